Source: an optimization exercise on an open RTL-to-GDS flow (aim: small area). Production flows keep margins and buffers that such runs may drop.
Only simulation tests tie the RTL to the original design; equivalence was not proved.
The runs stand in the order in which they began. Some may have run side by side, so a run need not build on the results above it, and the first need not be the original design.
Not every run is shown, and edits may drop behaviour that the tests do not exercise.
No activity file was given, so power comes from the tool's default toggle rates. The clock port is modelled as an ideal driver; clocking choices that lean on that would not hold on a real chip.

## flow/run.sh

```bash
#!/bin/bash
# synth_recipe.tcl (not shown) runs the flow's synth.tcl, then flattens the netlist and writes it again
# the make line also repeats each setting of config.mk as NAME=value (left out here)
make -C /OpenROAD-flow-scripts/flow DESIGN_CONFIG=/design/flow/config.mk WORK_HOME=/design/flow/orfs CLKGATE_MAP_FILE= SYNTH_SCRIPT=/design/flow/synth_recipe.tcl finish
```

## flow/config.mk

```make
export PLATFORM = sky130hd
export DESIGN_NAME = cpu_top
export DESIGN_NICKNAME = cpu_top
export VERILOG_FILES = /design/flow/design.v
export SDC_FILE = /design/flow/constraint.sdc
export NUM_CORES = 4
export LEC_CHECK = 0
export CAP_MARGIN = 20
export CORE_MARGIN = 2
export CORE_UTILIZATION = 40
export SLEW_MARGIN = 20
```

## flow/constraint.sdc

```tcl
create_clock -name core_clock -period 8.0 [get_ports {clk}]
set_input_delay 1.6000 -clock core_clock [delete_from_list [all_inputs] [get_ports {clk}]]
set_output_delay 1.6000 -clock core_clock [all_outputs]
set_load 0.01 [all_outputs]
```

## flow/design.v

```verilog
`timescale 1ns/1ps
package cpu_pkg;
    typedef enum logic [4:0] {
        st_if  = 5'b00001,
        st_id  = 5'b00010,
        st_exe = 5'b00100,
        st_mem = 5'b01000,
        st_wb  = 5'b10000
    } cpu_state_e;
    typedef enum logic [5:0] {
        op_special = 6'b000000,
        op_j       = 6'b000010,
        op_jal     = 6'b000011,
        op_beq     = 6'b000100,
        op_bne     = 6'b000101,
        op_addiu   = 6'b001001,
        op_slti    = 6'b001010,
        op_sltiu   = 6'b001011,
        op_andi    = 6'b001100,
        op_ori     = 6'b001101,
        op_xori    = 6'b001110,
        op_lui     = 6'b001111,
        op_lw      = 6'b100011,
        op_sw      = 6'b101011
    } opcode_e;
    typedef enum logic [5:0] {
        fn_jr   = 6'b001000,
        fn_addu = 6'b100001,
        fn_subu = 6'b100011,
        fn_and  = 6'b100100,
        fn_or   = 6'b100101,
        fn_xor  = 6'b100110,
        fn_nor  = 6'b100111,
        fn_slt  = 6'b101010,
        fn_sltu = 6'b101011
    } funct_e;
    typedef enum logic [2:0] {
        alu_and  = 3'b000,
        alu_or   = 3'b001,
        alu_add  = 3'b010,
        alu_sltu = 3'b011,
        alu_xor  = 3'b100,
        alu_nor  = 3'b101,
        alu_sub  = 3'b110,
        alu_slt  = 3'b111
    } alu_op_e;
    typedef enum logic [2:0] {
        cls_nop,
        cls_alu,
        cls_branch,
        cls_jump,
        cls_load,
        cls_store
    } instr_class_e;
    typedef struct packed {
        instr_class_e              cls;
        alu_op_e                   alu_op;
        logic                      use_imm;
        logic                      zero_ext;
        logic                      is_lui;
        logic                      is_bne;
        logic                      link;
        logic                      jreg;
        logic [5-1:0]   rd;
        logic [15:0]               imm;
        logic [25:0]               jidx;
    } decode_ctrl_t;
    typedef struct packed {
        logic [32-1:0] rs_val;
        logic [32-1:0] rt_val;
    } operands_t;
    typedef struct packed {
        logic [32-1:0]    value;       
        logic [32-1:0]    store_data;
        logic [5-1:0] rd;
        logic                    wen;
        logic                    load;
        logic                    store;
    } exec_result_t;
    typedef struct packed {
        logic [32-1:0] pc;
    } imem_port_t;
    typedef struct packed {
        logic [32-1:0] addr;
        logic [32-1:0] wdata;
        logic                 write;
        logic                 read;
    } dmem_req_t;
endpackage
`timescale 1ns/1ps
module reg_file (
    input  logic                    clk,
    input  logic [5-1:0] raddr1,
    input  logic [5-1:0] raddr2,
    output cpu_pkg::operands_t               rdata,
    input  logic                    wen,
    input  logic [5-1:0] waddr,
    input  logic [32-1:0]    wdata
);
    logic [32-1:0] regs [32];
    always_ff @(posedge clk) begin
        if (wen && waddr != '0) begin
            regs[waddr] <= wdata;
        end
    end
    assign rdata.rs_val = (raddr1 == '0) ? '0 : regs[raddr1];
    assign rdata.rt_val = (raddr2 == '0) ? '0 : regs[raddr2];
endmodule
`timescale 1ns/1ps
module alu (
    input  logic [32-1:0] a,
    input  logic [32-1:0] b,
    input  cpu_pkg::alu_op_e              op,
    output logic [32-1:0] result,
    output logic                 zero
);
    logic lt_signed;
    logic lt_unsigned;
    assign lt_signed   = $signed(a) < $signed(b);
    assign lt_unsigned = a < b;
    always_comb begin
        case (op)
            cpu_pkg::alu_and:  result = a & b;
            cpu_pkg::alu_or:   result = a | b;
            cpu_pkg::alu_add:  result = a + b;
            cpu_pkg::alu_sub:  result = a - b;
            cpu_pkg::alu_xor:  result = a ^ b;
            cpu_pkg::alu_nor:  result = ~(a | b);
            cpu_pkg::alu_slt:  result = {{(32-1){1'b0}}, lt_signed};
            cpu_pkg::alu_sltu: result = {{(32-1){1'b0}}, lt_unsigned};
            default:  result = a + b;
        endcase
    end
    assign zero = (result == '0);    
endmodule
`timescale 1ns/1ps
module cpu_fsm (
    input  logic         clk,
    input  logic         rst,
    input  cpu_pkg::decode_ctrl_t ctrl,
    output cpu_pkg::cpu_state_e   state
);
    cpu_pkg::cpu_state_e   next_state;
    cpu_pkg::instr_class_e cls_q;
    logic         link_q;
    always_ff @(posedge clk) begin
        if (rst) begin
            state  <= cpu_pkg::st_if;
            cls_q  <= cpu_pkg::cls_nop;
            link_q <= 1'b0;
        end else begin
            state <= next_state;
            if (state == cpu_pkg::st_id) begin
                cls_q  <= ctrl.cls;
                link_q <= ctrl.link;
            end
        end
    end
    always_comb begin
        case (state)
            cpu_pkg::st_if:  next_state = cpu_pkg::st_id;
            cpu_pkg::st_id:  next_state = (ctrl.cls == cpu_pkg::cls_nop) ? cpu_pkg::st_if : cpu_pkg::st_exe;
            cpu_pkg::st_exe: begin
                case (cls_q)
                    cpu_pkg::cls_alu:              next_state = cpu_pkg::st_wb;
                    cpu_pkg::cls_jump:             next_state = link_q ? cpu_pkg::st_wb : cpu_pkg::st_if;
                    cpu_pkg::cls_load, cpu_pkg::cls_store:  next_state = cpu_pkg::st_mem;
                    default:              next_state = cpu_pkg::st_if;    
                endcase
            end
            cpu_pkg::st_mem: next_state = (cls_q == cpu_pkg::cls_load) ? cpu_pkg::st_wb : cpu_pkg::st_if;
            default: next_state = cpu_pkg::st_if;
        endcase
    end
endmodule
`timescale 1ns/1ps
module fetch_unit (
    input  logic                 clk,
    input  logic                 rst,
    input  cpu_pkg::cpu_state_e           state,
    input  logic [32-1:0] instruction,
    input  logic                 redirect,
    input  logic [32-1:0] target,
    output cpu_pkg::imem_port_t           imem,
    output logic [32-1:0] instr,
    output logic [32-1:0] pc_plus
);
    logic [32-1:0] pc;
    always_ff @(posedge clk) begin
        if (rst) begin
            pc <= 32'h0000_0000;
        end else if (state == cpu_pkg::st_if) begin
            pc <= pc + 32'd4;
        end else if (state == cpu_pkg::st_exe && redirect) begin
            pc <= target;
        end
    end
    always_ff @(posedge clk) begin
        if (state == cpu_pkg::st_if) begin
            instr <= instruction;
        end
    end
    assign imem.pc = pc;
    assign pc_plus = pc;    
endmodule
`timescale 1ns/1ps
module decoder (
    input  logic [32-1:0]    instr,
    output logic [5-1:0] raddr1,
    output logic [5-1:0] raddr2,
    output cpu_pkg::decode_ctrl_t            ctrl
);
    cpu_pkg::opcode_e                 opcode;
    cpu_pkg::funct_e                  funct;
    logic [5-1:0] rt;
    logic [5-1:0] rd;
    cpu_pkg::alu_op_e                 r_op;
    cpu_pkg::alu_op_e                 i_op;
    logic                    r_valid;
    logic                    is_jr;
    assign opcode = cpu_pkg::opcode_e'(instr[31:26]);
    assign funct  = cpu_pkg::funct_e'(instr[5:0]);
    assign raddr1 = instr[25:21];
    assign rt     = instr[20:16];
    assign rd     = instr[15:11];
    assign raddr2 = rt;
    assign is_jr  = (funct == cpu_pkg::fn_jr);
    always_comb begin
        r_valid = 1'b1;
        case (funct)
            cpu_pkg::fn_addu: r_op = cpu_pkg::alu_add;
            cpu_pkg::fn_subu: r_op = cpu_pkg::alu_sub;
            cpu_pkg::fn_and:  r_op = cpu_pkg::alu_and;
            cpu_pkg::fn_or:   r_op = cpu_pkg::alu_or;
            cpu_pkg::fn_xor:  r_op = cpu_pkg::alu_xor;
            cpu_pkg::fn_nor:  r_op = cpu_pkg::alu_nor;
            cpu_pkg::fn_slt:  r_op = cpu_pkg::alu_slt;
            cpu_pkg::fn_sltu: r_op = cpu_pkg::alu_sltu;
            default: begin
                r_op    = cpu_pkg::alu_add;
                r_valid = 1'b0;    
            end
        endcase
    end
    always_comb begin
        case (opcode)
            cpu_pkg::op_slti:        i_op = cpu_pkg::alu_slt;
            cpu_pkg::op_sltiu:       i_op = cpu_pkg::alu_sltu;
            cpu_pkg::op_andi:        i_op = cpu_pkg::alu_and;
            cpu_pkg::op_ori:         i_op = cpu_pkg::alu_or;
            cpu_pkg::op_xori:        i_op = cpu_pkg::alu_xor;
            cpu_pkg::op_beq, cpu_pkg::op_bne: i_op = cpu_pkg::alu_sub;
            default:        i_op = cpu_pkg::alu_add;    
        endcase
    end
    always_comb begin
        ctrl.cls      = cpu_pkg::cls_nop;
        ctrl.alu_op   = i_op;
        ctrl.use_imm  = 1'b0;
        ctrl.zero_ext = (opcode == cpu_pkg::op_andi) || (opcode == cpu_pkg::op_ori) || (opcode == cpu_pkg::op_xori);
        ctrl.is_lui   = (opcode == cpu_pkg::op_lui);
        ctrl.is_bne   = (opcode == cpu_pkg::op_bne);
        ctrl.link     = (opcode == cpu_pkg::op_jal);
        ctrl.jreg     = 1'b0;
        ctrl.rd       = rt;
        ctrl.imm      = instr[15:0];
        ctrl.jidx     = instr[25:0];
        case (opcode)
            cpu_pkg::op_special: begin
                ctrl.alu_op = r_op;
                ctrl.rd     = rd;
                ctrl.jreg   = is_jr;
                if (r_valid) begin
                    ctrl.cls = cpu_pkg::cls_alu;
                end else if (is_jr) begin
                    ctrl.cls = cpu_pkg::cls_jump;
                end
            end
            cpu_pkg::op_addiu, cpu_pkg::op_slti, cpu_pkg::op_sltiu, cpu_pkg::op_andi, cpu_pkg::op_ori, cpu_pkg::op_xori, cpu_pkg::op_lui: begin
                ctrl.cls     = cpu_pkg::cls_alu;
                ctrl.use_imm = 1'b1;
            end
            cpu_pkg::op_beq, cpu_pkg::op_bne: ctrl.cls = cpu_pkg::cls_branch;
            cpu_pkg::op_j:           ctrl.cls = cpu_pkg::cls_jump;
            cpu_pkg::op_jal: begin
                ctrl.cls = cpu_pkg::cls_jump;
                ctrl.rd  = 5'(31);
            end
            cpu_pkg::op_lw: begin
                ctrl.cls     = cpu_pkg::cls_load;
                ctrl.use_imm = 1'b1;
            end
            cpu_pkg::op_sw: begin
                ctrl.cls     = cpu_pkg::cls_store;
                ctrl.use_imm = 1'b1;
            end
            default: ctrl.cls = cpu_pkg::cls_nop;
        endcase
    end
endmodule
`timescale 1ns/1ps
module exec_stage (
    input  logic                 clk,
    input  cpu_pkg::cpu_state_e           state,
    input  cpu_pkg::decode_ctrl_t         ctrl,
    input  cpu_pkg::operands_t            ops,
    input  logic [32-1:0] pc_plus,
    output logic                 redirect,
    output logic [32-1:0] target,
    output cpu_pkg::exec_result_t         result
);
    cpu_pkg::decode_ctrl_t         ctrl_q;
    cpu_pkg::operands_t            ops_q;
    logic [32-1:0] imm_ext;
    logic [32-1:0] alu_b;
    logic [32-1:0] alu_res;
    logic [32-1:0] lui_val;
    logic [32-1:0] br_target;
    logic [32-1:0] jump_target;
    logic                 alu_zero;
    logic                 taken;
    always_ff @(posedge clk) begin
        if (state == cpu_pkg::st_id) begin
            ctrl_q <= ctrl;
            ops_q  <= ops;
        end
    end
    assign imm_ext = ctrl_q.zero_ext ? {{(32-16){1'b0}}, ctrl_q.imm}
                                     : {{(32-16){ctrl_q.imm[15]}}, ctrl_q.imm};
    assign alu_b   = ctrl_q.use_imm ? imm_ext : ops_q.rt_val;
    assign lui_val = {ctrl_q.imm, {(32-16){1'b0}}};
    alu u_alu (
        .a      (ops_q.rs_val),
        .b      (alu_b),
        .op     (ctrl_q.alu_op),
        .result (alu_res),
        .zero   (alu_zero)
    );
    assign taken       = (ctrl_q.cls == cpu_pkg::cls_branch) && (alu_zero != ctrl_q.is_bne);
    assign br_target   = pc_plus + {imm_ext[32-3:0], 2'b00};
    assign jump_target = {pc_plus[32-1:28], ctrl_q.jidx, 2'b00};
    assign redirect = (state == cpu_pkg::st_exe) && (taken || ctrl_q.cls == cpu_pkg::cls_jump);
    assign target   = ctrl_q.jreg ? ops_q.rs_val :
                      (ctrl_q.cls == cpu_pkg::cls_jump) ? jump_target : br_target;
    always_ff @(posedge clk) begin
        if (state == cpu_pkg::st_exe) begin
            result.value      <= ctrl_q.link ? pc_plus : (ctrl_q.is_lui ? lui_val : alu_res);
            result.store_data <= ops_q.rt_val;
            result.rd         <= ctrl_q.rd;
            result.wen        <= (ctrl_q.cls == cpu_pkg::cls_alu) || (ctrl_q.cls == cpu_pkg::cls_load) ||
                                 ctrl_q.link;
            result.load       <= (ctrl_q.cls == cpu_pkg::cls_load);
            result.store      <= (ctrl_q.cls == cpu_pkg::cls_store);
        end
    end
endmodule
`timescale 1ns/1ps
module mem_wb_stage (
    input  logic                    clk,
    input  cpu_pkg::cpu_state_e              state,
    input  cpu_pkg::exec_result_t            result,
    output cpu_pkg::dmem_req_t               dmem,
    input  logic [32-1:0]    read_data,
    output logic                    wen,
    output logic [5-1:0] waddr,
    output logic [32-1:0]    wdata
);
    logic [32-1:0] load_q;
    assign dmem.addr  = {result.value[32-1:2], 2'b00};
    assign dmem.wdata = result.store_data;
    assign dmem.write = (state == cpu_pkg::st_mem) && result.store;
    assign dmem.read  = (state == cpu_pkg::st_mem) && result.load;
    always_ff @(posedge clk) begin
        if (dmem.read) begin
            load_q <= read_data;    
        end
    end
    assign wen   = (state == cpu_pkg::st_wb) && result.wen;
    assign waddr = result.rd;
    assign wdata = result.load ? load_q : result.value;
endmodule
`timescale 1ns/1ps
module simple_cpu (
    input  logic                 clk,
    input  logic                 rst,
    output cpu_pkg::imem_port_t           imem,
    input  logic [32-1:0] instruction,
    output cpu_pkg::dmem_req_t            dmem,
    input  logic [32-1:0] read_data
);
    cpu_pkg::cpu_state_e              state;
    cpu_pkg::decode_ctrl_t            ctrl;
    cpu_pkg::operands_t               ops;
    cpu_pkg::exec_result_t            ex_result;
    logic [32-1:0]    instr;
    logic [32-1:0]    pc_plus;
    logic [32-1:0]    target;
    logic                    redirect;
    logic [5-1:0] raddr1;
    logic [5-1:0] raddr2;
    logic                    rf_wen;
    logic [5-1:0] rf_waddr;
    logic [32-1:0]    rf_wdata;
    cpu_fsm u_fsm (
        .clk   (clk),
        .rst   (rst),
        .ctrl  (ctrl),
        .state (state)
    );
    fetch_unit u_fetch (
        .clk         (clk),
        .rst         (rst),
        .state       (state),
        .instruction (instruction),
        .redirect    (redirect),
        .target      (target),
        .imem        (imem),
        .instr       (instr),
        .pc_plus     (pc_plus)
    );
    decoder u_dec (
        .instr  (instr),
        .raddr1 (raddr1),
        .raddr2 (raddr2),
        .ctrl   (ctrl)
    );
    reg_file u_rf (
        .clk    (clk),
        .raddr1 (raddr1),
        .raddr2 (raddr2),
        .rdata  (ops),
        .wen    (rf_wen),
        .waddr  (rf_waddr),
        .wdata  (rf_wdata)
    );
    exec_stage u_exec (
        .clk      (clk),
        .state    (state),
        .ctrl     (ctrl),
        .ops      (ops),
        .pc_plus  (pc_plus),
        .redirect (redirect),
        .target   (target),
        .result   (ex_result)
    );
    mem_wb_stage u_mem_wb (
        .clk       (clk),
        .state     (state),
        .result    (ex_result),
        .dmem      (dmem),
        .read_data (read_data),
        .wen       (rf_wen),
        .waddr     (rf_waddr),
        .wdata     (rf_wdata)
    );
endmodule
`timescale 1ns/1ps
module cpu_top (
    input  logic                 clk,
    input  logic                 rst,
    output logic [32-1:0] imem_pc,
    input  logic [32-1:0] instruction,
    output logic [32-1:0] dmem_addr,
    output logic [32-1:0] dmem_wdata,
    output logic                 dmem_write,
    output logic                 dmem_read,
    input  logic [32-1:0] read_data
);
    cpu_pkg::imem_port_t imem;
    cpu_pkg::dmem_req_t  dmem;
    simple_cpu u_cpu (
        .clk         (clk),
        .rst         (rst),
        .imem        (imem),
        .instruction (instruction),
        .dmem        (dmem),
        .read_data   (read_data)
    );
    assign imem_pc    = imem.pc;
    assign dmem_addr  = dmem.addr;
    assign dmem_wdata = dmem.wdata;
    assign dmem_write = dmem.write;
    assign dmem_read  = dmem.read;
endmodule
```

==> results of run 1 <==
## logic make-up after synthesis
group	count (synthesis)	synth area share, %
and+or+nand+nor	738	5.32
buffers and inverters	497	3.20
adders and majority gates	148	2.78
DFF	1308	57.7
AOI/OAI and AO/OA	794	8.03
muxes	814	22.2
other	1	0.00556
xor gates and xnor gates	63	0.819
## synthesized netlist by cell type, types with 36 or more instances
master	n	area share, %
xnor2_1	44	0.57
nand3_1	49	0.36
buf_4	65	0.72
a31oi_1	37	0.34
a221oi_1	38	0.49
nand2_1	152	0.85
a211oi_1	58	0.65
o211ai_1	36	0.40
ha_1	145	2.7
nor2_1	254	1.4
mux4_2	534	18
o22ai_1	43	0.40
dfxtp_1	41	1.2
mux2_2	82	1.4
inv_1	130	0.72
buf_1	75	0.42
o21ai_0	109	0.81
mux2i_1	192	2.9
edfxtp_1	1267	56
nor3_1	67	0.50
a21oi_1	195	1.4
clkbuf_1	199	1.1
## layout make-up
class / count / area (um2)
fill: 14400 / 91100
sequential: 1308 / 38900
multi-input combinational: 2591 / 26800
clock buffer: 181 / 3840
tap: 2204 / 2760
timing repair buffer: 264 / 2520
clock inverter: 82 / 830
inverter: 134 / 509
antenna: 3 / 7.51
## registers in the layout (all words and copies together), names as in the netlist
register / cells
u_cpu.u_fetch.pc: 32
u_cpu.u_fsm.state: 5
u_cpu.u_fsm.cls_q: 3
u_cpu.u_exec.result: 72
u_cpu.u_mem_wb.load_q: 32
u_cpu.u_rf.regs: 1024
u_cpu.u_exec.ctrl_q: 43
u_cpu.u_fsm.link_q: 1
u_cpu.u_exec.ops_q: 64
u_cpu.u_fetch.instr: 32
## metal layers
metal  up-vias  part of all wire, %
li1      17900                    -
met1     23000                   39
met2      2499                   47
met3       491                  8.7
met4         0                  5.2
met5         -                    0
## worst max-delay path by stage
| stage | startpoint | end | slack [ns] | depth (start not counted) |
|---|---|---|---|---|
| finish | u_cpu.u_exec.ctrl_q[51] | u_cpu.u_fetch.pc[23] | 1.28 | 19 |
| global route | u_cpu.u_exec.ctrl_q[51] | u_cpu.u_fetch.pc[23] | 0.79 | 19 |
| CTS | u_cpu.u_exec.ctrl_q[51] | u_cpu.u_fetch.pc[23] | 1.44 | 19 |
| detailed placement | u_cpu.u_exec.ctrl_q[51] | u_cpu.u_fetch.pc[23] | 1.43 | 19 |
| global placement | u_cpu.u_exec.ctrl_q[51] | u_cpu.u_fetch.pc[15] | 1.54 | 20 |
| floorplan | u_cpu.u_exec.ctrl_q[41] | u_cpu.u_fetch.pc[29] | 2.09 | 24 |
## power breakdown
| group | total [W] | internal, W | switching [W] |
|---|---|---|---|
| Sequential | 0.00773 | 0.00758 | 0.000152 |
| Clock | 0.00662 | 0.00379 | 0.00284 |
| Combinational | 0.00357 | 0.00146 | 0.00211 |
| Total | 0.0179 | 0.0128 | 0.00510 |
## critical path: cells and delay by family, from the launching register on
family / cells / cell delay (ns)
compound gates: 8 / 2.27
xor+xnor: 1 / 0.13
fa+ha+maj: 1 / 0.67
buf+inv: 2 / 0.33
flops: 1 / 0.37
mux: 2 / 0.77
simple gates: 5 / 2.07
## per-stage QoR
| step | power (W) | hold slack, ns |
|---|---|---|
| after floorplan | 0.0102 | 0.400 |
| after global placement | 0.0114 | 0.404 |
| after detailed placement | 0.0114 | 0.407 |
| after CTS | 0.0179 | 0.421 |
| after global routing | 0.0184 | 0.427 |
| final | 0.0179 | 0.419 |
==> notes.md, run 1 <==
Slew Limit Fails 0; Setup Skew 0.0493 ns; maximum fanout along the worst path 19; crit-path cells nor2b_1 -> and2_1 -> a21o_1 -> inv_1 -> ha_1 -> inv_1 -> a21oi_1 -> o21ai_0 -> a221o_1 -> a31o_2 -> xnor2_1 -> a221oi_1 -> o21ai_0 -> or4_4 -> nor4_4 -> mux2i_2 -> and2_2 -> mux2_1 -> a311oi_1; # Post-CTS Setup Buffers 0; Finished Layout Cells 6767; Fmax achieved 0.149 GHz; r2r endpoint u_cpu.u_fetch.pc[23]; fin crit period 6.72 ns; post-synth cell types 103; Post-synth top flop edfxtp_1; Worst-path clk slew 0.06 ns; Final Hold Fails 0; global-route usage over all layers 27.3%; pwr dens 235 nW/um2; Worst Hold Class reg -> reg; Cell Area, Synth 67400 um2; period utilization 84.0%; Die Width 415 um; post-synthesis sequential area ratio 57.7%; # port buffers 161; # rows 150; Slew HR 19.0%; Place WS approximately 1.4 ns; CTS tree built; EDFF count, synth 1267; Placed Area 71400 um2; CORE AREA between 150000 and 200000 um2; r2r setup slk 1.28 ns; routability congestion estimate 0.998; post-cts resize count 0; first-pass GRT wire length 332000 um; most common cell after layout, fill and taps aside edfxtp_1; final core utilization 45.5%; FF-to-FF path depth 19; Final setup viols 0; grt total ovfl 0; Placed Cells approximately 6500; # nets final between 4000 and 5000; required time worst endpoint between 8 and 9 ns; clock sinks 1308; Post-synth ARST share 0%; PnR worst setup slack 1.28 ns; Seq cells post-synth 1308; DRC 0; Area Overhead vs Synth 12.9%; Synth Instances between 4000 and 5000; met1 usage 36.8%; setup_tns 0 ns; htree depth 4; Mean Syn Cell Area 15.4 um2; WHS Path Cells 0; most frequent cells in the layout edfxtp_1 (1267), mux4_2 (534), nor2_1 (225); Slew @ Worst Pin 1.21 ns; Worst-Skew Late Latency 0.80 ns; CP Data Arrival Time 7.42 ns; die height 415 um; vias in the first global route around 43000; slowest stage delay, CP ~0.67 ns; Via density 6.49; TritonCTS Buffers between 100 and 150; fin area 76100 um2; WS Path Type reg -> reg; Starting Density 40.3%; synth warn 7; hold-critical path endpoint u_cpu.u_exec.result[4]; Worst setup EP type register; routed wire length per instance 35.4 um; Root Buffer Master clkbuf_16; CTS Hold Bufs 0; area of the die 172000 um2; Final ANT Viol Nets 0; worst flop-to-flop path startpoint u_cpu.u_exec.ctrl_q[51]; WL final between 200000 and 250000 um; RSZ-0062 raised after global routing no; initial antenna violation count 9; DR pass1 iterations 5; GR Util met3 4.89%; VDD IR max around 0.19 mV; HP Start u_cpu.u_exec.ctrl_q[43]; GRT busiest layer met2; MaxCap Viol Count 0; routed vias around 44000; DR iter-0 viols 5932; slowest CP cell ha_1; layout cell share with drive strength beyond 1 21.8%; status finished clean; leakage 25.1 nW; Max clock buf depth 3; Post-DP HPWL 147000 um; M2 GR Usage 43.1%; critical path launch point type register; number of I/O pins 164; pin count of the biggest net entering global routing between 100 and 150
==> inputs of run 2 (changes only) <==
==> flow/design.v (replaced) <==
`timescale 1ns/1ps
module reg_file (
    input  logic       clk,
    input  logic [4:0] raddr1,
    input  logic [4:0] raddr2,
    output logic       rbit1,
    output logic       rbit2,
    input  logic       wen,
    input  logic [4:0] waddr,
    input  logic       wbit
);
    logic [31:0] tap;
    assign tap[0] = 1'b0;    
    genvar r;
    generate
        for (r = 1; r < 32; r++) begin : g_reg
            logic [31:0] ring;
            always_ff @(posedge clk) begin
                ring <= {(wen && waddr == 5'(r)) ? wbit : ring[0], ring[31:1]};
            end
            assign tap[r] = ring[0];
        end
    endgenerate
    assign rbit1 = tap[raddr1];
    assign rbit2 = tap[raddr2];
endmodule
`timescale 1ns/1ps
module cpu_top (
    input  logic        clk,
    input  logic        rst,
    output logic [31:0] imem_pc,
    input  logic [31:0] instruction,
    output logic [31:0] dmem_addr,
    output logic [31:0] dmem_wdata,
    output logic        dmem_write,
    output logic        dmem_read,
    input  logic [31:0] read_data
);
    logic [4:0]  ph;         
    logic        p2;         
    logic        stp;        
    logic        rz;         
    logic        f;          
    logic        cy;         
    logic        cyp;        
    logic        ib1, ib2;   
    logic [11:2] pch;
    logic [31:0] ring;
    logic [29:0] asr;        
    logic [31:0] wsr;        
    logic [31:0] ins;
    logic [5:0]  op, fn;
    logic        special, r_alu, i_alu, jr, jmp, jal, br, bne, lw, sw;
    logic        is_slt, slt_u, sub, lgc, zext, is_lui;
    logic [1:0]  lop;
    assign ins     = instruction;
    assign op      = ins[31:26];
    assign fn      = ins[5:0];
    assign special = (op == 6'h00);
    assign r_alu   = special && fn[5] && !fn[4] && (fn[3] ? (!fn[2] && fn[1]) : (fn[2] || fn[0]));
    assign jr      = special && (fn == 6'h08);
    assign i_alu   = (op[5:3] == 3'b001) && (op[2:0] != 3'b000);
    assign br      = (op[5:1] == 5'b00010);
    assign bne     = op[0];
    assign jmp     = (op[5:1] == 5'b00001);
    assign jal     = jmp && op[0];
    assign lw      = (op == 6'h23);
    assign sw      = (op == 6'h2b);
    assign is_slt  = r_alu ? fn[3] : (i_alu && !op[2] && op[1]);
    assign slt_u   = special ? fn[0] : op[0];
    assign sub     = special ? fn[1] : (!op[5] && op[1]);
    assign lgc     = special ? fn[2] : op[2];
    assign lop     = special ? fn[1:0] : op[1:0];
    assign zext    = i_alu && op[2];
    assign is_lui  = i_alu && (op[2:0] == 3'b111);
    logic ph0, ph31, ph2, lowph, ph_ge18, ph_ge28;
    assign ph0     = (ph == 5'd0);
    assign ph2     = (ph == 5'd2);
    assign ph31    = (ph == 5'd31);
    assign lowph   = (ph[4:1] == 4'd0);
    assign ph_ge18 = ph[4] && (ph[3:1] != 3'd0);
    assign ph_ge28 = (ph[4:2] == 3'b111);
    logic ibit;
    assign ibit = ins[{ph[4] && !is_lui, ph[3:0]}];
    logic a, b, wen, wbit;
    logic [4:0] wa;
    reg_file u_rf (
        .clk    (clk),
        .raddr1 (ins[25:21]),
        .raddr2 (ins[20:16]),
        .rbit1  (a),
        .rbit2  (b),
        .wen    (wen),
        .waddr  (wa),
        .wbit   (wbit)
    );
    logic immb, bsel, bb, cin, s, cy_n, lres, res, lt, e;
    assign immb = ph[4] ? (ins[15] && !zext) : ibit;
    assign bsel = special ? b : immb;
    assign bb   = bsel ^ sub;
    assign cin  = ph0 ? sub : cy;
    assign s    = a ^ bb ^ cin;
    assign cy_n = (a & bb) | (a & cin) | (bb & cin);
    always_comb begin
        case (lop)
            2'b00:   lres = a & bsel;
            2'b01:   lres = a | bsel;
            2'b10:   lres = a ^ bsel;
            default: lres = special ? !(a | bsel) : (ph[4] && ibit);
        endcase
    end
    assign res = lgc ? lres : s;
    assign lt  = (a ^ bsel) ? (slt_u ? bsel : a) : !cy_n;
    assign e   = !(a ^ b);
    logic pcb, offb, x, cyp_in, pcsum, ring_in;
    assign pcb    = ring[0] && !rz;
    assign offb   = ph_ge18 ? ins[15] : ib2;
    assign x      = p2 && br && offb;
    assign cyp_in = ph2 ? !p2 : cyp;
    assign pcsum  = !lowph && (pcb ^ x ^ cyp_in);
    always_comb begin
        if (lowph)                    ring_in = 1'b0;
        else if (!p2 && jmp && !ph_ge28) ring_in = ib2;
        else if (!p2 && jr)           ring_in = a;
        else                          ring_in = pcsum;
    end
    assign wa   = jal ? 5'd31 : (special ? ins[15:11] : ins[20:16]);
    assign wen  = p2 ? (is_slt || lw) : (((r_alu || i_alu) && !is_slt) || jal);
    assign wbit = p2 ? (lw ? (ph0 ? read_data[0] : wsr[0]) : (ph0 && f))
                     : (jal ? pcsum : res);
    logic taken, needs2;
    assign taken  = (f && e) ^ bne;
    assign needs2 = !p2 && (is_slt || lw || (br && taken));
    always_ff @(posedge clk) begin
        cy   <= cy_n;
        cyp  <= (pcb & x) | (pcb & cyp_in) | (x & cyp_in);
        ib1  <= ibit;
        ib2  <= ib1;
        ring <= {ring_in, ring[31:1]};
        asr  <= {s, asr[29:1]};
        if (p2 && lw && ph0) wsr <= {b, read_data[31:1]};
        else                 wsr <= {b, wsr[31:1]};
        f    <= (ph31 && is_slt) ? lt : ((ph0 || f) && e);
        if (rst) begin
            ph  <= 5'd0;
            p2  <= 1'b0;
            stp <= 1'b0;
            rz  <= 1'b1;
            pch <= '0;
        end else begin
            ph <= ph + 5'd1;
            if (ph31) begin
                p2  <= needs2;
                stp <= !p2 && sw;
                rz  <= 1'b0;
                if (!needs2) pch <= ring[12:3];
            end
        end
    end
    assign imem_pc    = {ring[31:12], pch, 2'b00};
    assign dmem_addr  = {asr, 2'b00};
    assign dmem_wdata = wsr;
    assign dmem_write = stp && ph0;
    assign dmem_read  = p2 && lw && ph0;
endmodule
==> notes.md, run 2 <==
routability congestion estimate 0.915 (was 0.998); Fmax achieved 0.176 GHz (was 0.149 GHz); Seq cells post-synth 1109 (was 1308); synth warn 2 (was 7); Yosys top cell area share 87.5% (was 56.4%); CP Data Arrival Time 4.09 ns (was 7.42 ns); Max clock buf depth 3 (unchanged); # Post-CTS Setup Buffers 0 (unchanged); TritonCTS Buffers 99 (was 147); CTS Hold Bufs 0 (unchanged); Placed Area 27700 um2 (was 71400 um2); DRC 0 (unchanged); fill count 5259 (was 14400); Largest register FFs 992 (was 1024); DR iter-0 viols 460 (was 5932); Root Buffer Master clkbuf_16 (unchanged); most frequent cells in the layout dfxtp_1 (1109), clkdlybuf4s50_1 (159), clkbuf_16 (99) (was edfxtp_1 (1267), mux4_2 (534), nor2_1 (225)); r2r setup slk 3.65 ns (was 1.28 ns); RSZ-0062 raised after global routing no (unchanged); Mean Syn Cell Area 16.8 um2 (was 15.4 um2); total power 0.0107 W (was 0.0179 W); Worst setup EP type primary output (was register); Slew Limit Fails 0 (unchanged); cell accounting for the most synthesized area dfxtp_1 (was edfxtp_1); most frequent cell after synthesis dfxtp_1 (was edfxtp_1); EDFF count, synth 0 (was 1267); CORE AREA 62900 um2 (was 167000 um2); fin area 31000 um2 (was 76100 um2); setup_tns 0 ns (unchanged); Post-DP HPWL 25600 um (was 147000 um); routed vias 10900 (was 43900); PnR worst setup slack 2.31 ns (was 1.28 ns); period utilization 71.2% (was 84.0%); # nets final 1796 (was 4660); grt total ovfl 0 (unchanged); area of the die 65500 um2 (was 172000 um2); leakage 12.3 nW (was 25.1 nW); routed wire length per instance 15.1 um (was 35.4 um); fin crit period 5.69 ns (was 6.72 ns); vias in the first global route 11000 (was 42500); pwr dens 346 nW/um2 (was 235 nW/um2); pin count of the biggest net entering global routing 32 (was 112); VDD IR max 0.175 mV (was 0.190 mV); Post-synth ARST share 0% (unchanged); CTS tree built (unchanged); critical path launch point type primary input (was register); Via density 4.10 (was 6.49); DR pass1 iterations 4 (was 5); maximum fanout along the worst path 8 (was 19); htree depth 3 (was 4); Area Overhead vs Synth 22.2% (was 12.9%); Top reg by flops u_rf.g.ring (was u_cpu.u_rf.regs); Slew HR 40.7% (was 19.0%); Starting Density 40.4% (was 40.3%); Post-synth top flop dfxtp_1 (was edfxtp_1); die height 256 um (was 415 um); layout cell share with drive strength beyond 1 13.4% (was 21.8%); Post-synth top cells dfxtp_1 (1109), mux2_2 (61), nand3_1 (45), mux2i_1 (39), buf_4 (25) (was edfxtp_1 (1267), mux4_2 (534), nor2_1 (254), clkbuf_1 (199), a21oi_1 (195)); post-synth cell types 54 (was 103); synth top area cells dfxtp_1 (87%), mux2_2 (2.7%), mux2i_1 (1.5%) (was edfxtp_1 (56%), mux4_2 (18%), mux2i_1 (2.9%)); # port buffers 159 (was 161); Slew @ Worst Pin 0.881 ns (was 1.21 ns); required time worst endpoint 6.40 ns (was 8.69 ns); Final setup viols 0 (unchanged); initial antenna violation count 4 (was 9); Synth Instances 1509 (was 4363); Final ANT Viol Nets 0 (unchanged); Setup Skew 0.0321 ns (was 0.0493 ns); post-cts resize count 0 (unchanged); clock sinks 1109 (was 1308); Cell Area, Synth 25400 um2 (was 67400 um2); WL final 40100 um (was 240000 um); biggest regs u_rf.g.ring: 992 flops, ring: 32 flops, wsr: 32 flops (was u_cpu.u_rf.regs: 1024 flops, u_cpu.u_exec.result: 72 flops, u_cpu.u_exec.ops_q: 64 flops); number of I/O pins 164 (unchanged); global-route usage over all layers 12.5% (was 27.3%); Worst-Skew Late Latency 0.65 ns (was 0.80 ns); WS Path Type in -> out (was reg -> reg); Worst Hold Class reg -> reg (unchanged); Place WS 1.94 ns (was 1.43 ns); post-synthesis sequential area ratio 87.5% (was 57.7%); status finished clean (unchanged); # rows 92 (was 150); most common cell after layout, fill and taps aside dfxtp_1 (was edfxtp_1); Final Hold Fails 0 (unchanged); Die Width 256 um (was 415 um); Worst-path clk slew 0.06 ns (about the same); MaxCap Viol Count 0 (unchanged); first-pass GRT wire length 63100 um (was 332000 um)
## run 2: cell count changes after synthesis, sizes merged, moves of 154 or more
cell | previous run | this run
edfxtp | 1267 | 0
dfxtp | 41 | 1109
mux4 | 534 | 14
nor2 | 254 | 16
clkbuf | 199 | 15
a21oi | 195 | 16
mux2i | 193 | 39
## run 2: critical path: stages
cell,delay [ns]
clkdlybuf4s50_1,0.64
nor2b_1,0.42
nand3_1,0.15
nor3_1,0.44
and3_1,0.26
clkdlybuf4s50_1,0.57
## run 2: metal layers
metal	routed length, um	GRT usage, %
met4	862	4.68
met2	16900	18.3
met3	2820	4.39
met1	19500	17.0
met5	24	0
## run 2: power breakdown
group / total [W] / leakage (nW) / internal, W / switching [W]
Clock: 0.00457 / 1.58 / 0.00262 / 0.00195
Sequential: 0.00573 / 8.96 / 0.00566 / 0.0000692
Combinational: 0.000443 / 1.74 / 0.000253 / 0.000189
## run 2: final timing paths
check	from	to	cells past startpoint
setup / recovery	instruction[27]	dmem_read	6
hold / removal	u_rf.g_reg[30].ring[24]	u_rf.g_reg[30].ring[23]	0
setup reg to reg	ph[0]	u_rf.g_reg[21].ring[31]	12
hold reg to reg	u_rf.g_reg[30].ring[24]	u_rf.g_reg[30].ring[23]	0
## run 2: cell type report
class	instances	area [um2]	area share, %
Inverter	10	37.5	0.121
Tap cell	846	1060	3.41
Timing Repair Buffer	162	1610	5.20
Antenna cell	6	15.0	0.0484
Clock buffer	141	2830	9.11
Multi-Input combinational cell	340	2820	9.11
Sequential cell	1109	22200	71.6
Clock inverter	36	439	1.42
## run 2: per-stage QoR
stage,std cells,hold WS (ns),util [%]
finish,2650,0.307,49.3
global route,2644,0.311,49.3
CTS,2644,0.307,49.3
detailed placement,2467,0.312,44.1
global placement,2467,0.310,44.1
floorplan,1512,0.310,-
## run 2: kinds of logic (layout without fill, tap and decap cells)
| group | Yosys count | in the layout | share of synthesized area (%) |
|---|---|---|---|
| XOR/XNOR | 4 | 4 | 0.212 |
| AO/OA/AOI/OAI | 48 | 48 | 1.22 |
| multiplexers | 118 | 118 | 5.67 |
| flip-flops | 1109 | 1109 | 87.5 |
| AND/OR/NAND/NOR | 158 | 158 | 3.47 |
| other | 1 | 10 | 0.0148 |
| buffers and inverters | 63 | 349 | 1.47 |
| adder cells (fa/ha/maj) | 8 | 8 | 0.454 |
==> inputs of run 3 (changes only) <==
--- a/flow/design.v
+++ b/flow/design.v
@@ -40,13 +40,14 @@
     logic        p2;         
     logic        stp;        
     logic        rz;         
+    logic        pend;       
     logic        f;          
     logic        cy;         
     logic        cyp;        
     logic        ib1, ib2;   
     logic [11:2] pch;
     logic [31:0] ring;
-    logic [29:0] asr;        
+    logic [31:0] asr;        
     logic [31:0] wsr;        
     logic [31:0] ins;
     logic [5:0]  op, fn;
@@ -94,13 +95,16 @@
         .waddr  (wa),
         .wbit   (wbit)
     );
-    logic immb, bsel, bb, cin, s, cy_n, lres, res, lt, e;
+    logic aa, immb, offb, bsel, bb, cin, s, cy_n, lres, res, lt, e;
+    logic pcsum;
+    assign aa   = br ? pcsum : a;    
     assign immb = ph[4] ? (ins[15] && !zext) : ibit;
-    assign bsel = special ? b : immb;
+    assign offb = !lowph && (ph_ge18 ? ins[15] : ib2);
+    assign bsel = special ? b : (br ? offb : immb);
     assign bb   = bsel ^ sub;
     assign cin  = ph0 ? sub : cy;
-    assign s    = a ^ bb ^ cin;
-    assign cy_n = (a & bb) | (a & cin) | (bb & cin);
+    assign s    = aa ^ bb ^ cin;
+    assign cy_n = (aa & bb) | (aa & cin) | (bb & cin);
     always_comb begin
         case (lop)
             2'b00:   lres = a & bsel;
@@ -112,12 +116,10 @@
     assign res = lgc ? lres : s;
     assign lt  = (a ^ bsel) ? (slt_u ? bsel : a) : !cy_n;
     assign e   = !(a ^ b);
-    logic pcb, offb, x, cyp_in, pcsum, ring_in;
-    assign pcb    = ring[0] && !rz;
-    assign offb   = ph_ge18 ? ins[15] : ib2;
-    assign x      = p2 && br && offb;
+    logic pcb, cyp_in, ring_in;
+    assign pcb    = !rz && (pend ? asr[0] : ring[0]);
     assign cyp_in = ph2 ? !p2 : cyp;
-    assign pcsum  = !lowph && (pcb ^ x ^ cyp_in);
+    assign pcsum  = !lowph && (pcb ^ cyp_in);
     always_comb begin
         if (lowph)                    ring_in = 1'b0;
         else if (!p2 && jmp && !ph_ge28) ring_in = ib2;
@@ -130,14 +132,14 @@
                      : (jal ? pcsum : res);
     logic taken, needs2;
     assign taken  = (f && e) ^ bne;
-    assign needs2 = !p2 && (is_slt || lw || (br && taken));
+    assign needs2 = !p2 && (is_slt || lw);
     always_ff @(posedge clk) begin
         cy   <= cy_n;
-        cyp  <= (pcb & x) | (pcb & cyp_in) | (x & cyp_in);
+        cyp  <= pcb & cyp_in;
         ib1  <= ibit;
         ib2  <= ib1;
         ring <= {ring_in, ring[31:1]};
-        asr  <= {s, asr[29:1]};
+        asr  <= {s, asr[31:1]};
         if (p2 && lw && ph0) wsr <= {b, read_data[31:1]};
         else                 wsr <= {b, wsr[31:1]};
         f    <= (ph31 && is_slt) ? lt : ((ph0 || f) && e);
@@ -146,6 +148,7 @@
             p2  <= 1'b0;
             stp <= 1'b0;
             rz  <= 1'b1;
+            pend <= 1'b0;
             pch <= '0;
         end else begin
             ph <= ph + 5'd1;
@@ -153,12 +156,14 @@
                 p2  <= needs2;
                 stp <= !p2 && sw;
                 rz  <= 1'b0;
-                if (!needs2) pch <= ring[12:3];
+                pend <= !p2 && br && taken;
+                if (!p2 && br && taken) pch <= asr[12:3];
+                else if (!needs2)       pch <= ring[12:3];
             end
         end
     end
     assign imem_pc    = {ring[31:12], pch, 2'b00};
-    assign dmem_addr  = {asr, 2'b00};
+    assign dmem_addr  = {asr[31:2], 2'b00};
     assign dmem_wdata = wsr;
     assign dmem_write = stp && ph0;
     assign dmem_read  = p2 && lw && ph0;
==> flow/flow/run.sh (new file) <==
#!/bin/bash
# Standard ORFS layout with smaller port buffers and a leaner clock tree.
export BUFFER_PORTS_ARGS="-buffer_cell sky130_fd_sc_hd__buf_1"
export CTS_ARGS="-sink_clustering_enable -repair_clock_nets -dont_use_dummy_load -sink_clustering_size 30 -buf_list sky130_fd_sc_hd__clkbuf_16"
bash standard.sh > standard.log 2>&1
==> flow/standard.sh (new file) <==
#!/bin/bash
# synth_recipe.tcl (not shown) runs the flow's synth.tcl, then flattens the netlist and writes it again
# the make line also repeats each setting of config.mk as NAME=value (left out here)
make -C /OpenROAD-flow-scripts/flow DESIGN_CONFIG=/design/flow/config.mk WORK_HOME=/design/flow/orfs CLKGATE_MAP_FILE= SYNTH_SCRIPT=/design/flow/synth_recipe.tcl "${@:-finish}"
removed: flow/run.sh
==> notes.md, run 3 <==
routed vias 10900 (about the same); Max clock buf depth 3 (unchanged); DR pass1 iterations 4 (unchanged); die height 258 um (was 256 um); Die Width 258 um (was 256 um); CTS tree built (unchanged); DRC 0 (unchanged); DR iter-0 viols 514 (was 460); period utilization 64.8% (was 71.2%); main combinational cell family by area after synthesis multiplexers (unchanged); area of the die 66600 um2 (was 65500 um2); routed wire length per instance 14.4 um (was 15.1 um); Yosys top cell area share 86.2% (was 87.5%); # rows 93 (was 92); VDD IR max 0.164 mV (was 0.175 mV); synth top area cells dfxtp_1 (86%), mux2_2 (2.2%), buf_4 (1.6%) (was dfxtp_1 (87%), mux2_2 (2.7%), mux2i_1 (1.5%)); number of I/O pins 164 (unchanged); fin crit period 5.18 ns (was 5.69 ns); setup_tns 0 ns (unchanged); slowest stage delay, CP 0.76 ns (was 0.64 ns); xor/xnor cell area share of the yosys netlist 0.136% (was 0.212%); Slew HR 29.9% (was 40.7%); simple-gate share of the synthesized area 3.60% (was 3.47%); clock network power share 38.3% (was 42.5%); WL final 37600 um (was 40100 um); Int Power 0.00789 W (was 0.00853 W); Worst-path clk slew 0.06 ns (about the same); Post-synth ARST share 0% (unchanged); Most common cell on crit path mux2_2 (was clkdlybuf4s50_1); Top reg by flops u_rf.g.ring (unchanged); worst path bufs/invs 1 (was 2); grt total ovfl 0 (unchanged); Seq cells post-synth 1112 (was 1109); Worst-Skew Late Latency 0.64 ns (was 0.65 ns); # nets final 1833 (was 1796); sw power 0.00193 W (was 0.00221 W); RSZ-0062 raised after global routing no (unchanged); Final ANT Viol Nets 0 (unchanged); cell accounting for the most synthesized area dfxtp_1 (unchanged); Cell Area, Synth 25800 um2 (was 25400 um2); Worst setup EP type register (was primary output); Finished Layout Cells 2617 (was 2650); most frequent cell after synthesis dfxtp_1 (unchanged); Slew Limit Fails 0 (unchanged); EDFF count, synth 0 (unchanged); # Post-CTS Setup Buffers 0 (unchanged); sw frac 19.7% (was 20.6%); Post-synth top cells dfxtp_1 (1112), buf_4 (54), nand2_1 (54), mux2_2 (50), nor2_1 (39) (was dfxtp_1 (1109), mux2_2 (61), nand3_1 (45), mux2i_1 (39), buf_4 (25)); post-synthesis adder-cell area fraction 0.417% (was 0.454%); initial antenna violation count 1 (was 4); Top delay family on crit path simple AND/OR/NAND/NOR gates (unchanged); Final setup viols 0 (unchanged); Largest register FFs 992 (unchanged); Mean Syn Cell Area 16.3 um2 (was 16.8 um2); most frequent cells in the layout dfxtp_1 (1112), buf_1 (159), clkbuf_16 (96) (was dfxtp_1 (1109), clkdlybuf4s50_1 (159), clkbuf_16 (99)); TritonCTS Buffers 96 (was 99); critical path launch point type primary input (unchanged); Via density 4.15 (was 4.10); pwr dens 334 nW/um2 (was 346 nW/um2); CORE AREA 64100 um2 (was 62900 um2); post-cts resize count 0 (unchanged); synth warn 2 (unchanged); Combinational Power Share 3.0% (was 4.1%); Root Buffer Master clkbuf_16 (unchanged); clock sinks 1112 (was 1109); first-pass GRT wire length 59600 um (was 63100 um); CP Data Arrival Time 5.69 ns (was 4.09 ns); Starting Density 40.3% (was 40.4%); Placed Cells 2516 (was 2467); CTS Hold Bufs 0 (unchanged); Synth Instances 1584 (was 1509); post-synth cell types 55 (was 54); Area Overhead vs Synth 13.8% (was 22.2%); required time worst endpoint 8.51 ns (was 6.40 ns); status finished clean (unchanged); crit-path cells buf_1 -> mux4_2 -> nor2b_1 -> or4_1 -> and4_1 -> mux2_2 -> fa_1 -> nor3_1 -> a2111oi_4 -> a21oi_4 -> mux2_2 (was clkdlybuf4s50_1 -> nor2b_1 -> nand3_1 -> nor3_1 -> and3_1 -> clkdlybuf4s50_1); Post-synth top flop dfxtp_1 (unchanged); mux contribution to synthesized area 5.69% (was 5.67%); Fmax achieved 0.193 GHz (was 0.176 GHz); Worst Hold Class reg -> reg (unchanged); Setup Skew 0.0783 ns (was 0.0321 ns); leakage 11.6 nW (was 12.3 nW); Post-DP HPWL 24300 um (was 25600 um); routability congestion estimate 0.842 (was 0.915); # port buffers 159 (unchanged); MaxCap Viol Count 0 (unchanged); Final Hold Fails 0 (unchanged); most common cell after layout, fill and taps aside dfxtp_1 (unchanged); WS Path Type in -> reg (was in -> out); maximum fanout along the worst path 31 (was 8); layout cell share with drive strength beyond 1 10.2% (was 13.4%); vias in the first global route 11100 (was 11000); slowest CP cell buf_1 (was clkdlybuf4s50_1); sequential power share 58.7% (was 53.3%); pin count of the biggest net entering global routing 32 (unchanged); post-synthesis sequential area ratio 86.2% (was 87.5%); fill count 5571 (was 5259); global-route usage over all layers 11.5% (was 12.5%); compound-cell area share of the yosys netlist 1.57% (was 1.22%); Slew @ Worst Pin 1.05 ns (was 0.881 ns); htree depth 3 (unchanged)
-- run 3: changes by cell type after synthesis, moves of 7 or more --
| cell | previous run | this run |
|---|---|---|
| nand2b_1 | 22 | 4 |
| mux2i_1 | 39 | 32 |
| mux2_4 | 0 | 17 |
| mux2_2 | 61 | 50 |
| buf_4 | 25 | 54 |
| nand3_1 | 45 | 32 |
| nor2_1 | 15 | 39 |
| nand2_1 | 21 | 54 |
| o211ai_1 | 1 | 11 |
| or3_1 | 2 | 10 |
-- run 3: through the flow --
step | instance area, um2 | utilization, % | setup WS (ns) | power, W | hold slack (ns)
2_1_floorplan | 25800 | - | 2.96 | 0.00614 | 0.310
3_3_place_gp | 27000 | 42.1 | 1.98 | 0.00617 | 0.310
3_5_place_dp | 27000 | 42.1 | 2.24 | 0.00618 | 0.312
4_1_cts | 29400 | 45.8 | 2.87 | 0.00998 | 0.244
5_1_grt | 29400 | 45.8 | 2.59 | 0.0102 | 0.252
6_report | 29400 | 45.8 | 2.82 | 0.00982 | 0.251
-- run 3: worst register-to-register path, cell delays in order, from the launching register on --
cell and delay [ns]:
dfxtp_1 0.78, mux4_2 0.60, mux2i_1 0.19, mux2i_1 0.13
a21oi_1 0.22, o22ai_1 0.17, xnor2_1 0.26, fa_1 0.48
nor3_1 0.33, a2111oi_4 0.11, a21oi_4 0.64, mux2_2 0.32
-- run 3: worst paths after layout --
path	startpoint	endpoint	slack, ns	depth (start not counted)
hold / removal	u_rf.g_reg[31].ring[29]	u_rf.g_reg[31].ring[28]	0.25	0
hold reg to reg	u_rf.g_reg[31].ring[29]	u_rf.g_reg[31].ring[28]	0.25	0
setup / recovery	instruction[22]	u_rf.g_reg[9].ring[31]	2.82	11
setup reg to reg	ph[0]	u_rf.g_reg[9].ring[31]	3.72	11
-- run 3: final cells by class --
type | instances | area [um2] | area share [%]
flip-flops and latches | 1112 | 22300 | 75.7
well taps | 855 | 1070 | 3.64
clock buffers | 96 | 2400 | 8.17
multi-input cells | 375 | 2980 | 10.1
inverters | 13 | 48.8 | 0.166
diodes | 5 | 12.5 | 0.0426
repair buffers | 161 | 612 | 2.08
-- run 3: routing by layer --
metal  vias to the layer above  share of wire [%]  GRT usage (%)  routed length (um)
li1                       5373                  -              -                   -
met1                      5161                 49           15.7               18400
met2                       263                 43           17.4               16200
met3                        64                5.7           2.79                2130
met4                         0                2.3           4.75                 863
met5                         -                  0              0                   0
-- run 3: kinds of logic (layout without fill, tap and decap cells) --
family,count (synthesis),count (layout)
XOR/XNOR,4,4
AO/OA/AOI/OAI,57,57
other,1,9
flip-flops,1112,1112
multiplexers,113,113
adder cells (fa/ha/maj),8,8
AND/OR/NAND/NOR,189,189
buffers and inverters,100,270
-- run 3: power by group through the flow --
| stage | logic (W) | registers, W | clock network [W] |
|---|---|---|---|
| 2_1_floorplan | 0.000288 | 0.00586 | 0 |
| 3_3_place_gp | 0.000292 | 0.00588 | 0 |
| 3_5_place_dp | 0.000294 | 0.00589 | 0 |
| 4_1_cts | 0.000295 | 0.00577 | 0.00392 |
| 5_1_grt | 0.000315 | 0.00578 | 0.00412 |
| 6_report | 0.000291 | 0.00576 | 0.00376 |
==> inputs of run 4 (changes only) <==
==> flow/flow/run.sh (replaced) <==
#!/bin/bash
# The standard ORFS layout (standard.sh), with two changes:
#  - ports are buffered with buf_1 instead of the flow's default buffer cell;
#  - the clock tree clusters up to 30 flip-flops per clkbuf_16 within 120 um and
#    inserts no dummy loads.
# make's output goes to standard.log; each ORFS step logs under orfs/logs/.
set -euo pipefail
export BUFFER_PORTS_ARGS="-buffer_cell sky130_fd_sc_hd__buf_1"
export CTS_ARGS="-sink_clustering_enable -repair_clock_nets -dont_use_dummy_load -buf_list sky130_fd_sc_hd__clkbuf_16 -sink_clustering_size 30 -sink_clustering_max_diameter 120"
bash standard.sh > standard.log 2>&1
==> notes.md, run 4 <==
leakage 11.0 nW (was 11.6 nW); global-route usage over all layers 11.0% (was 11.5%); # port buffers 159 (unchanged); post-cts resize count 0 (unchanged); first-pass GRT wire length 57600 um (was 59600 um); # Post-CTS Setup Buffers 0 (unchanged); required time worst endpoint 8.50 ns (was 8.51 ns); r2r endpoint u_rf.g_reg[2].ring[31] (was u_rf.g_reg[9].ring[31]); worst path bufs/invs 1 (unchanged); CORE AREA 64100 um2 (unchanged); RSZ-0062 raised after global routing no (unchanged); Largest register FFs 992 (unchanged); clock sinks 1112 (unchanged); most frequent cell after synthesis dfxtp_1 (unchanged); number of I/O pins 164 (unchanged); Int Power 0.00677 W (was 0.00789 W); slowest CP cell buf_1 (unchanged); Top delay family on crit path simple AND/OR/NAND/NOR gates (unchanged); DRC 0 (unchanged); post-synthesis sequential area ratio 86.2% (unchanged); post-synth cell types 55 (unchanged); MaxCap Viol Count 0 (unchanged); # rows 93 (unchanged); fill count 5691 (was 5571); CTS tree built (unchanged); Worst setup EP type register (unchanged); pwr dens 303 nW/um2 (was 334 nW/um2); pin count of the biggest net entering global routing 32 (unchanged); grt total ovfl 0 (unchanged); Cell Area, Synth 25800 um2 (unchanged); vias in the first global route 10500 (was 11100); Via density 4.11 (was 4.15); final core utilization 43.8% (was 45.8%); fin crit period 5.20 ns (was 5.18 ns); CP Launch Point instruction[22] (unchanged); DR pass1 iterations 4 (unchanged); Final Hold Fails 0 (unchanged); synth top area cells dfxtp_1 (86%), mux2_2 (2.2%), buf_4 (1.6%) (unchanged); status finished clean (unchanged); TritonCTS Buffers 44 (was 96); critical path launch point type primary input (unchanged); routed wire length per instance 14.4 um (about the same); CP Data Arrival Time 5.69 ns (about the same); Seq cells post-synth 1112 (unchanged); Crit path depth 11 (unchanged); worst flop-to-flop path startpoint ph[0] (unchanged); Post-DP HPWL 24300 um (unchanged); sw frac 20.4% (was 19.7%); area of the die 66600 um2 (unchanged); DR iter-0 viols 573 (was 514); Post-synth ARST share 0% (unchanged); CTS Hold Bufs 0 (unchanged); slowest stage delay, CP 0.77 ns (was 0.76 ns); r2r setup slk 3.64 ns (was 3.72 ns); cell accounting for the most synthesized area dfxtp_1 (unchanged); Die Width 258 um (unchanged); Root Buffer Master clkbuf_16 (unchanged); crit-path cells buf_1 -> mux4_2 -> nor2b_1 -> or4_1 -> and4_1 -> mux2_2 -> fa_1 -> nor3_1 -> a2111oi_4 -> a21oi_4 -> mux2_2 (unchanged); Combinational Power Share 3.4% (was 3.0%); FF-to-FF path depth 11 (unchanged); Fin Hold WS 0.289 ns (was 0.251 ns); synth warn 2 (unchanged); Fmax achieved 0.192 GHz (was 0.193 GHz); area of the multi-input gates 2980 um2 (unchanged); Slew @ Worst Pin 1.06 ns (was 1.05 ns); die height 258 um (unchanged); sequential power share 67.6% (was 58.7%); Worst-path clk slew 0.10 ns (was 0.06 ns); Worst Hold Class reg -> reg (unchanged); Final setup viols 0 (unchanged); most frequent cells in the layout dfxtp_1 (1112), buf_1 (159), nand2_1 (54) (was dfxtp_1 (1112), buf_1 (159), clkbuf_16 (96)); period utilization 65.0% (was 64.8%); clock network power share 28.9% (was 38.3%); Starting Density 40.3% (unchanged); Max clock buf depth 3 (unchanged); Final ANT Viol Nets 0 (unchanged); initial antenna violation count 1 (unchanged); register area 22300 um2 (unchanged); routability congestion estimate 0.842 (unchanged); Synth Instances 1584 (unchanged); Area Overhead vs Synth 8.72% (was 13.8%); routed vias 10500 (was 10900); Post-synth top flop dfxtp_1 (unchanged); VDD IR max 0.150 mV (was 0.164 mV); Most common cell on crit path mux2_2 (unchanged); total power 0.00851 W (was 0.00982 W); setup_tns 0 ns (unchanged); Slew Limit Fails 0 (unchanged); # nets final 1781 (was 1833); EDFF count, synth 0 (unchanged); Top reg by flops u_rf.g.ring (unchanged); most common cell after layout, fill and taps aside dfxtp_1 (unchanged); Setup Skew 0.0509 ns (was 0.0783 ns); Mean Syn Cell Area 16.3 um2 (unchanged); Setup crit end u_rf.g_reg[2].ring[31] (was u_rf.g_reg[9].ring[31]); htree depth 2 (was 3); WS Path Type in -> reg (unchanged); sw power 0.00174 W (was 0.00193 W); Yosys top cell area share 86.2% (unchanged); WL final 36900 um (was 37600 um); Post-synth top cells dfxtp_1 (1112), buf_4 (54), nand2_1 (54), mux2_2 (50), nor2_1 (39) (unchanged); Slew HR 29.1% (was 29.9%); maximum fanout along the worst path 31 (unchanged); layout cell share with drive strength beyond 1 7.51% (was 10.2%); Worst-Skew Late Latency 0.60 ns (was 0.64 ns)
==> run 4: cell counts after synthesis <==
Identical to the previous run, type by type.
==> run 4: logic make-up (layout without fill, tap and decap cells) <==
group | after synthesis | in the layout | share of synthesized area [%]
xor+xnor | 4 | 4 | 0.136
flops | 1112 | 1112 | 86.2
simple gates | 189 | 189 | 3.60
mux | 113 | 113 | 5.69
compound gates | 57 | 57 | 1.57
fa+ha+maj | 8 | 8 | 0.417
buf+inv | 100 | 218 | 2.39
other cells | 1 | 7 | 0.0145
==> run 4: area by class of cell <==
| type | count | area share (%) |
|---|---|---|
| Clock buffer | 44 | 3.92 |
| Timing Repair Buffer | 161 | 2.18 |
| Inverter | 13 | 0.174 |
| Sequential cell | 1112 | 79.3 |
| Tap cell | 855 | 3.81 |
| Antenna cell | 3 | 0.0267 |
| Multi-Input combinational cell | 375 | 10.6 |
==> run 4: metrics by stage <==
| step | worst slack [ns] | cells | cell area (um2) |
|---|---|---|---|
| 4_1_cts | 2.86 | 2560 | 28100 |
| 5_1_grt | 2.59 | 2560 | 28100 |
| 3_3_place_gp | 1.98 | 2516 | 27000 |
| 2_1_floorplan | 2.96 | 1587 | 25800 |
| 6_report | 2.80 | 2563 | 28100 |
| 3_5_place_dp | 2.24 | 2516 | 27000 |
==> run 4: per-layer routing <==
| metal | wire, um | track usage (%) |
|---|---|---|
| met1 | 18700 | 15.9 |
| met4 | 680 | 3.24 |
| met3 | 2000 | 2.01 |
| met2 | 15500 | 16.8 |
| met5 | 0 | 0 |
==> run 4: power by group through the flow <==
stage	combinational (W)	clock (W)	sequential, W
6_report	0.000292	0.00246	0.00576
5_1_grt	0.000315	0.00276	0.00578
4_1_cts	0.000295	0.00257	0.00576
3_5_place_dp	0.000294	0	0.00589
3_3_place_gp	0.000292	0	0.00588
2_1_floorplan	0.000288	0	0.00586
==> run 4: how the worst min path moves through the flow <==
stage               depth (start not counted)                      end  slack, ns               startpoint
finish                                      0  u_rf.g_reg[21].ring[13]       0.29  u_rf.g_reg[21].ring[14]
detailed placement                          0                  ring[0]       0.31                  ring[1]
global route                                0   u_rf.g_reg[3].ring[21]       0.28   u_rf.g_reg[3].ring[22]
floorplan                                   0                   asr[0]       0.31                   asr[1]
global placement                            0  u_rf.g_reg[19].ring[10]       0.31  u_rf.g_reg[19].ring[11]
CTS                                         0  u_rf.g_reg[21].ring[13]       0.28  u_rf.g_reg[21].ring[14]
==> inputs of run 5 (changes only) <==
--- a/flow/design.v
+++ b/flow/design.v
@@ -38,7 +38,6 @@
 );
     logic [4:0]  ph;         
     logic        p2;         
-    logic        stp;        
     logic        rz;         
     logic        pend;       
     logic        f;          
@@ -128,7 +127,7 @@
     end
     assign wa   = jal ? 5'd31 : (special ? ins[15:11] : ins[20:16]);
     assign wen  = p2 ? (is_slt || lw) : (((r_alu || i_alu) && !is_slt) || jal);
-    assign wbit = p2 ? (lw ? (ph0 ? read_data[0] : wsr[0]) : (ph0 && f))
+    assign wbit = p2 ? (lw ? wsr[0] : (ph0 && f))
                      : (jal ? pcsum : res);
     logic taken, needs2;
     assign taken  = (f && e) ^ bne;
@@ -140,13 +139,12 @@
         ib2  <= ib1;
         ring <= {ring_in, ring[31:1]};
         asr  <= {s, asr[31:1]};
-        if (p2 && lw && ph0) wsr <= {b, read_data[31:1]};
-        else                 wsr <= {b, wsr[31:1]};
+        if (dmem_read) wsr <= read_data;
+        else           wsr <= {b, wsr[31:1]};
         f    <= (ph31 && is_slt) ? lt : ((ph0 || f) && e);
         if (rst) begin
             ph  <= 5'd0;
             p2  <= 1'b0;
-            stp <= 1'b0;
             rz  <= 1'b1;
             pend <= 1'b0;
             pch <= '0;
@@ -154,7 +152,6 @@
             ph <= ph + 5'd1;
             if (ph31) begin
                 p2  <= needs2;
-                stp <= !p2 && sw;
                 rz  <= 1'b0;
                 pend <= !p2 && br && taken;
                 if (!p2 && br && taken) pch <= asr[12:3];
@@ -163,8 +160,8 @@
         end
     end
     assign imem_pc    = {ring[31:12], pch, 2'b00};
-    assign dmem_addr  = {asr[31:2], 2'b00};
-    assign dmem_wdata = wsr;
-    assign dmem_write = stp && ph0;
-    assign dmem_read  = p2 && lw && ph0;
+    assign dmem_addr  = {s, asr[31:3], 2'b00};
+    assign dmem_wdata = {b, wsr[31:1]};
+    assign dmem_write = !p2 && sw && ph31;
+    assign dmem_read  = !p2 && lw && ph31;
 endmodule
==> flow/flow/run.sh (replaced) <==
#!/bin/bash
# The standard ORFS layout (standard.sh), with two changes:
#  - ports are buffered with buf_1 instead of the flow's default buffer cell;
#  - the clock tree clusters up to 35 flip-flops per clkbuf_16 within 100 um and
#    inserts no dummy loads.
# make's output goes to standard.log; each ORFS step logs under orfs/logs/.
set -euo pipefail
export BUFFER_PORTS_ARGS="-buffer_cell sky130_fd_sc_hd__buf_1"
export CTS_ARGS="-sink_clustering_enable -repair_clock_nets -dont_use_dummy_load -buf_list sky130_fd_sc_hd__clkbuf_16 -sink_clustering_size 35 -sink_clustering_max_diameter 100"
bash standard.sh > standard.log 2>&1
==> notes.md, run 5 <==
sw power 0.00170 W (was 0.00174 W); status finished clean (unchanged); maximum fanout along the worst path 13 (was 31); required time worst endpoint 6.40 ns (was 8.50 ns); post-synthesis sequential area ratio 85.5% (was 86.2%); sequential power share 68.8% (was 67.6%); post-synth cell types 56 (was 55); synth warn 2 (unchanged); most frequent cell after synthesis dfxtp_1 (unchanged); routed vias 10600 (was 10500); Worst setup EP type primary output (was register); Fmax achieved 0.162 GHz (was 0.192 GHz); Post-synth top cells dfxtp_1 (1111), buf_4 (89), mux2_2 (64), nand2_1 (63), mux2i_1 (34) (was dfxtp_1 (1112), buf_4 (54), nand2_1 (54), mux2_2 (50), nor2_1 (39)); WS Path Type in -> out (was in -> reg); Seq cells post-synth 1111 (was 1112); Worst-path clk slew 0.11 ns (was 0.10 ns); layout cell share with drive strength beyond 1 7.45% (was 7.51%); global-route usage over all layers 11.0% (about the same); TritonCTS Buffers 39 (was 44); WL final 37100 um (was 36900 um); htree depth 2 (unchanged); die height 259 um (was 258 um); CORE AREA 64300 um2 (was 64100 um2); Fin Hold WS 0.243 ns (was 0.289 ns); Final setup viols 0 (unchanged); Top reg by flops u_rf.g.ring (unchanged); leakage 10.8 nW (was 11.0 nW); post-cts resize count 0 (unchanged); DR pass1 iterations 5 (was 4); # nets final 1767 (was 1781); Root Buffer Master clkbuf_16 (unchanged); # rows 93 (unchanged); grt total ovfl 0 (unchanged); CTS Hold Bufs 0 (unchanged); Mean Syn Cell Area 16.2 um2 (was 16.3 um2); CP Data Arrival Time 4.59 ns (was 5.69 ns); critical path launch point type primary input (unchanged); clock network power share 27.7% (was 28.9%); most common cell after layout, fill and taps aside dfxtp_1 (unchanged); fill count 5695 (was 5691); clock sinks 1111 (was 1112); MaxCap Viol Count 0 (unchanged); Via density 4.18 (was 4.11); Worst-Skew Late Latency 0.57 ns (was 0.60 ns); routability congestion estimate 0.845 (was 0.842); DRC 0 (unchanged); Final ANT Viol Nets 0 (unchanged); Max clock buf depth 3 (unchanged); Slew @ Worst Pin 1.02 ns (was 1.06 ns); Combinational Power Share 3.4% (about the same); synth top area cells dfxtp_1 (86%), mux2_2 (2.8%), buf_4 (2.6%) (was dfxtp_1 (86%), mux2_2 (2.2%), buf_4 (1.6%)); DR iter-0 viols 480 (was 573); final core utilization 43.3% (was 43.8%); Yosys top cell area share 85.5% (was 86.2%); Final Hold Fails 0 (unchanged); VDD IR max 0.134 mV (was 0.150 mV); number of I/O pins 164 (unchanged); Setup Skew 0.0707 ns (was 0.0509 ns); # Post-CTS Setup Buffers 0 (unchanged); Slew HR 31.9% (was 29.1%); RSZ-0062 raised after global routing no (unchanged); Area Overhead vs Synth 7.09% (was 8.72%); # port buffers 159 (unchanged); Slew Limit Fails 0 (unchanged); Finished Layout Cells 2548 (was 2563); vias in the first global route 10400 (was 10500); pwr dens 300 nW/um2 (was 303 nW/um2); EDFF count, synth 0 (unchanged); Synth Instances 1605 (was 1584); Placed Cells 2507 (was 2516); Worst Hold Class reg -> reg (unchanged); Int Power 0.00665 W (was 0.00677 W); area of the die 67100 um2 (was 66600 um2); setup_tns 0 ns (unchanged); period utilization 77.4% (was 65.0%); initial antenna violation count 3 (was 1); routed wire length per instance 14.5 um (was 14.4 um); Post-synth top flop dfxtp_1 (unchanged); sw frac 20.3% (was 20.4%); first-pass GRT wire length 57500 um (was 57600 um); Starting Density 40.4% (was 40.3%); most frequent cells in the layout dfxtp_1 (1111), buf_1 (159), mux2_2 (64) (was dfxtp_1 (1112), buf_1 (159), nand2_1 (54)); Die Width 259 um (was 258 um); Largest register FFs 992 (unchanged); pin count of the biggest net entering global routing 36 (was 32); CTS tree built (unchanged); cell accounting for the most synthesized area dfxtp_1 (unchanged); fin crit period 6.19 ns (was 5.20 ns); Cell Area, Synth 26000 um2 (was 25800 um2); Post-DP HPWL 24800 um (was 24300 um); Post-synth ARST share 0% (unchanged)
-- run 5: worst paths after layout --
kind | cells past startpoint | start | endpoint | slack, ns
setup reg to reg | 12 | ph[0] | u_rf.g_reg[22].ring[31] | 3.70
setup / recovery | 11 | instruction[17] | dmem_addr[31] | 1.81
hold reg to reg | 0 | u_rf.g_reg[29].ring[21] | u_rf.g_reg[29].ring[20] | 0.24
hold / removal | 0 | u_rf.g_reg[29].ring[21] | u_rf.g_reg[29].ring[20] | 0.24
-- run 5: final cells by class --
cell class                 count  area [um2]  area share (%)
tap                          855        1070            3.84
clock buffer                  39         976            3.50
multi-input combinational    368        2900            10.4
antenna                        2        5.00          0.0180
timing repair buffer         162         619            2.22
inverter                      11        41.3           0.148
sequential                  1111       22200            79.9
-- run 5: logic make-up after synthesis --
family	share of synthesized area, %
flops	85.5
simple gates	3.51
buf+inv	3.45
mux	5.39
compound gates	1.57
fa+ha+maj	0.414
xor+xnor	0.135
other cells	0.0144
-- run 5: worst max-delay path, stage by stage --
cell and delay (ns):
buf_1 0.58, mux2_2 0.41, a221oi_1 0.29, or4_1 0.17, nand4_2 0.16, a2bb2oi_1 0.27
inv_1 0.12, xnor2_1 0.23, fa_1 0.44, inv_1 0.13, buf_1 0.18
-- run 5: stage by stage --
stage | setup WS (ns) | cell area (um2) | power, W
4_1_cts | 1.76 | 27800 | 0.00847
3_5_place_dp | 1.77 | 26900 | 0.00616
3_3_place_gp | 1.91 | 26900 | 0.00616
6_report | 1.81 | 27900 | 0.00835
5_1_grt | 1.63 | 27800 | 0.00869
2_1_floorplan | 2.64 | 26000 | 0.00614
-- run 5: per-layer routing --
layer	global-route usage [%]	wire length [um]
met1	15.0	18200
met2	17.2	15800
met3	2.04	2010
met4	4.27	1110
met5	0	0
-- run 5: power groups by stage --
stage          logic (W)  clock network (W)  registers, W
3_3_place_gp    0.000290                  0       0.00587
2_1_floorplan   0.000309                  0       0.00583
4_1_cts         0.000288            0.00243       0.00575
3_5_place_dp    0.000287                  0       0.00588
5_1_grt         0.000313            0.00261       0.00577
6_report        0.000288            0.00232       0.00575
==> inputs of run 6 (changes only) <==
--- a/flow/design.v
+++ b/flow/design.v
@@ -81,7 +81,10 @@
     assign ph_ge18 = ph[4] && (ph[3:1] != 3'd0);
     assign ph_ge28 = (ph[4:2] == 3'b111);
     logic ibit;
-    assign ibit = ins[{ph[4] && !is_lui, ph[3:0]}];
+    logic ibit_lo, ibit_hi;
+    assign ibit_lo = ins[ph[3:0]];
+    assign ibit_hi = ph[3] ? ins[{4'b1100, ph[0]}] : ins[{2'b10, ph[2:0]}];
+    assign ibit    = (ph[4] && !is_lui) ? ibit_hi : ibit_lo;
     logic a, b, wen, wbit;
     logic [4:0] wa;
     reg_file u_rf (
@@ -125,7 +128,7 @@
         else if (!p2 && jr)           ring_in = a;
         else                          ring_in = pcsum;
     end
-    assign wa   = jal ? 5'd31 : (special ? ins[15:11] : ins[20:16]);
+    assign wa   = special ? ins[15:11] : (ins[20:16] | {5{jal}});
     assign wen  = p2 ? (is_slt || lw) : (((r_alu || i_alu) && !is_slt) || jal);
     assign wbit = p2 ? (lw ? wsr[0] : (ph0 && f))
                      : (jal ? pcsum : res);
==> notes.md, run 6 <==
area of the die 66700 um2 (was 67100 um2); MaxCap Viol Count 0 (unchanged); routed wire length per instance 14.6 um (was 14.5 um); Place WS 1.77 ns (about the same); Top reg by flops u_rf.g.ring (unchanged); routability congestion estimate 0.810 (was 0.845); HP Start u_rf.g_reg[10].ring[17] (was u_rf.g_reg[29].ring[21]); EDFF count, synth 0 (unchanged); critical path launch point type primary input (unchanged); Slew Limit Fails 0 (unchanged); CP Data Arrival Time 4.57 ns (was 4.59 ns); number of I/O pins 164 (unchanged); Fmax achieved 0.162 GHz (about the same); # Post-CTS Setup Buffers 0 (unchanged); post-cts resize count 0 (unchanged); global-route usage over all layers 11.1% (was 11.0%); slowest CP cell buf_1 (unchanged); Worst Hold Class reg -> reg (unchanged); CORE AREA 64200 um2 (was 64300 um2); most frequent cells in the layout dfxtp_1 (1111), buf_1 (159), o21ai_0 (49) (was dfxtp_1 (1111), buf_1 (159), mux2_2 (64)); CTS tree built (unchanged); Synth Instances 1603 (was 1605); Largest register FFs 992 (unchanged); Starting Density 40.3% (was 40.4%); simple-gate share of the synthesized area 2.56% (was 3.51%); mux contribution to synthesized area 4.16% (was 5.39%); main combinational cell family by area after synthesis multiplexers (unchanged); Area Overhead vs Synth 7.35% (was 7.09%); WS Path Type in -> out (unchanged); vias in the first global route 10500 (was 10400); setup_tns 0 ns (unchanged); routed vias 10700 (was 10600); Worst-Skew Late Latency 0.59 ns (was 0.57 ns); layout cell share with drive strength beyond 1 5.96% (was 7.45%); Final setup viols 0 (unchanged); Mean Syn Cell Area 16.1 um2 (was 16.2 um2); WL final 37300 um (was 37100 um); fin area 27800 um2 (was 27900 um2); Seq cells post-synth 1111 (unchanged); pin count of the biggest net entering global routing 36 (unchanged); first-pass GRT wire length 57900 um (was 57500 um); CTS Hold Bufs 0 (unchanged); Via density 4.19 (was 4.18); compound-cell area share of the yosys netlist 3.51% (was 1.57%); Post-synth top cells dfxtp_1 (1111), buf_4 (87), o21ai_0 (49), nand2_1 (44), nor2_1 (42) (was dfxtp_1 (1111), buf_4 (89), mux2_2 (64), nand2_1 (63), mux2i_1 (34)); post-synthesis sequential area ratio 86.0% (was 85.5%); TritonCTS Buffers 39 (unchanged); maximum fanout along the worst path 11 (was 13); pwr dens 300 nW/um2 (about the same); crit-path cells buf_1 -> mux4_2 -> o21ai_0 -> o22ai_1 -> nor3_1 -> a21oi_1 -> xor2_1 -> fa_1 -> inv_1 -> buf_1 (was buf_1 -> mux2_2 -> a221oi_1 -> or4_1 -> nand4_2 -> a2bb2oi_1 -> inv_1 -> xnor2_1 -> fa_1 -> inv_1 -> buf_1); DR pass1 iterations 4 (was 5); # rows 93 (unchanged); PnR worst setup slack 1.83 ns (was 1.81 ns); xor/xnor cell area share of the yosys netlist 0.135% (about the same); Root Buffer Master clkbuf_16 (unchanged); leakage 10.6 nW (was 10.8 nW); period utilization 77.1% (was 77.4%); RSZ-0062 raised after global routing no (unchanged); status finished clean (unchanged); Placed Area 26800 um2 (was 26900 um2); post-synth cell types 60 (was 56); slowest stage delay, CP 0.59 ns (was 0.58 ns); synth top area cells dfxtp_1 (86%), buf_4 (2.5%), mux2_2 (1.4%) (was dfxtp_1 (86%), mux2_2 (2.8%), buf_4 (2.6%)); initial antenna violation count 3 (unchanged); post-synthesis adder-cell area fraction 0.368% (was 0.414%); Die Width 258 um (was 259 um); cell accounting for the most synthesized area dfxtp_1 (unchanged); final core utilization 43.2% (was 43.3%); fin crit period 6.17 ns (was 6.19 ns); required time worst endpoint 6.40 ns (about the same); Most common cell on crit path buf_1; grt total ovfl 0 (unchanged); most common cell after layout, fill and taps aside dfxtp_1 (unchanged); Max clock buf depth 3 (unchanged); Post-synth ARST share 0% (unchanged); DRC 0 (unchanged); Yosys top cell area share 86.0% (was 85.5%); most frequent cell after synthesis dfxtp_1 (unchanged); Slew @ Worst Pin 0.985 ns (was 1.02 ns); clock sinks 1111 (unchanged); worst flop-to-flop path startpoint ph[0] (unchanged); Final ANT Viol Nets 0 (unchanged); Post-synth top flop dfxtp_1 (unchanged); Setup Skew 0.0598 ns (was 0.0707 ns); CP Launch Point instruction[16] (was instruction[17]); DR iter-0 viols 558 (was 480); synth warn 2 (unchanged); # port buffers 159 (unchanged); Fin Hold WS 0.270 ns (was 0.243 ns); Slew HR 33.6% (was 31.9%); die height 258 um (was 259 um); Post-DP HPWL 25200 um (was 24800 um); Final Hold Fails 0 (unchanged); VDD IR max 0.207 mV (was 0.134 mV); Cell Area, Synth 25900 um2 (was 26000 um2); Worst setup EP type primary output (unchanged); # nets final 1769 (was 1767); htree depth 2 (unchanged); Worst-path clk slew 0.11 ns (about the same)
run 6: cell count changes after synthesis, moves of 11 or more:
cell	before	now
nand3_1	27	5
a211oi_1	0	11
o21ai_0	7	49
nand2_1	63	44
mux2_2	64	33
o31ai_1	1	32
nor2_1	18	42
run 6: cell type report:
class	instances	area, um2
Timing Repair Buffer	163	631
Tap cell	855	1070
Sequential cell	1111	22200
Inverter	15	56.3
Clock buffer	39	976
Fill cell	5728	36500
Antenna cell	1	2.50
Multi-Input combinational cell	366	2800
run 6: kinds of logic after synthesis:
family	after synthesis
compound gates	135
xor+xnor	4
fa+ha+maj	7
buf+inv	129
flops	1111
mux	77
other cells	1
simple gates	139
run 6: per-layer routing:
layer	share of wire, %	vias to the layer above	track usage [%]
met5	0	-	0
met4	3.1	0	4.35
met3	5.8	66	2.46
met2	41	234	16.5
met1	50	5108	15.7
li1	-	5283	-
run 6: stage by stage:
| stage | std cells | power, W |
|---|---|---|
| 2_1_floorplan | 1606 | 0.00609 |
| 3_3_place_gp | 2509 | 0.00611 |
| 3_5_place_dp | 2510 | 0.00612 |
| 4_1_cts | 2549 | 0.00844 |
| 5_1_grt | 2549 | 0.00865 |
| 6_report | 2550 | 0.00832 |
run 6: path summary, 6_finish.rpt:
| check | endpoint | slack [ns] | depth (start not counted) |
|---|---|---|---|
| max | dmem_addr[31] | 1.83 | 10 |
| max reg2reg | u_rf.g_reg[26].ring[31] | 3.44 | 12 |
| min reg2reg | u_rf.g_reg[10].ring[16] | 0.27 | 0 |
| min | u_rf.g_reg[10].ring[16] | 0.27 | 0 |
run 6: power breakdown:
group | switching (W) | internal [W]
clock | 0.00144 | 0.000888
combinational | 0.000172 | 0.0000888
sequential | 0.0000742 | 0.00565
run 6: critical path, delay by kind of cell:
| kind | cells | cell delay [ns] |
|---|---|---|
| mux | 1 | 0.58 |
| xor+xnor | 1 | 0.28 |
| buf+inv | 3 | 0.92 |
| simple gates | 1 | 0.21 |
| fa+ha+maj | 1 | 0.49 |
| compound gates | 3 | 0.48 |
==> inputs of run 7 (changes only) <==
==> flow/flow/run.sh (replaced) <==
#!/bin/bash
# The standard ORFS layout (standard.sh), with three changes:
#  - synthesis is the standard flow's own script (synth_recipe.tcl, unchanged), except that
#    the ABC call that maps the combinational logic to cells uses an
#    area-oriented script (flow/abc_area_map.script: strash; dc2; dch; amap)
#    instead of ORFS's delay-oriented one. Registers are untouched by it;
#  - ports are buffered with buf_1 instead of the flow's default buffer cell;
#  - the clock tree clusters up to 35 flip-flops per clkbuf_16 within 100 um and
#    inserts no dummy loads.
# make's output goes to standard.log; each ORFS step logs under orfs/logs/.
set -euo pipefail
HERE=$(pwd)
export BUFFER_PORTS_ARGS="-buffer_cell sky130_fd_sc_hd__buf_1"
export CTS_ARGS="-sink_clustering_enable -repair_clock_nets -dont_use_dummy_load -buf_list sky130_fd_sc_hd__clkbuf_16 -sink_clustering_size 35 -sink_clustering_max_diameter 100"
cat > "$HERE/area_synth.tcl" <<EOT
proc abc {args} {
  set i [lsearch -exact \$args -script]
  if {\$i >= 0} { lset args [expr {\$i + 1}] $HERE/flow/abc_area_map.script }
  yosys abc {*}\$args
}
source $HERE/synth_recipe.tcl
EOT
sed "s#SYNTH_SCRIPT=[^ ]*#SYNTH_SCRIPT=$HERE/area_synth.tcl#" standard.sh > standard_area.sh
grep -q "SYNTH_SCRIPT=$HERE/area_synth.tcl" standard_area.sh
bash standard_area.sh > standard.log 2>&1
==> flow/flow/abc_area_map.script (new file) <==
strash
dc2
dch
amap
==> notes.md, run 7 <==
status finished clean (unchanged); WHS Path Cells 0 (unchanged); number of I/O pins 164 (unchanged); most frequent cells in the layout dfxtp_1 (1111), buf_1 (159), nor2_1 (89) (was dfxtp_1 (1111), buf_1 (159), o21ai_0 (49)); RSZ-0062 raised after global routing no (unchanged); CTS tree built (unchanged); PnR worst setup slack 1.67 ns (was 1.83 ns); # nets final 1808 (was 1769); pwr dens 306 nW/um2 (was 300 nW/um2); # port buffers 159 (unchanged); Synth Instances 1605 (was 1603); Seq cells post-synth 1111 (unchanged); FF-to-FF path depth 16 (was 12); MaxCap Viol Count 0 (unchanged); die height 255 um (was 258 um); Via density 4.24 (was 4.19); Root Buffer Master clkbuf_16 (unchanged); clock sinks 1111 (unchanged); Final setup viols 0 (unchanged); Area Overhead vs Synth 8.32% (was 7.35%); Fmax achieved 0.158 GHz (was 0.162 GHz); CP Data Arrival Time 4.73 ns (was 4.57 ns); Post-synth top flop dfxtp_1 (unchanged); Post-synth ARST share 0% (unchanged); pin count of the biggest net entering global routing 36 (unchanged); DRC 0 (unchanged); Slew HR 28.3% (was 33.6%); Setup Skew 0.0788 ns (was 0.0598 ns); Fin Hold WS 0.258 ns (was 0.270 ns); r2r setup slk 3.15 ns (was 3.44 ns); routed wire length per instance 14.8 um (was 14.6 um); Mean Syn Cell Area 15.7 um2 (was 16.1 um2); Starting Density 40.3% (about the same); Worst-Skew Late Latency 0.60 ns (was 0.59 ns); # Post-CTS Setup Buffers 0 (unchanged); Place WS 1.73 ns (was 1.77 ns); Yosys top cell area share 88.0% (was 86.0%); synth top area cells dfxtp_1 (88%), buf_4 (2.6%), nor2_1 (1.3%) (was dfxtp_1 (86%), buf_4 (2.5%), mux2_2 (1.4%)); register area 22200 um2 (unchanged); leakage 10.4 nW (was 10.6 nW); Die Width 255 um (was 258 um); post-cts resize count 0 (unchanged); maximum fanout along the worst path 8 (was 11); layout cell share with drive strength beyond 1 3.06% (was 5.96%); Worst setup EP type primary output (unchanged); Largest register FFs 992 (unchanged); Post-synth top cells dfxtp_1 (1111), nor2_1 (90), buf_4 (86), clkinv_1 (45), a21oi_1 (41) (was dfxtp_1 (1111), buf_4 (87), o21ai_0 (49), nand2_1 (44), nor2_1 (42)); most frequent cell after synthesis dfxtp_1 (unchanged); # rows 92 (was 93); post-synthesis sequential area ratio 88.0% (was 86.0%); total power 0.00838 W (was 0.00832 W); fin crit period 6.33 ns (was 6.17 ns); setup_tns 0 ns (unchanged); CORE AREA 62700 um2 (was 64200 um2); TritonCTS Buffers 39 (unchanged); critical path launch point type primary input (unchanged); CTS Hold Bufs 0 (unchanged); Cell Area, Synth 25300 um2 (was 25900 um2); grt total ovfl 0 (unchanged); Worst-path clk slew 0.11 ns (about the same); Slew Limit Fails 0 (unchanged); period utilization 79.1% (was 77.1%); vias in the first global route 10600 (was 10500); area of the die 65200 um2 (was 66700 um2); DR iter-0 viols 703 (was 558); post-synth cell types 37 (was 60); global-route usage over all layers 11.6% (was 11.1%); initial antenna violation count 0 (was 3); VDD IR max 0.165 mV (was 0.207 mV); Worst Hold Class reg -> reg (unchanged); synth warn 2 (unchanged); EDFF count, synth 0 (unchanged); htree depth 2 (unchanged); WL final 38100 um (was 37300 um); routability congestion estimate 0.871 (was 0.810); fill count 5645 (was 5728); Top reg by flops u_rf.g.ring (unchanged); Slew @ Worst Pin 1.07 ns (was 0.985 ns); cell accounting for the most synthesized area dfxtp_1 (unchanged); area of the multi-input gates 2230 um2 (was 2800 um2); required time worst endpoint 6.40 ns (about the same); Final ANT Viol Nets 0 (unchanged); routed vias 10900 (was 10700); Post-DP HPWL 25400 um (was 25200 um); final core utilization 43.6% (was 43.2%); most common cell after layout, fill and taps aside dfxtp_1 (unchanged); Max clock buf depth 3 (unchanged); Final Hold Fails 0 (unchanged); WS Path Type in -> out (unchanged); first-pass GRT wire length 59700 um (was 57900 um); DR pass1 iterations 5 (was 4)
run 7: cell count changes in the layout (fill, tap and decap cells not counted), moves of 14 or more:
cell	previous run	this run
nor2_1	42	89
clkinv_1	0	45
mux2_2	33	0
o22a_1	0	32
a21oi_1	12	41
o31ai_1	32	3
nand2_1	44	16
a221oi_1	1	28
o21ai_0	49	24
mux2i_1	24	0
o221ai_1	0	15
nor3_1	9	23
run 7: stage by stage:
stage,cell area [um2],std cells
after detailed placement,26400,2540
after CTS,27400,2579
final,27400,2582
after floorplan,25300,1608
after global routing,27400,2579
after global placement,26400,2539
run 7: cells by family (layout without fill, tap and decap cells):
kind of cell | Yosys count | count (layout) | share of synthesized area, %
simple gates | 166 | 166 | 2.95
other cells | 1 | 7 | 0.0148
fa+ha+maj | 7 | 7 | 0.376
flops | 1111 | 1111 | 88.0
compound gates | 189 | 189 | 5.42
buf+inv | 131 | 256 | 3.22
run 7: per-layer routing:
metal / vias to the layer above / GRT usage, % / part of all wire (%)
li1: 5438 / - / -
met1: 5165 / 16.5 / 50
met2: 264 / 16.8 / 40
met3: 75 / 2.82 / 5.8
met4: 0 / 5.25 / 3.9
met5: - / 0 / 0
run 7: power breakdown:
| group | internal (W) | total (W) | switching, W |
|---|---|---|---|
| clock network | 0.000887 | 0.00233 | 0.00144 |
| registers | 0.00568 | 0.00577 | 0.0000883 |
| logic | 0.0000983 | 0.000289 | 0.000191 |
| total | 0.00666 | 0.00838 | 0.00172 |
run 7: critical path, stage by stage:
cell and delay [ns]:
buf_1 0.31, clkinv_1 0.36, o221ai_1 0.26, a31oi_1 0.13, o21ai_0 0.14, nor2b_1 0.23, a21oi_1 0.09, o32ai_1 0.33
clkinv_1 0.20, nor2_1 0.16, a21oi_1 0.07, fa_1 0.50, clkinv_1 0.08, buf_1 0.25
run 7: worst paths after layout:
path,from,to
setup / recovery,instruction[22],dmem_addr[31]
hold / removal,u_rf.g_reg[11].ring[29],u_rf.g_reg[11].ring[28]
setup reg to reg,ph[0],u_rf.g_reg[18].ring[31]
hold reg to reg,u_rf.g_reg[11].ring[29],u_rf.g_reg[11].ring[28]
run 7: area by class of cell:
class | count | share of cell area [%]
sequential | 1111 | 81.3
multi-input combinational | 366 | 8.13
tap | 846 | 3.87
clock buffer | 39 | 3.57
timing repair buffer | 172 | 2.53
inverter | 45 | 0.617
antenna | 3 | 0.0274
==> inputs of run 8 (changes only) <==
--- a/flow/config.mk
+++ b/flow/config.mk
@@ -7,5 +7,5 @@
 export LEC_CHECK = 0
 export CAP_MARGIN = 20
 export CORE_MARGIN = 2
-export CORE_UTILIZATION = 40
+export CORE_UTILIZATION = 60
 export SLEW_MARGIN = 20
==> notes.md, run 8 <==
Slew Limit Fails 0 (unchanged); area of the die 43800 um2 (was 65200 um2); Post-DP HPWL 23100 um (was 25400 um); crit-path cells buf_1 -> clkinv_1 -> a221oi_1 -> a31oi_1 -> o21ai_0 -> o22ai_1 -> o21ai_0 -> o32ai_1 -> clkinv_1 -> nor2_1 -> a21oi_1 -> fa_1 -> clkinv_1 -> buf_1 (was buf_1 -> clkinv_1 -> o221ai_1 -> a31oi_1 -> o21ai_0 -> nor2b_1 -> a21oi_1 -> o32ai_1 -> clkinv_1 -> nor2_1 -> a21oi_1 -> fa_1 -> clkinv_1 -> buf_1); Slew HR 33.7% (was 28.3%); MaxCap Viol Count 0 (unchanged); RSZ-0062 raised after global routing no (unchanged); TritonCTS Buffers 37 (was 39); slowest stage delay, CP 0.61 ns (was 0.50 ns); die height 209 um (was 255 um); most frequent cell after synthesis dfxtp_1 (unchanged); routed vias 10700 (was 10900); htree depth 2 (unchanged); synth warn 2 (unchanged); Via density 4.70 (was 4.24); critical path launch point type primary input (unchanged); # port buffers 159 (unchanged); CTS tree built (unchanged); Setup Skew 0.0404 ns (was 0.0788 ns); CTS Hold Bufs 0 (unchanged); Most common cell on crit path clkinv_1 (unchanged); pwr dens 308 nW/um2 (was 306 nW/um2); Top reg by flops u_rf.g.ring (unchanged); leakage 10.3 nW (was 10.4 nW); Worst-Skew Late Latency 0.58 ns (was 0.60 ns); post-synthesis adder-cell area fraction 0.376% (unchanged); number of I/O pins 164 (unchanged); fin crit period 6.92 ns (was 6.33 ns); slowest CP cell clkinv_1 (was fa_1); Post-synth top cells dfxtp_1 (1111), nor2_1 (90), buf_4 (86), clkinv_1 (45), a21oi_1 (41) (unchanged); total power 0.00830 W (was 0.00838 W); CP Data Arrival Time 5.32 ns (was 4.73 ns); Cell Area, Synth 25300 um2 (unchanged); DR pass1 iterations 4 (was 5); Root Buffer Master clkbuf_16 (unchanged); synth top area cells dfxtp_1 (88%), buf_4 (2.6%), nor2_1 (1.3%) (unchanged); Largest register FFs 992 (unchanged); first-pass GRT wire length 54800 um (was 59700 um); Post-synth ARST share 0% (unchanged); # nets final 1799 (was 1808); routed wire length per instance 15.6 um (was 14.8 um); xor/xnor cell area share of the yosys netlist 0% (unchanged); Combinational Power Share 3.3% (was 3.5%); Worst-path clk slew 0.11 ns (about the same); Yosys top cell area share 88.0% (unchanged); maximum fanout along the worst path 17 (was 8); DR iter-0 viols 621 (was 703); Post-synth top flop dfxtp_1 (unchanged); simple-gate share of the synthesized area 2.95% (unchanged); most common cell after layout, fill and taps aside dfxtp_1 (unchanged); grt total ovfl 0 (unchanged); DRC 0 (unchanged); WS Path Type in -> out (unchanged); Worst Hold Class reg -> reg (unchanged); CORE AREA 41800 um2 (was 62700 um2); # Post-CTS Setup Buffers 0 (unchanged); Seq cells post-synth 1111 (unchanged); pin count of the biggest net entering global routing 36 (unchanged); Area Overhead vs Synth 6.48% (was 8.32%); global-route usage over all layers 16.1% (was 11.6%); Final Hold Fails 0 (unchanged); Die Width 209 um (was 255 um); Slew @ Worst Pin 0.991 ns (was 1.07 ns); sequential power share 69.3% (was 68.8%); initial antenna violation count 6 (was 0); post-synth cell types 37 (unchanged); Max clock buf depth 3 (unchanged); period utilization 86.4% (was 79.1%); worst path bufs/invs 5 (unchanged); post-cts resize count 0 (unchanged); main combinational cell family by area after synthesis compound AO/OA/AOI/OAI gates (unchanged); compound-cell area share of the yosys netlist 5.42% (unchanged); routability congestion estimate 0.804 (was 0.871); clock network power share 27.4% (was 27.8%); status finished clean (unchanged); Synth Instances 1605 (unchanged); Worst setup EP type primary output (unchanged); Final setup viols 0 (unchanged); setup_tns 0 ns (unchanged); Top delay family on crit path compound AO/OA/AOI/OAI gates (was buffers and inverters); vias in the first global route 10100 (was 10600); EDFF count, synth 0 (unchanged); # rows 75 (was 92); sw power 0.00168 W (was 0.00172 W); clock sinks 1111 (unchanged); Fmax achieved 0.145 GHz (was 0.158 GHz); Starting Density 60.5% (was 40.3%); most frequent cells in the layout dfxtp_1 (1111), buf_1 (159), nor2_1 (89) (unchanged); sw frac 20.2% (was 20.5%); post-synthesis sequential area ratio 88.0% (unchanged); Final ANT Viol Nets 0 (unchanged); WL final 35500 um (was 38100 um); Int Power 0.00662 W (was 0.00666 W); required time worst endpoint 6.40 ns (about the same); cell accounting for the most synthesized area dfxtp_1 (unchanged); Mean Syn Cell Area 15.7 um2 (unchanged); mux contribution to synthesized area 0% (unchanged); VDD IR max 0.260 mV (was 0.165 mV); layout cell share with drive strength beyond 1 2.61% (was 3.06%)
-- run 8: power groups by stage --
stage          logic (W)  clock network (W)  registers, W
2_1_floorplan   0.000285                  0       0.00585
5_1_grt         0.000300            0.00252       0.00577
3_5_place_dp    0.000276                  0       0.00588
6_report        0.000275            0.00227       0.00575
3_3_place_gp    0.000280                  0       0.00588
4_1_cts         0.000277            0.00235       0.00575
-- run 8: routing by layer --
metal | vias to the layer above | wire [um] | track usage [%]
met5 | - | 13 | 0
met4 | 2 | 760 | 5.37
met3 | 45 | 1720 | 3.49
met2 | 184 | 15100 | 23.9
met1 | 5014 | 17900 | 23.7
li1 | 5420 | - | -
-- run 8: cell families (layout without fill, tap and decap cells) --
logic type / Yosys count / in the layout
AO/OA/AOI/OAI: 189 / 189
buffers and inverters: 131 / 247
adder cells (fa/ha/maj): 7 / 7
flip-flops: 1111 / 1111
other: 1 / 12
AND/OR/NAND/NOR: 166 / 166
-- run 8: cell type report --
cell class                      count  area, um2
Antenna cell                        8       20.0
Clock buffer                       37        926
Fill cell                        3098      14900
Inverter                           45        169
Multi-Input combinational cell    366       2230
Sequential cell                  1111      22200
Tap cell                          539        674
Timing Repair Buffer              165        642
-- run 8: metrics by stage --
step	util, %	hold slack, ns	setup WS (ns)	cell area, um2	instances
after detailed placement	62.2	0.312	1.02	26000	2226
after CTS	64.4	0.318	1.04	26900	2263
after global placement	62.2	0.310	1.14	26000	2226
final	64.4	0.312	1.08	26900	2271
after floorplan	-	0.310	1.80	25300	1608
after global routing	64.4	0.309	0.684	26900	2266
-- run 8: worst reg2reg max path: stages, from the launching register on --
cell      delay (ns)
dfxtp_1         0.69
clkinv_1        0.59
o221ai_1        0.39
a31oi_1         0.12
o21ai_0         0.14
nor2b_1         0.25
a21oi_1         0.10
o32ai_1         0.35
clkinv_1        0.21
nor2_1          0.14
a21oi_1         0.06
fa_1            0.54
o21ai_0         0.09
a31oi_1         0.19
o32a_1          0.18
buf_4           0.33
a21oi_1         0.15
-- run 8: final timing paths --
path	start	endpoint	slack, ns	cells past startpoint
max	instruction[18]	dmem_addr[31]	1.08	14
min	u_rf.g_reg[24].ring[6]	u_rf.g_reg[24].ring[5]	0.31	0
max reg2reg	ph[0]	u_rf.g_reg[31].ring[31]	3.37	16
min reg2reg	u_rf.g_reg[24].ring[6]	u_rf.g_reg[24].ring[5]	0.31	0

==> static timing again, ports no longer ideal <==
No port has a modelled driver above. Below, the same layouts with a new extraction and two added sets of constraints.
Step 1 sets driving cells, clkbuf_16 on the clock port and buf_2 on the other inputs (assumed; they add their load-dependent delay and slew).
Step 2 also shifts input and output timing later by t, the mid clock arrival at the registers, as if the neighbouring blocks saw the same clock.
a / b / c = no drivers / after step 1 / after step 2; a / b = the first two.
run | t, ns | setup WS [ns] | pins driven straight from the clock port
run 1 | 0.861 | 1.278 / 1.278 / 1.278 | 1
run 2 | 0.684 | 2.306 / 2.247 / 1.902 | 1
run 3 | 0.651 | 2.818 / 2.792 / 2.141 | 1
run 4 | 0.619 | 2.802 / 2.775 / 2.155 | 1
run 5 | 0.599 | 1.810 / 1.741 / 1.741 | 1
run 6 | 0.613 | 1.830 / 1.790 / 1.790 | 1
run 7 | 0.617 | 1.671 / 1.620 / 1.620 | 1
run 8 | 0.617 | 1.085 / 0.985 / 0.985 | 1
After both steps every run listed still meets setup and hold. For run 3, which loses most, drivers alone change the setup slack by -0.026 ns; drivers and shift together by -0.677 ns.
